What follows belongs to an exercise in optimizing a design on an open flow for small area, a short achievable clock period and few clock cycles per item; a production flow would make more cautious choices. At most, simulation tests tie the RTL to the original design; equivalence was not proved. The runs stand in the order in which they began. Some may have run side by side, so a run need not build on the results above it, and the first need not be the original design. Some runs may be left out. An edit can pass the tests and still lose a function that they never use. The RTL of runs 2 and 4 was laid out without a check of its function. Power is estimated from default activity; no workload was simulated.

### flow/config.mk
export PLATFORM = sky130hd
export DESIGN_NAME = pkt_buffer_top
export DESIGN_NICKNAME = pkt_buffer_top
export VERILOG_FILES = /design/flow/design.v
export SDC_FILE = /design/flow/constraint.sdc
export NUM_CORES = 8
export LEC_CHECK = 0
export CAP_MARGIN = 20
export CORE_MARGIN = 2
export CORE_UTILIZATION = 40
export SLEW_MARGIN = 20
export SYNTH_MEMORY_MAX_BITS = 16384
### flow/constraint.sdc
create_clock -name core_clock -period 5.5 [get_ports {clk}]
set_input_delay 1.1000 -clock core_clock [delete_from_list [all_inputs] [get_ports {clk}]]
set_output_delay 1.1000 -clock core_clock [all_outputs]
set_load 0.01 [all_outputs]
### flow/design.v
`default_nettype none
package pkt_buffer_pkg;
    localparam int DATA_W  = 64;
    localparam int KEEP_W  = DATA_W / 8;
    localparam int ENTRY_W = 1 + KEEP_W + DATA_W;    
    localparam int META_W  = 32;
    localparam int ADDR_W  = 6;
    localparam int DEPTH   = 1 << ADDR_W;
    localparam logic [1:0] OP_PKT_RD  = 2'd0;
    localparam logic [1:0] OP_PKT_WR  = 2'd1;
    localparam logic [1:0] OP_META_RD = 2'd2;
    localparam logic [1:0] OP_META_WR = 2'd3;
endpackage
`default_nettype wire
`default_nettype none
import pkt_buffer_pkg::*;
module buffer_ram
#(
    parameter int WIDTH = ENTRY_W
)
(
    input  wire              clk,
    input  wire              a_we,
    input  wire [ADDR_W-1:0] a_addr,
    input  wire [WIDTH-1:0]  a_wdata,
    output logic [WIDTH-1:0] a_rdata,
    input  wire [ADDR_W-1:0] b_addr,
    output logic [WIDTH-1:0] b_rdata
);
    logic [WIDTH-1:0] mem [DEPTH];
    always_ff @(posedge clk)
    begin
        if (a_we)
        begin
            mem[a_addr] <= a_wdata;
        end
        a_rdata <= mem[a_addr];    
    end
    always_ff @(posedge clk)
    begin
        b_rdata <= mem[b_addr];
    end
endmodule
`default_nettype wire
`default_nettype none
import pkt_buffer_pkg::*;
module cpu_access_arbiter
(
    input  wire               clk,
    input  wire               rstn,
    input  wire               dp_wr_en,
    input  wire [ADDR_W-1:0]  dp_wr_addr,
    input  wire [ENTRY_W-1:0] dp_wr_entry,
    input  wire [META_W-1:0]  dp_wr_meta,
    input  wire               cpu_req_valid,
    input  logic [1:0]        cpu_req_op,
    input  wire [ADDR_W-1:0]  cpu_req_addr,
    input  wire [ENTRY_W-1:0] cpu_req_wdata,
    output logic [ADDR_W-1:0]  a_addr,
    output logic               pkt_a_we,
    output logic [ENTRY_W-1:0] pkt_a_wdata,
    output logic               meta_a_we,
    output logic [META_W-1:0]  meta_a_wdata,
    output logic               issue_valid,
    output logic [1:0]         issue_op
);
    typedef enum logic {
        ST_IDLE,
        ST_WAIT_DP_IDLE
    } arb_state_t;
    arb_state_t state, state_next;
    logic [1:0]           hold_op;
    logic [ADDR_W-1:0]    hold_addr;
    logic [ENTRY_W-1:0]   hold_wdata;
    logic                 sel_valid;
    logic [1:0]           sel_op;
    logic [ADDR_W-1:0]    sel_addr;
    logic [ENTRY_W-1:0]   sel_wdata;
    assign sel_valid = (state == ST_WAIT_DP_IDLE) || cpu_req_valid;
    assign sel_op    = (state == ST_WAIT_DP_IDLE) ? hold_op    : cpu_req_op;
    assign sel_addr  = (state == ST_WAIT_DP_IDLE) ? hold_addr  : cpu_req_addr;
    assign sel_wdata = (state == ST_WAIT_DP_IDLE) ? hold_wdata : cpu_req_wdata;
    always_comb
    begin
        state_next   = state;
        a_addr       = dp_wr_addr;
        pkt_a_we     = dp_wr_en;
        pkt_a_wdata  = dp_wr_entry;
        meta_a_we    = dp_wr_en;
        meta_a_wdata = dp_wr_meta;
        issue_valid  = 1'b0;
        issue_op     = sel_op;
        if (dp_wr_en)
        begin
            if (state == ST_IDLE && cpu_req_valid)
            begin
                state_next = ST_WAIT_DP_IDLE;    
            end
        end
        else if (sel_valid)
        begin
            state_next   = ST_IDLE;
            a_addr       = sel_addr;
            pkt_a_wdata  = sel_wdata;
            meta_a_wdata = sel_wdata[META_W-1:0];
            issue_valid  = 1'b1;
            unique case (sel_op)
                OP_PKT_WR:  pkt_a_we  = 1'b1;
                OP_META_WR: meta_a_we = 1'b1;
                default:    ;                    
            endcase
        end
    end
    always_ff @(posedge clk)
    begin
        if (!rstn)
        begin
            state <= ST_IDLE;
        end
        else
        begin
            state <= state_next;
        end
    end
    always_ff @(posedge clk)
    begin
        if (state == ST_IDLE && dp_wr_en && cpu_req_valid)
        begin
            hold_op    <= cpu_req_op;
            hold_addr  <= cpu_req_addr;
            hold_wdata <= cpu_req_wdata;
        end
    end
endmodule
`default_nettype wire
`default_nettype none
import pkt_buffer_pkg::*;
module cpu_result_pipe
(
    input  wire               clk,
    input  wire               rstn,
    input  wire               issue_valid,
    input  logic [1:0]        issue_op,
    input  wire [ENTRY_W-1:0] pkt_a_rdata,
    input  wire [META_W-1:0]  meta_a_rdata,
    output logic               cpu_rsp_valid,
    output logic [1:0]         cpu_rsp_op,
    output logic [ENTRY_W-1:0] cpu_rsp_data
);
    logic    s1_valid;
    logic [1:0] s1_op;
    always_ff @(posedge clk)
    begin
        if (!rstn)
        begin
            s1_valid      <= 1'b0;
            cpu_rsp_valid <= 1'b0;
        end
        else
        begin
            s1_valid      <= issue_valid;
            cpu_rsp_valid <= s1_valid;
        end
    end
    always_ff @(posedge clk)
    begin
        s1_op <= issue_op;
        if (s1_valid)
        begin
            cpu_rsp_op <= s1_op;
            unique case (s1_op)
                OP_PKT_RD:  cpu_rsp_data <= pkt_a_rdata;
                OP_META_RD: cpu_rsp_data <= ENTRY_W'(meta_a_rdata);    
                default:    cpu_rsp_data <= '0;                        
            endcase
        end
    end
endmodule
`default_nettype wire
`default_nettype none
import pkt_buffer_pkg::*;
module pkt_buffer_top
(
    input  wire               clk,
    input  wire               rstn,
    input  wire               dp_wr_en,
    input  wire [ADDR_W-1:0]  dp_wr_addr,
    input  wire [DATA_W-1:0]  dp_wr_data,
    input  wire [KEEP_W-1:0]  dp_wr_keep,
    input  wire               dp_wr_last,
    input  wire [META_W-1:0]  dp_wr_meta,
    input  wire               dp_rd_en,
    input  wire [ADDR_W-1:0]  dp_rd_addr,
    output logic              out_valid,
    output logic [DATA_W-1:0] out_data,
    output logic [KEEP_W-1:0] out_keep,
    output logic              out_last,
    output logic [META_W-1:0] out_meta,
    input  wire               cpu_req_valid,
    input  logic [1:0]        cpu_req_op,
    input  wire [ADDR_W-1:0]  cpu_req_addr,
    input  wire [ENTRY_W-1:0] cpu_req_wdata,
    output logic               cpu_rsp_valid,
    output logic [1:0]         cpu_rsp_op,
    output logic [ENTRY_W-1:0] cpu_rsp_data
);
    logic [ENTRY_W-1:0] dp_wr_entry;
    logic [ENTRY_W-1:0] pkt_b_rdata;
    logic [ADDR_W-1:0]  a_addr;
    logic               pkt_a_we;
    logic [ENTRY_W-1:0] pkt_a_wdata;
    logic [ENTRY_W-1:0] pkt_a_rdata;
    logic               meta_a_we;
    logic [META_W-1:0]  meta_a_wdata;
    logic [META_W-1:0]  meta_a_rdata;
    logic               issue_valid;
    logic [1:0]         issue_op;
    assign dp_wr_entry = {dp_wr_last, dp_wr_keep, dp_wr_data};
    assign {out_last, out_keep, out_data} = pkt_b_rdata;
    cpu_access_arbiter u_arbiter (
        .clk(clk), .rstn(rstn),
        .dp_wr_en(dp_wr_en), .dp_wr_addr(dp_wr_addr),
        .dp_wr_entry(dp_wr_entry), .dp_wr_meta(dp_wr_meta),
        .cpu_req_valid(cpu_req_valid), .cpu_req_op(cpu_req_op),
        .cpu_req_addr(cpu_req_addr), .cpu_req_wdata(cpu_req_wdata),
        .a_addr(a_addr),
        .pkt_a_we(pkt_a_we), .pkt_a_wdata(pkt_a_wdata),
        .meta_a_we(meta_a_we), .meta_a_wdata(meta_a_wdata),
        .issue_valid(issue_valid), .issue_op(issue_op)
    );
    buffer_ram #(.WIDTH(ENTRY_W)) pkt_ram (
        .clk(clk),
        .a_we(pkt_a_we), .a_addr(a_addr), .a_wdata(pkt_a_wdata), .a_rdata(pkt_a_rdata),
        .b_addr(dp_rd_addr), .b_rdata(pkt_b_rdata)
    );
    buffer_ram #(.WIDTH(META_W)) meta_ram (
        .clk(clk),
        .a_we(meta_a_we), .a_addr(a_addr), .a_wdata(meta_a_wdata), .a_rdata(meta_a_rdata),
        .b_addr(dp_rd_addr), .b_rdata(out_meta)
    );
    cpu_result_pipe u_result_pipe (
        .clk(clk), .rstn(rstn),
        .issue_valid(issue_valid), .issue_op(issue_op),
        .pkt_a_rdata(pkt_a_rdata), .meta_a_rdata(meta_a_rdata),
        .cpu_rsp_valid(cpu_rsp_valid), .cpu_rsp_op(cpu_rsp_op),
        .cpu_rsp_data(cpu_rsp_data)
    );
    always_ff @(posedge clk)
    begin
        if (!rstn)
        begin
            out_valid <= 1'b0;
        end
        else
        begin
            out_valid <= dp_rd_en;
        end
    end
endmodule
`default_nettype wire
### flow/run.sh
#!/bin/bash
# synth_recipe.tcl (not shown) runs the flow's synth.tcl, then flattens the netlist and writes it again
# the make line also repeats each setting of config.mk as NAME=value (left out here)
make -C /OpenROAD-flow-scripts/flow DESIGN_CONFIG=/design/flow/config.mk WORK_HOME=/design/flow/orfs CLKGATE_MAP_FILE= SYNTH_SCRIPT=/design/flow/synth_recipe.tcl finish
==> flow_summary.yaml, run 1 <==
outcome:
  status: "no timing/DRC/antenna violations"
synthesis:
  syn_nets: 18200
  synth_area_mm2: 0.318
  synth.yosys.seq_area_share_pct: 66.3
  synth_ff_type: "edfxtp_1"
  synthDistinctLibCells: 80
  async_reset_ff_share_pct: 0
  synth_cells: 17900
  synth_warnings: 5
  synth-edff-count: 6876
  syn_avg_cell_area_um2: 17.7
  ys_ff_latch: 7092
final_layout:
  fillCellCount: 65600
  syn_to_final_growth_pct: 18.2
  fin_cells: 30200
  stdcell_area_mm2: 0.376
  drive_above_1_share_pct: 28.9
  fin_util_pct: 47.4
  layout.nets: 19100
global_route:
  groute.usage.overall_pct: 33.5
  antenna_found_initial: 112
  grt_pass1_wl_um: 1850000
  grt_overflow: 0
  first_global_vias: 212000
  grt_max_degree: 103
cts:
  cts_buffer_depth: 4
  clk_latency_ns: 1.22
  cts_buffers: 750
  clkTransAtPathRegs_ns: 0.07
  cts_sinks: 7092
  cts_setup_buffers: 0
  hold_buffers: 0
  tritoncts: "built"
  root_buffer: "clkbuf_16"
  ctsHtreeMaxLevel: 6
  cts_resized: 0
flow_run:
  maxCapViolCount: 0
detailed_routing:
  ant_nets: 0
  wl_met3_um: 216000
  wl_met2_um: 587000
  drc: 0
  routed.top_layer: "met5"
  drt_iter0_markers: 45200
  routed_wl_um: 1390000
  vias: 222000
  wl_met1_um: 478000
  wire_per_inst_um: 46.0
  via_per_inst: 7.37
  drt_pass1_iterations: 12
power_and_ir_drop:
  power.density_mw_per_mm2: 351
  leakage_nw: 116
  peakVddDrop_mv: 0.289
sta:
  relSlewSlack_pct: 11.2
  min_period_ns: 4.54
  hold_viol: 0
  finClkSkew_ns: 0.0903
  rsz0062_at_grt: "no"
  fmax_mhz: 220
  setup_viol: 0
  worstMarginPinSlew_ns: 1.33
  finalMaxSlewViolations: 0
  finalCritPeriodShare_pct: 82.5
worst_setup_path:
  r2r_start: "u_arbiter.state"
  reg2reg_slack_ns: 0.99
  worstReg2RegEnd: "pkt_ram.mem[38][3]"
  worstSetupStartpointType: "input port"
  worst_ep_arrival_time_ns: 5.62
  critPathKind: "input port to register"
  r2r_cells: 7
  critPathCapture: "meta_ram.a_rdata[8]"
  cp_data_required_time_ns: 6.58
  setup.worst_path.start: "dp_wr_addr[1]"
  end_kind: "register"
  critPathMaxFanout: 14
floorplan:
  initial_core_util_pct: 40.1
  fp.dieArea_mm2: 0.802
  io_pins: 385
  die_h_um: 895
  num_rows: 327
  fp.coreArea_mm2: 0.793
  die_w_um: 895
placed_design:
  routabilityCongestion: 0.926
  placed_cells: 28700
  dp_hpwl_um: 832000
  port_buffers: 384
  dpl_cell_area_mm2: 0.350
worst_hold_path:
  hp-class: "input port to register"
==> per-stage QoR <==
stage / setup WS (ns) / total power, mW / setup TNS (ns) / hold slack (ns)
after floorplan: -1.03 / 70.8 / -632.92 / 0.406
after global placement: -0.0257 / 79.7 / -0.0257 / 0.504
after detailed placement: 0.0288 / 79.8 / 0 / 0.516
after CTS: 1.22 / 131 / 0 / 0.406
after global routing: 1.03 / 134 / 0 / 0.454
final: 0.960 / 132 / 0 / 0.460
==> power breakdown <==
| group | switching, mW | internal, mW | leakage, nW |
|---|---|---|---|
| clock | 22.5 | 29.9 | 12.2 |
| combinational | 11.6 | 5.78 | 40.2 |
| sequential | 0.984 | 61.0 | 63.6 |
| total | 35.1 | 96.8 | 116 |
==> worst max-delay path: stages <==
cell	delay (ns)
clkdlybuf4s50_1	0.92
buf_4	0.26
nor3_4	0.05
nor4_4	0.42
buf_12	0.29
nor3_4	0.13
buf_12	0.18
buf_4	0.23
a2111oi_0	0.47
a31oi_1	0.20
nor4_1	0.92
buf_4	0.24
nand4b_1	0.09
==> worst min path at each step <==
stage,startpoint,endpoint,slack [ns],cells past startpoint
2_1_floorplan,u_result_pipe.s1_op[0],u_result_pipe.cpu_rsp_op[0],0.41,0
3_3_place_gp,u_arbiter.hold_op[1],u_result_pipe.s1_op[1],0.50,1
3_5_place_dp,pkt_ram.a_rdata[55],u_result_pipe.cpu_rsp_data[55],0.52,1
4_1_cts,cpu_req_addr[0],u_arbiter.hold_addr[0],0.41,1
5_1_grt,cpu_req_wdata[49],u_arbiter.hold_wdata[49],0.45,1
6_report,cpu_req_addr[0],u_arbiter.hold_addr[0],0.46,1
==> per-layer routing <==
| metal | global-route usage [%] | vias up |
|---|---|---|
| li1 | - | 79700 |
| met1 | 44.2 | 115000 |
| met2 | 47.7 | 22900 |
| met3 | 11.0 | 4454 |
| met4 | 21.6 | 66 |
| met5 | 0 | - |
==> kinds of logic after synthesis <==
group	after synthesis	share of synthesized area, %
AND/OR/NAND/NOR	1908	3.04
AO/OA/AOI/OAI	4111	9.57
buffers and inverters	1803	2.33
flip-flops	7092	66.3
multiplexers	3033	18.7
==> flip-flops by register name, summed over array words and instances, names as in the netlist, 6 cells and up <==
| signal | cells |
|---|---|
| pkt_ram.mem | 4672 |
| meta_ram.mem | 2048 |
| pkt_ram.a_rdata | 73 |
| pkt_ram.b_rdata | 73 |
| u_arbiter.hold_wdata | 73 |
| u_result_pipe.cpu_rsp_data | 73 |
| meta_ram.a_rdata | 32 |
| meta_ram.b_rdata | 32 |
| u_arbiter.hold_addr | 6 |
==> cell usage in the layout, fill, tap and decap left out, types with 87 or more instances in the layout <==
master	netlist	final
a31oi_1	95	95
nand4_1	493	493
clkinv_1	0	116
o221ai_1	148	147
inv_1	161	161
mux2_2	472	472
diode_2	0	101
nor2_4	0	131
buf_12	0	672
clkdlybuf4s50_1	0	376
a21oi_1	520	415
edfxtp_1	6876	6876
o21ai_0	218	218
nand3_1	119	107
a221oi_1	146	146
a211oi_1	87	87
mux4_2	2283	2283
buf_4	37	795
clkinv_2	0	118
nor2_1	270	139
o2111a_1	89	89
a21oi_4	0	105
a22o_1	226	226
nor3_1	106	91
nand2_1	696	691
clkbuf_1	968	174
dfxtp_1	216	212
mux2i_1	274	272
clkbuf_16	0	763
a22oi_1	1645	1645
o22ai_1	282	282
a41oi_1	195	195
==> final cells by class <==
class / instances / area (um2) / area share [%]
multi-input combinational: 9052 / 102000 / 27.2
clock inverter: 412 / 4760 / 1.27
antenna: 101 / 253 / 0.0673
tap: 10500 / 13200 / 3.51
timing repair buffer: 1855 / 23400 / 6.23
clock buffer: 981 / 20400 / 5.42
sequential: 7092 / 211000 / 56.1
inverter: 163 / 627 / 0.167
==> cell usage after synthesis, drive strengths merged, types with 47 or more instances <==
cell type / number / area [um2]
nand4b: 69 / 604
a2111oi: 83 / 727
a22o: 226 / 1980
nor2: 271 / 1020
nand2: 696 / 2610
mux2i: 274 / 2740
o2111ai: 79 / 692
o21ai: 225 / 1130
o221ai: 149 / 1310
buf: 671 / 3160
and2: 47 / 294
a21oi: 520 / 2600
o22ai: 282 / 1760
edfxtp: 6876 / 206000
mux4: 2283 / 51400
a221oi: 146 / 1280
o2111a: 89 / 1000
inv: 163 / 612
a22oi: 1645 / 12300
o31a: 71 / 622
nand3: 120 / 606
a31oi: 95 / 594
dfxtp: 216 / 4320
mux2: 476 / 5360
clkbuf: 969 / 3640
a211oi: 87 / 653
o2bb2ai: 59 / 517
nand4: 493 / 3080
a41oi: 195 / 1710
nor3: 114 / 629
Testbench counts, summed over its fixed seeds: cycles 13,193, requests 4,800.
==> inputs of run 2 (changes only) <==
==> flow/design.v (replaced) <==
`default_nettype none
package pkt_buffer_pkg;
    localparam int DATA_W  = 64;
    localparam int KEEP_W  = DATA_W / 8;
    localparam int ENTRY_W = 1 + KEEP_W + DATA_W;    
    localparam int META_W  = 32;
    localparam int ADDR_W  = 6;
    localparam int DEPTH   = 1 << ADDR_W;
    localparam logic [1:0] OP_PKT_RD  = 2'd0;
    localparam logic [1:0] OP_PKT_WR  = 2'd1;
    localparam logic [1:0] OP_META_RD = 2'd2;
    localparam logic [1:0] OP_META_WR = 2'd3;
endpackage
`default_nettype wire
`default_nettype none
import pkt_buffer_pkg::*;
module pkt_buffer_top
(
    input  wire               clk,
    input  wire               rstn,
    input  wire               dp_wr_en,
    input  wire [ADDR_W-1:0]  dp_wr_addr,
    input  wire [DATA_W-1:0]  dp_wr_data,
    input  wire [KEEP_W-1:0]  dp_wr_keep,
    input  wire               dp_wr_last,
    input  wire [META_W-1:0]  dp_wr_meta,
    input  wire               dp_rd_en,
    input  wire [ADDR_W-1:0]  dp_rd_addr,
    output logic              out_valid,
    output logic [DATA_W-1:0] out_data,
    output logic [KEEP_W-1:0] out_keep,
    output logic              out_last,
    output logic [META_W-1:0] out_meta,
    input  wire               cpu_req_valid,
    input  logic [1:0]        cpu_req_op,
    input  wire [ADDR_W-1:0]  cpu_req_addr,
    input  wire [ENTRY_W-1:0] cpu_req_wdata,
    output logic               cpu_rsp_valid,
    output logic [1:0]         cpu_rsp_op,
    output logic [ENTRY_W-1:0] cpu_rsp_data
);
    localparam int NG = 1;               
    localparam int GR = DEPTH / NG;      
    logic               parked;
    logic [1:0]         hold_op;
    logic [ADDR_W-1:0]  hold_addr;
    logic [ENTRY_W-1:0] hold_wdata;
    logic [1:0]         s_op;
    logic [ADDR_W-1:0]  s_addr;
    logic [ENTRY_W-1:0] s_wdata;
    logic               issue;
    assign s_op    = parked ? hold_op    : cpu_req_op;
    assign s_addr  = parked ? hold_addr  : cpu_req_addr;
    assign s_wdata = parked ? hold_wdata : cpu_req_wdata;
    assign issue   = !dp_wr_en && (parked || cpu_req_valid);
    always_ff @(posedge clk)
    begin
        if (!rstn)
            parked <= 1'b0;
        else
            parked <= dp_wr_en && (parked || cpu_req_valid);
    end
    always_ff @(posedge clk)
    begin
        if (!parked)
        begin
            hold_op    <= cpu_req_op;
            hold_addr  <= cpu_req_addr;
            hold_wdata <= cpu_req_wdata;
        end
    end
    logic               pkt_we;
    logic               meta_we;
    logic [ADDR_W-1:0]  w_addr;
    logic [ENTRY_W-1:0] w_pkt;
    logic [META_W-1:0]  w_meta;
    assign pkt_we  = dp_wr_en || (issue && s_op == OP_PKT_WR);
    assign meta_we = dp_wr_en || (issue && s_op == OP_META_WR);
    assign w_addr  = dp_wr_en ? dp_wr_addr : s_addr;
    assign w_pkt   = dp_wr_en ? {dp_wr_last, dp_wr_keep, dp_wr_data} : s_wdata;
    assign w_meta  = dp_wr_en ? dp_wr_meta : s_wdata[META_W-1:0];
    logic [ENTRY_W-1:0] pkt_mem  [DEPTH];
    logic [META_W-1:0]  meta_mem [DEPTH];
    always_ff @(posedge clk)
    begin
        for (int r = 0; r < DEPTH; r++)
        begin
            if (pkt_we && w_addr == ADDR_W'(r))
                pkt_mem[r] <= w_pkt;
            if (meta_we && w_addr == ADDR_W'(r))
                meta_mem[r] <= w_meta;
        end
    end
    logic [ENTRY_W-1:0] dp_pkt_part  [NG];
    logic [META_W-1:0]  dp_meta_part [NG];
    logic [ENTRY_W-1:0] cpu_part     [NG];
    always_ff @(posedge clk)
    begin
        for (int g = 0; g < NG; g++)
        begin
            logic [ENTRY_W-1:0] p;
            logic [META_W-1:0]  m;
            logic [ENTRY_W-1:0] c;
            p = '0;
            m = '0;
            c = '0;
            for (int k = 0; k < GR; k++)
            begin
                logic rs, cp, cm;
                rs = dp_rd_addr == ADDR_W'(g * GR + k);
                cp = s_addr == ADDR_W'(g * GR + k) && s_op == OP_PKT_RD;
                cm = s_addr == ADDR_W'(g * GR + k) && s_op == OP_META_RD;
                p = p | ({ENTRY_W{rs}} & pkt_mem[g * GR + k]);
                m = m | ({META_W{rs}} & meta_mem[g * GR + k]);
                c = c | ({ENTRY_W{cp}} & pkt_mem[g * GR + k])
                      | ENTRY_W'({META_W{cm}} & meta_mem[g * GR + k]);
            end
            dp_pkt_part[g]  <= p;
            dp_meta_part[g] <= m;
            cpu_part[g]     <= c;
        end
    end
    always_ff @(posedge clk)
    begin
        if (!rstn)
        begin
            out_valid     <= 1'b0;
            cpu_rsp_valid <= 1'b0;
        end
        else
        begin
            out_valid     <= dp_rd_en;
            cpu_rsp_valid <= issue;
        end
    end
    always_ff @(posedge clk)
    begin
        cpu_rsp_op <= s_op;
    end
    always_comb
    begin
        logic [ENTRY_W-1:0] p;
        logic [META_W-1:0]  m;
        logic [ENTRY_W-1:0] c;
        p = '0;
        m = '0;
        c = '0;
        for (int g = 0; g < NG; g++)
        begin
            p = p | dp_pkt_part[g];
            m = m | dp_meta_part[g];
            c = c | cpu_part[g];
        end
        {out_last, out_keep, out_data} = p;
        out_meta     = m;
        cpu_rsp_data = c;
    end
endmodule
`default_nettype wire
--- a/flow/config.mk
+++ b/flow/config.mk
@@ -8,5 +8,8 @@
 export CAP_MARGIN = 20
 export CORE_MARGIN = 2
-export CORE_UTILIZATION = 40
+export CORE_UTILIZATION = 55
+export CTS_BUF_LIST = sky130_fd_sc_hd__clkbuf_8
+export CTS_CLUSTER_SIZE = 30
+export SETUP_SLACK_MARGIN = 1.5
 export SLEW_MARGIN = 20
 export SYNTH_MEMORY_MAX_BITS = 16384
==> flow_summary.yaml, run 2 <==
synthesis:
  synth_cells: 18000
  synth.most_common_cell: "edfxtp_1"
  synth.yosys.seq_area_share_pct: 72.8
  synthDistinctLibCells: 59
  synth_ff_type: "edfxtp_1"
  synth-edff-count: 6720
  yosysTopAreaCell: "edfxtp_1"
  synth_warnings: 6
  async_reset_ff_share_pct: 0
  synth_area_mm2: 0.285
  syn_avg_cell_area_um2: 15.8
  ys_ff_latch: 6982
  synthTopCellsByCount: "edfxtp_1 (6720), a22oi_1 (2668), a22o_1 (1861)"
  synth_top_area_share_pct: 70.9
  syn_nets: 18200
  synth_area_leaders: "edfxtp_1 (71%), a22oi_1 (7.0%), a22o_1 (5.7%)"
global_route:
  first_global_vias: 263000
  grt_max_degree: 65
  groute.usage.overall_pct: 85.6
  grt_pass1_wl_um: 2860000
  grt_overflow: 2
cts:
  ctsHtreeMaxLevel: 7
  cts_sinks: 6982
  root_buffer: "clkbuf_8"
  cts_buffers: 1212
  cts_buffer_depth: 5
floorplan:
  die_h_um: 723
  num_rows: 264
  io_pins: 385
  die_w_um: 723
  initial_core_util_pct: 55.1
outcome:
  toolErrorMsg: "[ERROR GRT-0116] Global routing finished with congestion. Check the congestion regions in the DRC Viewer."
  status: "did not finish"
  stop_stage: "global routing"
placed_design:
  routabilityCongestion: 1.19
  dpl_worst_slack_ns: 0.0761
  port_buffers: 384
  dp_hpwl_um: 1360000
## run 2: cell count changes after synthesis, sizes merged, moves of 349 or more
cell,change
a21oi,-441
a221oi,+1710
a22o,+1635
a22oi,+1023
mux2,-349
mux4,-2283
## run 2: metal layers
layer / track usage [%] / GRT overflow
met5: 63.1 / 0
met4: 80.5 / 0
met3: 80.6 / 0
met2: 92.6 / 2
met1: 86.9 / 0
## run 2: what timing repair did
action | CTS
setup endpoints to repair | 88
gates resized for setup | 2
cloned | 0
setup buffers | 1
hold buffers | 0
## run 2: logic make-up after synthesis
kind of cell	after synthesis	share of synthesized area, %
flops	6982	72.8
simple gates	2626	5.08
buf+inv	1517	2.18
mux	134	0.527
compound gates	6711	19.4
## run 2: power groups by stage
stage	Clock [mW]	Combinational [mW]	Sequential (mW)
4_1_cts	44.7	5.85	60.2
3_5_place_dp	0	5.83	61.3
3_3_place_gp	0	5.78	61.3
2_1_floorplan	0	2.04	61.1
## run 2: through the flow
stage	TNS, ns	area (um2)	power (mW)	utilization [%]	std cells
after floorplan	0	285000	63.2	-	18000
after global placement	-8.13	319000	67.1	61.8	25700
after detailed placement	0	319000	67.1	61.8	25700
after CTS	0	341000	111	66.1	27800
## run 2: worst max path at each step
stage	to	slack [ns]	from	cells after the start
after floorplan	pkt_mem[16][0]	1.09	dp_wr_en	8
after global placement	cpu_part[0][24]	-0.72	cpu_req_addr[3]	11
after detailed placement	cpu_part[0][15]	0.08	cpu_req_op[0]	12
after CTS	cpu_rsp_data[0]	1.51	cpu_part[0][0]	1
==> inputs of run 3 (changes only) <==
--- a/flow/design.v
+++ b/flow/design.v
@@ -92,32 +92,37 @@
         end
     end
-    logic [ENTRY_W-1:0] dp_pkt_part  [NG];
-    logic [META_W-1:0]  dp_meta_part [NG];
-    logic [ENTRY_W-1:0] cpu_part     [NG];
+    logic [ENTRY_W-1:0] dp_pt  [ADDR_W+1][DEPTH];
+    logic [META_W-1:0]  dp_mt  [ADDR_W+1][DEPTH];
+    logic [ENTRY_W-1:0] cpu_pt [ADDR_W+1][DEPTH];
+    logic [META_W-1:0]  cpu_mt [ADDR_W+1][DEPTH];
+    for (genvar r = 0; r < DEPTH; r++)
+    begin : g_leaf
+        assign dp_pt[0][r]  = pkt_mem[r];
+        assign dp_mt[0][r]  = meta_mem[r];
+        assign cpu_pt[0][r] = pkt_mem[r];
+        assign cpu_mt[0][r] = meta_mem[r];
+    end
+    for (genvar l = 1; l <= ADDR_W; l++)
+    begin : g_lvl
+        for (genvar r = 0; r < (DEPTH >> l); r++)
+        begin : g_node
+            assign dp_pt[l][r]  = dp_rd_addr[l-1] ? dp_pt[l-1][2*r+1]  : dp_pt[l-1][2*r];
+            assign dp_mt[l][r]  = dp_rd_addr[l-1] ? dp_mt[l-1][2*r+1]  : dp_mt[l-1][2*r];
+            assign cpu_pt[l][r] = s_addr[l-1]     ? cpu_pt[l-1][2*r+1] : cpu_pt[l-1][2*r];
+            assign cpu_mt[l][r] = s_addr[l-1]     ? cpu_mt[l-1][2*r+1] : cpu_mt[l-1][2*r];
+        end
+    end
+    logic [ENTRY_W-1:0] dp_pkt_q;
+    logic [META_W-1:0]  dp_meta_q;
+    logic [ENTRY_W-1:0] cpu_q;
     always_ff @(posedge clk)
     begin
-        for (int g = 0; g < NG; g++)
-        begin
-            logic [ENTRY_W-1:0] p;
-            logic [META_W-1:0]  m;
-            logic [ENTRY_W-1:0] c;
-            p = '0;
-            m = '0;
-            c = '0;
-            for (int k = 0; k < GR; k++)
-            begin
-                logic rs, cp, cm;
-                rs = dp_rd_addr == ADDR_W'(g * GR + k);
-                cp = s_addr == ADDR_W'(g * GR + k) && s_op == OP_PKT_RD;
-                cm = s_addr == ADDR_W'(g * GR + k) && s_op == OP_META_RD;
-                p = p | ({ENTRY_W{rs}} & pkt_mem[g * GR + k]);
-                m = m | ({META_W{rs}} & meta_mem[g * GR + k]);
-                c = c | ({ENTRY_W{cp}} & pkt_mem[g * GR + k])
-                      | ENTRY_W'({META_W{cm}} & meta_mem[g * GR + k]);
-            end
-            dp_pkt_part[g]  <= p;
-            dp_meta_part[g] <= m;
-            cpu_part[g]     <= c;
-        end
+        dp_pkt_q  <= dp_pt[ADDR_W][0];
+        dp_meta_q <= dp_mt[ADDR_W][0];
+        unique case (s_op)
+            OP_PKT_RD:  cpu_q <= cpu_pt[ADDR_W][0];
+            OP_META_RD: cpu_q <= ENTRY_W'(cpu_mt[ADDR_W][0]);
+            default:    cpu_q <= '0;
+        endcase
     end
     always_ff @(posedge clk)
@@ -138,22 +143,7 @@
         cpu_rsp_op <= s_op;
     end
-    always_comb
-    begin
-        logic [ENTRY_W-1:0] p;
-        logic [META_W-1:0]  m;
-        logic [ENTRY_W-1:0] c;
-        p = '0;
-        m = '0;
-        c = '0;
-        for (int g = 0; g < NG; g++)
-        begin
-            p = p | dp_pkt_part[g];
-            m = m | dp_meta_part[g];
-            c = c | cpu_part[g];
-        end
-        {out_last, out_keep, out_data} = p;
-        out_meta     = m;
-        cpu_rsp_data = c;
-    end
+    assign {out_last, out_keep, out_data} = dp_pkt_q;
+    assign out_meta     = dp_meta_q;
+    assign cpu_rsp_data = cpu_q;
 endmodule
 `default_nettype wire
--- a/flow/config.mk
+++ b/flow/config.mk
@@ -8,7 +8,5 @@
 export CAP_MARGIN = 20
 export CORE_MARGIN = 2
-export CORE_UTILIZATION = 55
-export CTS_BUF_LIST = sky130_fd_sc_hd__clkbuf_8
-export CTS_CLUSTER_SIZE = 30
+export CORE_UTILIZATION = 40
 export SETUP_SLACK_MARGIN = 1.5
 export SLEW_MARGIN = 20
==> flow_summary.yaml, run 3 <==
global_route:
  grtUsageMet1_pct: 40.5
  grt.busiest_layer: "met2"
  first_global_vias: 218000
  grt_overflow: 0
  grt_max_degree: 132
  groute.usage.overall_pct: 30.3
  grt.met2_usage_pct: 45.4
  antenna_found_initial: 87
  grt_pass1_wl_um: 1750000
  use_met3_pct: 7.38
synthesis:
  synth.most_common_cell: "edfxtp_1"
  syn_avg_cell_area_um2: 14.3
  synth_top_area_share_pct: 62.3
  synthTopCellsByCount: "edfxtp_1 (6720), nand2_1 (5778), nand3_1 (2672)"
  yosysTopAreaCell: "edfxtp_1"
  synth_cells: 22600
  syn_nets: 22800
  synthDistinctLibCells: 62
  synth_ff_type: "edfxtp_1"
  synth_warnings: 7
  ys_ff_latch: 6982
  synth.yosys.seq_area_share_pct: 63.9
  async_reset_ff_share_pct: 0
  synth_area_mm2: 0.324
  synth_area_leaders: "edfxtp_1 (62%), mux4_2 (16%), nand2_1 (6.7%)"
  synth-edff-count: 6720
sta:
  hold_viol: 0
  rsz0062_at_grt: "yes"
  finClkSkew_ns: 0.0822
  worstMarginPinSlew_ns: 1.36
  finalCritPeriodShare_pct: 76.3
  finalMaxSlewViolations: 0
  relSlewSlack_pct: 9.15
  fmax_mhz: 238
  setup_viol: 0
  min_period_ns: 4.20
worst_setup_path:
  cp_common_cell: "buf_4"
  crit_slowest_cell: "nor3_4"
  r2r_start: "parked"
  worstSetupStartpointType: "register"
  end_kind: "register"
  reg2reg_slack_ns: 1.30
  critPathMaxFanout: 9
  crit_chain: "buf_12 > mux2i_2 > inv_2 > buf_4 > o21a_2 > nand2_1 > buf_4 > nor2_1 > buf_4 > o21ai_1 > nand4_1 > nor3_4 > nand3_1"
  r2r_cells: 13
  critPathKind: "register to register"
  path_buf_inv: 5
  worst_ep_arrival_time_ns: 5.22
  slowest_delay_ns: 0.84
  cp_top_family: "simple AND/OR/NAND/NOR gates"
  worstReg2RegEnd: "cpu_q[8]"
  cp_data_required_time_ns: 6.52
floorplan:
  fp.dieArea_mm2: 0.817
  initial_core_util_pct: 40.1
  die_w_um: 904
  num_rows: 330
  io_pins: 385
  fp.coreArea_mm2: 0.807
  die_h_um: 904
final_layout:
  reg.largest.list: "pkt_mem (4672), meta_mem (2048)"
  drive_above_1_share_pct: 21.5
  stdcell_area_mm2: 0.377
  largest_reg_flops: 4672
  layout.nets: 23400
  mostFrequentLayoutCell: "edfxtp_1"
  largest_register: "pkt_mem"
  final_cell_mix: "edfxtp_1 (6720), nand2_1 (5755), nand3_1 (2669)"
  syn_to_final_growth_pct: 16.4
  fin_cells: 34700
placed_design:
  dpl_cell_area_mm2: 0.351
  placed_cells: 33200
  routabilityCongestion: 0.886
  dp_hpwl_um: 743000
  port_buffers: 384
outcome:
  status: "no timing/DRC/antenna violations"
cts:
  tritoncts: "built"
  clkTransAtPathRegs_ns: 0.06
  clk_latency_ns: 1.23
  root_buffer: "clkbuf_16"
  cts_buffer_depth: 4
  ctsHtreeMaxLevel: 6
  cts_sinks: 6982
  hold_buffers: 0
  cts_buffers: 749
detailed_routing:
  wire_per_inst_um: 36.8
  drc: 0
  ant_nets: 0
  drt_iter0_markers: 39700
  via_per_inst: 6.60
  vias: 229000
  drt_pass1_iterations: 7
  routed_wl_um: 1280000
flow_run:
  maxCapViolCount: 0
power_and_ir_drop:
  peakVddDrop_mv: 0.341
  power.density_mw_per_mm2: 336
  leakage_nw: 125
  totalPowerFinal_mw: 127
worst_hold_path:
  min_path_cells: 2
  hp-class: "input port to register"
  min-delay-start: "dp_rd_en"
  hold_end: "out_valid"
-- run 3: cell count changes after synthesis, moves of 1737 or more --
| cell | before | now |
|---|---|---|
| mux4_2 | 0 | 2322 |
| nand3_1 | 279 | 2672 |
| a221oi_1 | 1856 | 119 |
| nand2_1 | 613 | 5778 |
| a22oi_1 | 2668 | 18 |
| a22o_1 | 1861 | 0 |
-- run 3: what timing repair did --
item                        CTS  global route
setup buffers                13            21
setup endpoints to repair  4593           445
pin swaps                     4            11
resized for setup            25            41
cloned                        4             3
-- run 3: routing by layer --
layer | part of all wire [%] | up-vias
met2 | 44 | 18600
met1 | 36 | 117000
met3 | 13 | 3583
li1 | - | 89700
met4 | 7.1 | 46
met5 | 0.024 | -
-- run 3: logic make-up after synthesis --
group | after synthesis | synth area share [%]
compound gates | 1853 | 4.08
buf+inv | 1896 | 2.53
mux | 2747 | 17.5
simple gates | 9118 | 12.0
flops | 6982 | 63.9
-- run 3: power breakdown --
part | total (mW) | internal [mW] | leakage [nW] | switching, mW
sequential | 60.0 | 59.5 | 62.5 | 0.511
combinational | 14.9 | 5.10 | 50.4 | 9.80
clock | 51.8 | 29.4 | 12.1 | 22.4
total | 127 | 94.0 | 125 | 32.7
-- run 3: how the worst max path moves through the flow --
stage,cells past startpoint,endpoint,from
final,13,cpu_q[8],parked
after floorplan,5,meta_mem[0][10],dp_wr_en
after global routing,13,cpu_q[72],parked
after detailed placement,12,cpu_q[39],cpu_req_addr[1]
after global placement,10,cpu_q[12],cpu_req_addr[0]
after CTS,13,cpu_q[72],parked
-- run 3: per-stage QoR --
| stage | utilization (%) | setup TNS, ns | worst slack, ns | hold WS (ns) |
|---|---|---|---|---|
| final | 46.7 | 0 | 1.30 | 0.466 |
| after global routing | 46.7 | 0 | 1.43 | 0.471 |
| after CTS | 46.6 | 0 | 1.32 | 0.418 |
| after detailed placement | 43.5 | -0.220 | -0.116 | 0.456 |
| after global placement | 43.4 | -1.96 | -1.15 | 0.451 |
| after floorplan | - | 0 | 1.13 | 0.445 |
-- run 3: final cells by class --
class	instances	area, um2
Fill cell	69100	430000
Clock buffer	938	20000
Sequential cell	6982	207000
Clock inverter	449	4850
Antenna cell	77	193
Tap cell	10800	13500
Inverter	82	362
Timing Repair inverter	1	8.76
Timing Repair Buffer	1678	19900
Multi-Input combinational cell	13700	111000
-- run 3: worst reg2reg max path: cells and delay by family, from the launching register on --
family	cells	cell delay, ns
muxes	1	0.37
DFF	1	0.52
and+or+nand+nor	5	1.61
buffers and inverters	5	1.12
AOI/OAI and AO/OA	2	0.42
Testbench counts for the RTL of run 3, summed over its fixed seeds: cycles 6,972, requests 4,800.
==> inputs of run 4 (changes only) <==
--- a/flow/design.v
+++ b/flow/design.v
@@ -40,6 +40,7 @@
     output logic [ENTRY_W-1:0] cpu_rsp_data
 );
-    localparam int NG = 1;               
-    localparam int GR = DEPTH / NG;      
+    localparam int GB = 3;               
+    localparam int GR = 1 << GB;         
+    localparam int NG = DEPTH / GR;      
     logic               parked;
     logic [1:0]         hold_op;
@@ -92,23 +93,42 @@
         end
     end
-    logic [ENTRY_W-1:0] dp_pt  [ADDR_W+1][DEPTH];
-    logic [META_W-1:0]  dp_mt  [ADDR_W+1][DEPTH];
-    logic [ENTRY_W-1:0] cpu_pt [ADDR_W+1][DEPTH];
-    logic [META_W-1:0]  cpu_mt [ADDR_W+1][DEPTH];
-    for (genvar r = 0; r < DEPTH; r++)
-    begin : g_leaf
-        assign dp_pt[0][r]  = pkt_mem[r];
-        assign dp_mt[0][r]  = meta_mem[r];
-        assign cpu_pt[0][r] = pkt_mem[r];
-        assign cpu_mt[0][r] = meta_mem[r];
+    logic [GR-1:0] dp_lo;        
+    logic [NG-1:0] dp_hi;        
+    logic [GR-1:0] cpu_lo;       
+    logic [NG-1:0] cpu_hi_p;     
+    logic [NG-1:0] cpu_hi_m;     
+    always_comb
+    begin
+        for (int j = 0; j < GR; j++)
+        begin
+            dp_lo[j]  = dp_rd_addr[GB-1:0] == GB'(j);
+            cpu_lo[j] = s_addr[GB-1:0] == GB'(j);
+        end
+        for (int k = 0; k < NG; k++)
+        begin
+            dp_hi[k]    = dp_rd_addr[ADDR_W-1:GB] == (ADDR_W-GB)'(k);
+            cpu_hi_p[k] = s_addr[ADDR_W-1:GB] == (ADDR_W-GB)'(k) && s_op == OP_PKT_RD;
+            cpu_hi_m[k] = s_addr[ADDR_W-1:GB] == (ADDR_W-GB)'(k) && s_op == OP_META_RD;
+        end
     end
-    for (genvar l = 1; l <= ADDR_W; l++)
-    begin : g_lvl
-        for (genvar r = 0; r < (DEPTH >> l); r++)
-        begin : g_node
-            assign dp_pt[l][r]  = dp_rd_addr[l-1] ? dp_pt[l-1][2*r+1]  : dp_pt[l-1][2*r];
-            assign dp_mt[l][r]  = dp_rd_addr[l-1] ? dp_mt[l-1][2*r+1]  : dp_mt[l-1][2*r];
-            assign cpu_pt[l][r] = s_addr[l-1]     ? cpu_pt[l-1][2*r+1] : cpu_pt[l-1][2*r];
-            assign cpu_mt[l][r] = s_addr[l-1]     ? cpu_mt[l-1][2*r+1] : cpu_mt[l-1][2*r];
+    logic [ENTRY_W-1:0] dp_pkt_grp  [NG];
+    logic [META_W-1:0]  dp_meta_grp [NG];
+    logic [ENTRY_W-1:0] cpu_pkt_grp [NG];
+    logic [META_W-1:0]  cpu_meta_grp[NG];
+    always_comb
+    begin
+        for (int k = 0; k < NG; k++)
+        begin
+            dp_pkt_grp[k]   = '0;
+            dp_meta_grp[k]  = '0;
+            cpu_pkt_grp[k]  = '0;
+            cpu_meta_grp[k] = '0;
+            for (int j = 0; j < GR; j++)
+            begin
+                dp_pkt_grp[k]   = dp_pkt_grp[k]   | ({ENTRY_W{dp_lo[j]}}  & pkt_mem[k * GR + j]);
+                dp_meta_grp[k]  = dp_meta_grp[k]  | ({META_W{dp_lo[j]}}   & meta_mem[k * GR + j]);
+                cpu_pkt_grp[k]  = cpu_pkt_grp[k]  | ({ENTRY_W{cpu_lo[j]}} & pkt_mem[k * GR + j]);
+                cpu_meta_grp[k] = cpu_meta_grp[k] | ({META_W{cpu_lo[j]}}  & meta_mem[k * GR + j]);
+            end
         end
     end
@@ -118,11 +138,20 @@
     always_ff @(posedge clk)
     begin
-        dp_pkt_q  <= dp_pt[ADDR_W][0];
-        dp_meta_q <= dp_mt[ADDR_W][0];
-        unique case (s_op)
-            OP_PKT_RD:  cpu_q <= cpu_pt[ADDR_W][0];
-            OP_META_RD: cpu_q <= ENTRY_W'(cpu_mt[ADDR_W][0]);
-            default:    cpu_q <= '0;
-        endcase
+        logic [ENTRY_W-1:0] p;
+        logic [META_W-1:0]  m;
+        logic [ENTRY_W-1:0] c;
+        p = '0;
+        m = '0;
+        c = '0;
+        for (int k = 0; k < NG; k++)
+        begin
+            p = p | ({ENTRY_W{dp_hi[k]}} & dp_pkt_grp[k]);
+            m = m | ({META_W{dp_hi[k]}}  & dp_meta_grp[k]);
+            c = c | ({ENTRY_W{cpu_hi_p[k]}} & cpu_pkt_grp[k])
+                  | ENTRY_W'({META_W{cpu_hi_m[k]}} & cpu_meta_grp[k]);
+        end
+        dp_pkt_q  <= p;
+        dp_meta_q <= m;
+        cpu_q     <= c;
     end
     always_ff @(posedge clk)
==> flow/flow/run.sh (new file) <==
#!/bin/bash
# The standard layout, with one addition: before the first global
# placement, flow/grid.tcl puts the 6720 storage flip-flops in a regular grid
# (memory row by memory row, bit columns aligned) and holds them there, so the
# read trees and the write data and enable nets stay short. Every other step is
# the standard one. The make output goes to standard.log here; each ORFS step
# keeps its own log under orfs/logs.
set -euo pipefail
here=$(pwd)
export GRID_SLOT=36 GRID_PAT=10 GRID_FIRST_ROW=4 GRID_X0_SITE=60
export PRE_GLOBAL_PLACE_SKIP_IO_TCL="$here/flow/grid.tcl"
bash standard.sh > "$here/standard.log" 2>&1
==> flow/flow/grid.tcl (new file) <==
# Place the storage flip-flops in a regular grid before global placement.
# Memory row r, bit k (pkt bits 0..72, then meta bits 0..31 as k = 73..104)
# goes to storage cell row r*2 + k/NPR, slot k%NPR, one slot every SLOT sites,
# nudged right past any tap cell.
set block [ord::get_db_block]
set SLOT $::env(GRID_SLOT)
set NPR 53
set PAT $::env(GRID_PAT)
set FIRST $::env(GRID_FIRST_ROW)
set X0SITE $::env(GRID_X0_SITE)

set rows [lsort -command {apply {{a b} {expr {[lindex [$a getOrigin] 1] - [lindex [$b getOrigin] 1]}}}} [$block getRows]]
set srows {}
set i 0
foreach r [lrange $rows $FIRST end] {
  set p [string index $PAT [expr {$i % [string length $PAT]}]]
  if {$p == "1"} { lappend srows $r }
  incr i
}
puts "grid: [llength $srows] storage rows available"

# tap sites per row y
set taps [dict create]
foreach inst [$block getInsts] {
  if {[[$inst getMaster] getType] == "CORE_WELLTAP" || [string match "*tapvpwrvgnd*" [[$inst getMaster] getName]]} {
    lassign [$inst getLocation] x y
    dict lappend taps $y $x
  }
}

set byname [dict create]
foreach inst [$block getInsts] {
  set n [$inst getName]
  if {[regexp {^(pkt|meta)_mem\\\[(\d+)\\\]\\\[(\d+)\\\]} $n -> kind r b]} {
    if {$kind == "pkt"} { set k $b } else { set k [expr {73 + $b}] }
    dict set byname "$r,$k" $inst
  }
}
puts "grid: [dict size $byname] storage flops"
# per storage cell row, its flops by slot
set percr [dict create]
dict for {key inst} $byname {
  lassign [split $key ,] r k
  set cr [expr {$r * 2 + $k / $NPR}]
  dict lappend percr $cr [list [expr {$k % $NPR}] $inst]
}
set placed 0
dict for {cr items} $percr {
  set row [lindex $srows $cr]
  lassign [$row getOrigin] ox oy
  set rowtaps {}
  if {[dict exists $taps $oy]} {
    foreach tx [dict get $taps $oy] { lappend rowtaps [expr {($tx - $ox) / 460}] }
  }
  set cursor 0
  foreach it [lsort -integer -index 0 $items] {
    lassign $it slot inst
    set w [expr {[[$inst getMaster] getWidth] / 460}]
    set s [expr {max($X0SITE + $slot * $SLOT, $cursor)}]
    set moved 1
    while {$moved} {
      set moved 0
      foreach t $rowtaps {
        if {$t >= $s && $t < $s + $w} { set s [expr {$t + 1}]; set moved 1 }
      }
    }
    set cursor [expr {$s + $w}]
    $inst setOrient [$row getOrient]
    $inst setLocation [expr {$ox + $s * 460}] $oy
    $inst setPlacementStatus FIRM
    incr placed
  }
}
puts "grid: placed $placed"
==> flow/standard.sh (new file) <==
#!/bin/bash
# synth_recipe.tcl (not shown) runs the flow's synth.tcl, then flattens the netlist and writes it again
# the make line also repeats each setting of config.mk as NAME=value (left out here)
make -C /OpenROAD-flow-scripts/flow DESIGN_CONFIG=/design/flow/config.mk WORK_HOME=/design/flow/orfs CLKGATE_MAP_FILE= SYNTH_SCRIPT=/design/flow/synth_recipe.tcl "${@:-finish}"
--- a/flow/config.mk
+++ b/flow/config.mk
@@ -7,7 +7,6 @@
 export LEC_CHECK = 0
 export CAP_MARGIN = 20
-export CORE_MARGIN = 2
-export CORE_UTILIZATION = 40
-export SETUP_SLACK_MARGIN = 1.5
+export CORE_AREA = 4 4 936 736
+export DIE_AREA = 0 0 940 740
 export SLEW_MARGIN = 20
 export SYNTH_MEMORY_MAX_BITS = 16384
removed: flow/run.sh
==> flow_summary.yaml, run 4 <==
worst_hold_path:
  hp-class: "register to register"
  hold_end: "hold_wdata[67]"
  min_path_cells: 1
  min-delay-start: "hold_wdata[67]"
placed_design:
  dp_hpwl_um: 1160000
  routabilityCongestion: 1.09
  port_buffers: 384
cts:
  root_buffer: "clkbuf_16"
  cts_buffer_depth: 4
  cts_sinks: 6982
  clkTransAtPathRegs_ns: 0.06
  tritoncts: "built"
  hold_buffers: 0
  ctsHtreeMaxLevel: 6
  clk_latency_ns: 1.20
  cts_resized: 0
  cts_setup_buffers: 0
  cts_buffers: 698
worst_setup_path:
  reg2reg_slack_ns: 0.27
  critPathMaxFanout: 57
  critPathKind: "register to register"
  cp_common_cell: "buf_12"
  crit_slowest_cell: "a22o_4"
  worst_ep_arrival_time_ns: 6.34
  r2r_start: "parked"
  setup.worst_path.start: "parked"
  worstSetupStartpointType: "register"
  end_kind: "register"
  r2r_cells: 8
  slowest_delay_ns: 0.96
  worstReg2RegEnd: "cpu_q[25]"
  crit_chain: "and3b_1 > a22o_4 > buf_12 > buf_12 > a22oi_1 > a31oi_2 > nor4_2 > nand4_1"
  cp_data_required_time_ns: 6.60
synthesis:
  synth.most_common_cell: "edfxtp_1"
  synth_ff_type: "edfxtp_1"
  synth_warnings: 7
  ys_ff_latch: 6982
  synthAdderAreaFrac_pct: 0
  async_reset_ff_share_pct: 0
  synth_area_mm2: 0.285
  synth_cells: 17900
  yosysTopAreaCell: "edfxtp_1"
  synth_top_area_share_pct: 70.9
  synth.yosys.seq_area_share_pct: 72.7
  muxShareOfSynthArea_pct: 1.97
  synth-simple-area-share_pct: 1.84
  syn_nets: 18100
  synth-xor-area-share_pct: 0
  synthDistinctLibCells: 49
  synthTopCellsByCount: "edfxtp_1 (6720), a22oi_1 (3310), a31oi_1 (1455)"
  synth_area_leaders: "edfxtp_1 (71%), a22oi_1 (8.7%), a222oi_1 (4.6%)"
  synth_compound_area_share_pct: 21.0
  synth-edff-count: 6720
  syn_avg_cell_area_um2: 15.9
  synth_comb_area_leader: "compound AO/OA/AOI/OAI gates"
global_route:
  first_global_vias: 218000
  grt_pass1_wl_um: 2000000
  grt_overflow: 0
  antenna_found_initial: 210
  grt_max_degree: 75
  groute.usage.overall_pct: 42.3
detailed_routing:
  routed_wl_um: 1530000
  via_per_inst: 7.61
  drt_iter0_markers: 58300
  drt_pass1_iterations: 14
  wire_per_inst_um: 52.7
  vias: 221000
  drc: 0
  ant_nets: 0
floorplan:
  fp.coreArea_mm2: 0.679
  io_pins: 385
  die_h_um: 740
  num_rows: 268
  fp.dieArea_mm2: 0.696
  die_w_um: 940
  initial_core_util_pct: 41.9
sta:
  finalCritPeriodShare_pct: 95.2
  hold_viol: 0
  finClkSkew_ns: 0.0718
  setup_viol: 0
  fmax_mhz: 191
  rsz0062_at_grt: "no"
  whs_ns: 0.471
  finalMaxSlewViolations: 2
  worstMarginPinSlew_ns: 1.53
  relSlewSlack_pct: -2.26
  min_period_ns: 5.23
flow_run:
  maxCapViolCount: 1
outcome:
  check.faults: "capacitance limit, slew limit"
  status: "failed layout checks"
final_layout:
  final_cell_mix: "edfxtp_1 (6720), a22oi_1 (3310), buf_4 (1558)"
  fin_util_pct: 50.0
  layout.nets: 19500
  mostFrequentLayoutCell: "edfxtp_1"
  drive_above_1_share_pct: 19.2
  largest_register: "pkt_mem"
  reg.largest.list: "pkt_mem (4672), meta_mem (2048)"
  largest_reg_flops: 4672
  syn_to_final_growth_pct: 19.2
power_and_ir_drop:
  leakage_nw: 103
  peakVddDrop_mv: 0.356
  power.density_mw_per_mm2: 348
-- run 4: cell count changes after synthesis, sizes merged, moves of 304 or more --
cell | before | now
a221oi | 119 | 619
a222oi | 0 | 1321
a22o | 0 | 625
a22oi | 18 | 3310
a311oi | 534 | 0
a31oi | 243 | 1455
and3 | 354 | 3
buf | 998 | 396
clkbuf | 816 | 1308
mux2 | 115 | 483
mux2i | 310 | 6
mux4 | 2322 | 0
nand2 | 5778 | 98
nand3 | 2672 | 100
-- run 4: layout make-up --
cell class	count	area [um2]
Multi-Input combinational cell	9113	74100
Clock buffer	956	19300
Timing Repair Buffer	2386	24300
Inverter	74	285
Clock inverter	316	2530
Fill cell	55900	340000
Tap cell	9045	11300
Sequential cell	6982	207000
Antenna cell	178	445
-- run 4: metal layers --
metal | share of wire [%] | GRT usage, % | vias up
li1 | - | - | 82600
met1 | 30 | 44.3 | 106000
met2 | 42 | 61.9 | 24800
met3 | 15 | 18.9 | 7092
met4 | 14 | 42.8 | 90
met5 | 0.18 | 2.13 | -
-- run 4: power by group --
group / total, mW / switching [mW] / internal [mW]
logic: 11.6 / 8.49 / 3.15
registers: 60.0 / 0.500 / 59.5
clock network: 46.6 / 20.4 / 26.2
total: 118 / 29.4 / 88.8
-- run 4: critical path: cells and delay by family, from the launching register on --
| kind | cells | cell delay [ns] |
|---|---|---|
| AND/OR/NAND/NOR | 3 | 1.36 |
| buffers and inverters | 2 | 0.60 |
| flip-flops | 1 | 0.86 |
| AO/OA/AOI/OAI | 3 | 2.02 |
-- run 4: worst max path at each step --
stage,end,slack [ns],cells after the start
after floorplan,pkt_mem[19][0],-0.70,8
after global placement,cpu_q[26],-0.52,9
after detailed placement,cpu_q[25],0.04,11
after CTS,cpu_q[25],0.76,10
after global routing,cpu_q[25],0.48,10
final,cpu_q[25],0.27,8
-- run 4: cells by family after synthesis --
logic type / Yosys count
compound gates: 7664
flops: 6982
buf+inv: 1778
simple gates: 960
mux: 489
-- run 4: per-stage QoR --
step	power [mW]	setup WS [ns]	setup TNS, ns	instance area, um2	cells
6_report	118	0.267	0	339000	29100
5_1_grt	120	0.478	0	339000	28900
4_1_cts	117	0.762	0	339000	28900
3_5_place_dp	71.7	0.0445	0	317000	27600
3_3_place_gp	71.6	-0.518	-2.25	317000	27600
2_1_floorplan	65.4	-0.696	-2420.61	285000	17900
==> inputs of run 5 (changes only) <==
--- a/flow/design.v
+++ b/flow/design.v
@@ -51,18 +51,25 @@
     logic [ENTRY_W-1:0] s_wdata;
     logic               issue;
+    logic               parked_wr;   
     assign s_op    = parked ? hold_op    : cpu_req_op;
     assign s_addr  = parked ? hold_addr  : cpu_req_addr;
-    assign s_wdata = parked ? hold_wdata : cpu_req_wdata;
+    assign s_wdata = parked_wr ? hold_wdata : cpu_req_wdata;
     assign issue   = !dp_wr_en && (parked || cpu_req_valid);
     always_ff @(posedge clk)
     begin
         if (!rstn)
-            parked <= 1'b0;
+        begin
+            parked    <= 1'b0;
+            parked_wr <= 1'b0;
+        end
         else
-            parked <= dp_wr_en && (parked || cpu_req_valid);
+        begin
+            parked    <= dp_wr_en && (parked || cpu_req_valid);
+            parked_wr <= dp_wr_en && (parked || cpu_req_valid) && s_op[0];
+        end
     end
     always_ff @(posedge clk)
     begin
-        if (!parked)
+        if (cpu_req_valid)
         begin
             hold_op    <= cpu_req_op;
--- a/flow/config.mk
+++ b/flow/config.mk
@@ -9,4 +9,6 @@
 export CORE_AREA = 4 4 936 736
 export DIE_AREA = 0 0 940 740
+export SETUP_SLACK_MARGIN = 2.0
 export SLEW_MARGIN = 20
 export SYNTH_MEMORY_MAX_BITS = 16384
+export TNS_END_PERCENT = 10
==> flow_summary.yaml, run 5 <==
detailed_routing:
  via_per_inst: 7.52
  drt_iter0_markers: 51100
  wire_per_inst_um: 51.2
  routed_wl_um: 1530000
  vias: 224000
  drt_pass1_iterations: 17
  ant_nets: 0
  drc: 0
worst_setup_path:
  end_kind: "register"
  critPathMaxFanout: 16
  slowest_delay_ns: 0.76
  crit_chain: "buf_4 > or3b_2 > a21oi_1 > buf_4 > nand2_2 > buf_12 > a41oi_1 > nor4_2 > nand4_1"
  crit_slowest_cell: "a41oi_1"
  cp_top_family: "simple AND/OR/NAND/NOR gates"
  critPathKind: "register to register"
  path_buf_inv: 3
  worst_ep_arrival_time_ns: 4.94
  cp_data_required_time_ns: 6.65
  worstSetupStartpointType: "register"
  cp_common_cell: "buf_4"
floorplan:
  fp.dieArea_mm2: 0.696
  io_pins: 385
  die_h_um: 740
  num_rows: 268
  fp.coreArea_mm2: 0.679
  die_w_um: 940
  initial_core_util_pct: 42.3
cts:
  root_buffer: "clkbuf_16"
  ctsHtreeMaxLevel: 6
  clkTransAtPathRegs_ns: 0.06
  cts_buffer_depth: 4
  clk_latency_ns: 1.25
  cts_sinks: 6985
  tritoncts: "built"
  cts_buffers: 703
synthesis:
  synth-edff-count: 6801
  synth.most_common_cell: "edfxtp_1"
  synth_top_area_share_pct: 71.2
  synth_cells: 18400
  syn_avg_cell_area_um2: 15.6
  syn_nets: 18600
  yosysTopAreaCell: "edfxtp_1"
  ys_ff_latch: 6985
  async_reset_ff_share_pct: 0
  synth_area_mm2: 0.287
  synthTopCellsByCount: "edfxtp_1 (6801), a22oi_1 (6066), clkbuf_1 (1434)"
  synth_ff_type: "edfxtp_1"
  synth_warnings: 7
  synth.yosys.seq_area_share_pct: 72.5
  synth_area_leaders: "edfxtp_1 (71%), a22oi_1 (16%), a41oi_1 (3.6%)"
  synthDistinctLibCells: 48
power_and_ir_drop:
  clkPwrFrac_pct: 39.4
  power.density_mw_per_mm2: 342
  p_seq_share_pct: 50.9
  switchingPower_mw: 29.7
  swShare_pct: 25.1
  totalPowerFinal_mw: 118
  pwr-share-comb_pct: 9.7
  leakage_nw: 102
  p_int_mw: 88.7
  peakVddDrop_mv: 0.353
final_layout:
  reg.largest.list: "pkt_mem (4672), meta_mem (2048)"
  multi_input_area_mm2: 0.0779
  stdcell_area_mm2: 0.346
  mostFrequentLayoutCell: "edfxtp_1"
  layout.nets: 20200
  drive_above_1_share_pct: 19.3
  final_cell_mix: "edfxtp_1 (6801), a22oi_1 (6032), buf_4 (1720)"
  fillCellCount: 55300
  fin_util_pct: 50.9
  regArea_mm2: 0.208
  largest_reg_flops: 4672
  syn_to_final_growth_pct: 20.6
  largest_register: "pkt_mem"
  fin_cells: 29800
global_route:
  grt_overflow: 0
  first_global_vias: 222000
  grt_max_degree: 92
  grt_pass1_wl_um: 1990000
  groute.usage.overall_pct: 41.9
  antenna_found_initial: 209
placed_design:
  dp_hpwl_um: 1150000
  placed_cells: 28200
  port_buffers: 384
  dpl_worst_slack_ns: -0.197
  routabilityCongestion: 1.10
  dpl_cell_area_mm2: 0.320
sta:
  fin_setup_tns_ns: 0
  setup_slack_ns: 1.71
  setup_viol: 0
  fmax_mhz: 264
  rsz0062_at_grt: "yes"
  finalCritPeriodShare_pct: 68.9
  min_period_ns: 3.79
  finClkSkew_ns: 0.0838
  whs_ns: 0.303
  worstMarginPinSlew_ns: 1.36
  hold_viol: 0
  finalMaxSlewViolations: 0
  relSlewSlack_pct: 8.87
outcome:
  status: "no timing/DRC/antenna violations"
worst_hold_path:
  hp-class: "input port to register"
flow_run:
  maxCapViolCount: 0
[run 5: power by group through the flow]
stage	Clock [mW]	Sequential (mW)	Combinational [mW]
2_1_floorplan	0	61.1	4.16
3_3_place_gp	0	61.3	10.2
3_5_place_dp	0	61.3	10.4
4_1_cts	46.7	60.1	10.5
5_1_grt	48.7	60.2	11.3
6_report	46.6	60.2	11.5
[run 5: cell families (layout without fill, tap and decap cells)]
| logic type | after synthesis | after routing | synth area share [%] |
|---|---|---|---|
| compound gates | 8437 | 8439 | 22.5 |
| simple gates | 1005 | 1008 | 1.91 |
| flops | 6985 | 6985 | 72.5 |
| mux | 212 | 214 | 0.792 |
| buf+inv | 1781 | 3948 | 2.37 |
| other cells | 0 | 197 | 0 |
[run 5: path summary, 6_finish.rpt]
kind	from	endpoint	slack, ns	cells after the start
setup / recovery	parked	cpu_q[14]	1.71	9
hold / removal	cpu_req_valid	hold_wdata[50]	0.30	1
setup reg to reg	parked	cpu_q[14]	1.71	9
hold reg to reg	pkt_mem[18][63]	cpu_q[63]	0.66	4
[run 5: area by class of cell]
type | count | area share [%]
inverter | 70 | 0.0781
clock buffer | 968 | 5.57
tap | 9045 | 3.27
sequential | 6985 | 60.1
clock inverter | 331 | 0.780
antenna | 197 | 0.143
timing repair buffer | 2579 | 7.55
multi-input combinational | 9661 | 22.5
[run 5: repair_timing]
| action | in CTS | in global routing |
|---|---|---|
| gates resized for setup | 152 | 153 |
| pin swaps | 23 | 45 |
| setup buffers | 57 | 62 |
| hold buffers | 0 | 0 |
| setup endpoints to repair | 6733 | 1094 |
| gates cloned | 3 | 14 |
[run 5: per-layer routing]
metal  track usage [%]  share of wire, %  vias up  wire, um
met4              43.2                14       84    211000
met3              17.6                14     7371    221000
li1                  -                 -    84400         -
met1              44.5                30   108000    462000
met2              60.9                41    24600    631000
met5              1.89             0.097        -      1480
Testbench counts for the RTL of run 5, summed over its fixed seeds: cycles 6,972, requests 4,800.
==> inputs of run 6 (changes only) <==
==> flow/run.sh (new file) <==
#!/bin/bash
# synth_recipe.tcl (not shown) runs the flow's synth.tcl, then flattens the netlist and writes it again
# the make line also repeats each setting of config.mk as NAME=value (left out here)
make -C /OpenROAD-flow-scripts/flow DESIGN_CONFIG=/design/flow/config.mk WORK_HOME=/design/flow/orfs CLKGATE_MAP_FILE= SYNTH_SCRIPT=/design/flow/synth_recipe.tcl finish
--- a/flow/config.mk
+++ b/flow/config.mk
@@ -7,6 +7,6 @@
 export LEC_CHECK = 0
 export CAP_MARGIN = 20
-export CORE_AREA = 4 4 936 736
-export DIE_AREA = 0 0 940 740
+export CORE_MARGIN = 2
+export CORE_UTILIZATION = 40
 export SETUP_SLACK_MARGIN = 2.0
 export SLEW_MARGIN = 20
removed: flow/flow/run.sh
removed: flow/flow/grid.tcl
removed: flow/standard.sh
==> flow_summary.yaml, run 6 <==
sta:
  fin_setup_tns_ns: 0
  hold_viol: 0
  finalMaxSlewViolations: 0
  rsz0062_at_grt: "yes"
  min_period_ns: 3.74
  worstMarginPinSlew_ns: 1.28
  fmax_mhz: 268
  finalCritPeriodShare_pct: 68.0
  finClkSkew_ns: 0.106
  setup_slack_ns: 1.76
  setup_viol: 0
  relSlewSlack_pct: 14.1
synthesis:
  syn_nets: 18600
  synth_area_leaders: "edfxtp_1 (71%), a22oi_1 (16%), a41oi_1 (3.6%)"
  synth.yosys.seq_area_share_pct: 72.5
  synthDistinctLibCells: 48
  synth_cells: 18400
  ys_ff_latch: 6985
  synth_warnings: 7
  synth_top_area_share_pct: 71.2
  synthTopCellsByCount: "edfxtp_1 (6801), a22oi_1 (6066), clkbuf_1 (1434)"
  syn_avg_cell_area_um2: 15.6
  synth-edff-count: 6801
  synth.most_common_cell: "edfxtp_1"
  synth_area_mm2: 0.287
  yosysTopAreaCell: "edfxtp_1"
  async_reset_ff_share_pct: 0
  synth_ff_type: "edfxtp_1"
detailed_routing:
  wire_per_inst_um: 47.6
  drc: 0
  drt_iter0_markers: 55900
  drt_pass1_iterations: 16
  ant_nets: 0
  via_per_inst: 7.82
  routed_wl_um: 1420000
  vias: 233000
flow_run:
  maxCapViolCount: 0
worst_setup_path:
  worst_ep_arrival_time_ns: 4.79
  setup.worst_path.start: "parked"
  reg2reg_slack_ns: 1.76
  end_kind: "register"
  r2r_cells: 13
  worstReg2RegEnd: "cpu_q[26]"
  critPathKind: "register to register"
  cp_data_required_time_ns: 6.55
  r2r_start: "parked"
  critPathMaxFanout: 28
  critPathCapture: "cpu_q[26]"
  worstSetupStartpointType: "register"
floorplan:
  die_h_um: 851
  num_rows: 311
  initial_core_util_pct: 40.1
  io_pins: 385
  die_w_um: 851
  fp.dieArea_mm2: 0.724
  fp.coreArea_mm2: 0.716
power_and_ir_drop:
  p_seq_share_pct: 49.9
  clkPwrFrac_pct: 41.4
  power.density_mw_per_mm2: 351
  peakVddDrop_mv: 0.426
  pwr-share-comb_pct: 8.7
  leakage_nw: 100
  swShare_pct: 25.0
  p_int_mw: 90.5
  switchingPower_mw: 30.1
final_layout:
  drive_above_1_share_pct: 16.4
  syn_to_final_growth_pct: 19.9
  mostFrequentLayoutCell: "edfxtp_1"
  largest_reg_flops: 4672
  reg.largest.list: "pkt_mem (4672), meta_mem (2048)"
  fin_cells: 29800
  layout.nets: 19700
  final_cell_mix: "edfxtp_1 (6801), a22oi_1 (6053), buf_4 (1097)"
  largest_register: "pkt_mem"
global_route:
  grt_max_degree: 93
  grt_overflow: 0
  groute.usage.overall_pct: 37.3
  antenna_found_initial: 143
  grt_pass1_wl_um: 1870000
  first_global_vias: 215000
placed_design:
  dp_hpwl_um: 823000
  placed_cells: 28200
  routabilityCongestion: 0.975
  dpl_worst_slack_ns: -0.349
  port_buffers: 384
cts:
  clkTransAtPathRegs_ns: 0.08
  ctsHtreeMaxLevel: 6
  cts_buffer_depth: 4
  root_buffer: "clkbuf_16"
  tritoncts: "built"
  hold_buffers: 0
  cts_sinks: 6985
  clk_latency_ns: 1.24
  cts_buffers: 730
outcome:
  status: "no timing/DRC/antenna violations"
worst_hold_path:
  hp-class: "input port to register"
==> run 6: cell counts after synthesis <==
Identical to the previous run, type by type.
==> run 6: power by group through the flow <==
stage	sequential (mW)	combinational (mW)	clock (mW)
global placement	61.2	9.59	0
CTS	60.1	9.78	49.7
detailed placement	61.2	9.68	0
floorplan	61.1	4.16	0
global route	60.1	10.4	51.8
finish	60.1	10.5	50.0
==> run 6: logic make-up after synthesis <==
kind of cell / after synthesis / share of synthesized area (%)
AO/OA/AOI/OAI: 8437 / 22.5
buffers and inverters: 1781 / 2.37
AND/OR/NAND/NOR: 1005 / 1.91
flip-flops: 6985 / 72.5
multiplexers: 212 / 0.792
==> run 6: metrics by stage <==
stage | power [mW] | area, um2 | util, % | hold slack, ns
6_report | 121 | 344000 | 48.0 | 0.340
5_1_grt | 122 | 344000 | 48.0 | 0.394
4_1_cts | 120 | 342000 | 47.8 | 0.360
3_5_place_dp | 70.9 | 317000 | 44.3 | 0.641
3_3_place_gp | 70.8 | 317000 | 44.3 | 0.638
2_1_floorplan | 65.3 | 288000 | - | 0.490
==> run 6: cell type report <==
class / instances / area (um2)
Fill cell: 60000 / 372000
Sequential cell: 6985 / 208000
Multi-Input combinational cell: 9655 / 76300
Timing Repair Buffer: 2037 / 23200
Clock buffer: 968 / 19700
Tap cell: 9546 / 11900
Clock inverter: 383 / 4080
Antenna cell: 187 / 468
Inverter: 70 / 270
==> run 6: worst min-delay path by stage <==
| stage | start | endpoint | slack [ns] | cells after the start |
|---|---|---|---|---|
| 3_3_place_gp | pkt_mem[15][49] | cpu_q[49] | 0.64 | 4 |
| 3_5_place_dp | pkt_mem[22][34] | cpu_q[34] | 0.64 | 4 |
| 2_1_floorplan | hold_op[0] | cpu_rsp_op[0] | 0.49 | 2 |
| 5_1_grt | dp_wr_en | cpu_rsp_valid | 0.39 | 2 |
| 6_report | cpu_req_valid | cpu_rsp_valid | 0.34 | 3 |
| 4_1_cts | dp_wr_en | cpu_rsp_valid | 0.36 | 2 |
==> run 6: what timing repair did <==
action | 4_1_cts | 5_1_grt
cloned | 2 | 6
setup buffers | 40 | 11
pin swaps | 17 | 21
resized for setup | 136 | 92
endpoints found under the setup margin | 3380 | 950
==> run 6: routing by layer <==
metal	vias up	global-route usage (%)	part of all wire (%)	wire [um]
li1	83400	-	-	-
met1	115000	46.2	32	460000
met2	28100	50.1	40	561000
met3	6887	17.9	19	267000
met4	130	27.7	9.1	130000
met5	-	0.695	0.11	1510
==> run 6: critical path, stage by stage, from the launching register on <==
cell	delay [ns]
dfxtp_4	0.45
buf_12	0.19
nor2_4	0.07
buf_12	0.15
a32o_4	0.35
buf_12	0.17
buf_12	0.20
buf_12	0.21
buf_4	0.25
a22oi_1	0.32
a41oi_4	0.35
nor4_2	0.29
buf_4	0.30
nand4_1	0.10
==> inputs of run 7 (changes only) <==
==> flow/flow/run.sh (new file) <==
#!/bin/bash
# The standard layout (standard.sh: ORFS synthesis to finish) with three
# changes, each passed to ORFS through its own variables:
#  - before the first global placement, flow/grid.tcl puts the 6720 storage
#    flip-flops in a regular grid (memory row by memory row, bit columns
#    aligned) and holds them there, so read trees and write nets stay short;
#  - the port buffers are buf_4 cells instead of the delay cell buffer_ports
#    picks by default (every port still gets its buffer);
#  - clock tree synthesis clusters up to 25 flip-flops per leaf buffer and
#    inserts no dummy loads.
# The make output goes to standard.log here; each ORFS step keeps its own log
# under orfs/logs.
set -euo pipefail
here=$(pwd)
export GRID_SLOT=36 GRID_PAT=10 GRID_FIRST_ROW=4 GRID_X0_SITE=60
export PRE_GLOBAL_PLACE_SKIP_IO_TCL="$here/flow/grid.tcl"
export BUFFER_PORTS_ARGS="-buffer_cell sky130_fd_sc_hd__buf_4"
export CTS_ARGS="-sink_clustering_enable -repair_clock_nets -sink_clustering_size 25 -sink_clustering_max_diameter 100 -dont_use_dummy_load"
bash standard.sh > "$here/standard.log" 2>&1
==> flow/flow/grid.tcl (new file) <==
# Place the storage flip-flops in a regular grid before global placement.
# Memory row r, bit k (pkt bits 0..72, then meta bits 0..31 as k = 73..104)
# goes to storage cell row r*2 + k/NPR, slot k%NPR, one slot every SLOT sites,
# nudged right past any tap cell.
set block [ord::get_db_block]
set SLOT $::env(GRID_SLOT)
set NPR 53
set PAT $::env(GRID_PAT)
set FIRST $::env(GRID_FIRST_ROW)
set X0SITE $::env(GRID_X0_SITE)

set rows [lsort -command {apply {{a b} {expr {[lindex [$a getOrigin] 1] - [lindex [$b getOrigin] 1]}}}} [$block getRows]]
set srows {}
set i 0
foreach r [lrange $rows $FIRST end] {
  set p [string index $PAT [expr {$i % [string length $PAT]}]]
  if {$p == "1"} { lappend srows $r }
  incr i
}
puts "grid: [llength $srows] storage rows available"

# tap sites per row y
set taps [dict create]
foreach inst [$block getInsts] {
  if {[[$inst getMaster] getType] == "CORE_WELLTAP" || [string match "*tapvpwrvgnd*" [[$inst getMaster] getName]]} {
    lassign [$inst getLocation] x y
    dict lappend taps $y $x
  }
}

set byname [dict create]
foreach inst [$block getInsts] {
  set n [$inst getName]
  if {[regexp {^(pkt|meta)_mem\\\[(\d+)\\\]\\\[(\d+)\\\]} $n -> kind r b]} {
    if {$kind == "pkt"} { set k $b } else { set k [expr {73 + $b}] }
    dict set byname "$r,$k" $inst
  }
}
puts "grid: [dict size $byname] storage flops"
# per storage cell row, its flops by slot
set percr [dict create]
dict for {key inst} $byname {
  lassign [split $key ,] r k
  set cr [expr {$r * 2 + $k / $NPR}]
  dict lappend percr $cr [list [expr {$k % $NPR}] $inst]
}
set placed 0
dict for {cr items} $percr {
  set row [lindex $srows $cr]
  lassign [$row getOrigin] ox oy
  set rowtaps {}
  if {[dict exists $taps $oy]} {
    foreach tx [dict get $taps $oy] { lappend rowtaps [expr {($tx - $ox) / 460}] }
  }
  set cursor 0
  foreach it [lsort -integer -index 0 $items] {
    lassign $it slot inst
    set w [expr {[[$inst getMaster] getWidth] / 460}]
    set s [expr {max($X0SITE + $slot * $SLOT, $cursor)}]
    set moved 1
    while {$moved} {
      set moved 0
      foreach t $rowtaps {
        if {$t >= $s && $t < $s + $w} { set s [expr {$t + 1}]; set moved 1 }
      }
    }
    set cursor [expr {$s + $w}]
    $inst setOrient [$row getOrient]
    $inst setLocation [expr {$ox + $s * 460}] $oy
    $inst setPlacementStatus FIRM
    incr placed
  }
}
puts "grid: placed $placed"
==> flow/standard.sh (new file) <==
#!/bin/bash
# synth_recipe.tcl (not shown) runs the flow's synth.tcl, then flattens the netlist and writes it again
# the make line also repeats each setting of config.mk as NAME=value (left out here)
make -C /OpenROAD-flow-scripts/flow DESIGN_CONFIG=/design/flow/config.mk WORK_HOME=/design/flow/orfs CLKGATE_MAP_FILE= SYNTH_SCRIPT=/design/flow/synth_recipe.tcl "${@:-finish}"
--- a/flow/config.mk
+++ b/flow/config.mk
@@ -7,7 +7,7 @@
 export LEC_CHECK = 0
 export CAP_MARGIN = 20
-export CORE_MARGIN = 2
-export CORE_UTILIZATION = 40
-export SETUP_SLACK_MARGIN = 2.0
+export CORE_AREA = 4 4 936 736
+export DIE_AREA = 0 0 940 740
+export SETUP_SLACK_MARGIN = 2.6
 export SLEW_MARGIN = 20
 export SYNTH_MEMORY_MAX_BITS = 16384
removed: flow/run.sh
==> flow_summary.yaml, run 7 <==
detailed_routing:
  vias: 230000
  drc: 0
  routed_wl_um: 1660000
  drt_iter0_markers: 55700
  drt_pass1_iterations: 17
  via_per_inst: 7.89
  wire_per_inst_um: 56.8
  ant_nets: 0
worst_setup_path:
  crit_cells: 10
  worst_ep_arrival_time_ns: 5.78
  end_kind: "register"
  worstSetupStartpointType: "register"
  cp_top_family: "compound AO/OA/AOI/OAI gates"
  critPathKind: "register to register"
  worstReg2RegEnd: "cpu_q[66]"
  r2r_start: "parked"
  cp_data_required_time_ns: 6.36
  crit_slowest_cell: "a21oi_1"
  critPathMaxFanout: 52
  slowest_delay_ns: 2.08
  crit_chain: "buf_6 > and2_4 > a32o_4 > buf_12 > buf_12 > buf_16 > a22oi_1 > nand4_1 > a21oi_1 > nand4_1"
  reg2reg_slack_ns: 0.58
  path_buf_inv: 4
  r2r_cells: 10
placed_design:
  dp_hpwl_um: 1130000
  routabilityCongestion: 1.12
  port_buffers: 384
  placed_cells: 27800
  dpl_worst_slack_ns: 0.217
final_layout:
  syn_to_final_growth_pct: 20.6
  fin_cells: 29100
  largest_register: "pkt_mem"
  fillCellCount: 54600
  mostFrequentLayoutCell: "edfxtp_1"
  multi_input_area_mm2: 0.0834
  final_cell_mix: "edfxtp_1 (6801), a22oi_1 (5837), buf_4 (1759)"
  reg.largest.list: "pkt_mem (4672), meta_mem (2048)"
  layout.nets: 20100
  drive_above_1_share_pct: 23.0
  regArea_mm2: 0.208
  largest_reg_flops: 4672
power_and_ir_drop:
  power.density_mw_per_mm2: 287
  leakage_nw: 100
  peakVddDrop_mv: 0.278
synthesis:
  synth_warnings: 7
  synth-edff-count: 6801
  synth_cells: 18400
  synthDistinctLibCells: 48
  synth_top_area_share_pct: 71.2
  synth.most_common_cell: "edfxtp_1"
  async_reset_ff_share_pct: 0
  synth_area_mm2: 0.287
  synth_ff_type: "edfxtp_1"
  yosysTopAreaCell: "edfxtp_1"
  syn_nets: 18600
  syn_avg_cell_area_um2: 15.6
  synthTopCellsByCount: "edfxtp_1 (6801), a22oi_1 (6066), clkbuf_1 (1434)"
  synth_area_leaders: "edfxtp_1 (71%), a22oi_1 (16%), a41oi_1 (3.6%)"
  ys_ff_latch: 6985
  synth.yosys.seq_area_share_pct: 72.5
outcome:
  check.faults: "capacitance limit, slew limit"
  status: "failed layout checks"
floorplan:
  initial_core_util_pct: 42.3
  die_w_um: 940
  num_rows: 268
  fp.coreArea_mm2: 0.679
  io_pins: 385
  die_h_um: 740
  fp.dieArea_mm2: 0.696
global_route:
  grt_pass1_wl_um: 2050000
  groute.usage.overall_pct: 43.8
  grt_overflow: 0
  grt_max_degree: 83
  antenna_found_initial: 203
  first_global_vias: 219000
sta:
  worstMarginPinSlew_ns: 2.77
  hold_viol: 0
  rsz0062_at_grt: "yes"
  fmax_mhz: 203
  finClkSkew_ns: 0.110
  setup_viol: 0
  setup_slack_ns: 0.576
  min_period_ns: 4.92
  fin_setup_tns_ns: 0
  finalCritPeriodShare_pct: 89.5
  relSlewSlack_pct: -84.8
  finalMaxSlewViolations: 5
cts:
  cts_buffer_depth: 4
  clk_latency_ns: 1.18
  cts_buffers: 318
  hold_buffers: 0
  cts_sinks: 6985
  tritoncts: "built"
  root_buffer: "clkbuf_16"
  ctsHtreeMaxLevel: 5
  clkTransAtPathRegs_ns: 0.10
worst_hold_path:
  hold_end: "hold_wdata[5]"
  min-delay-start: "cpu_req_wdata[5]"
  min_path_cells: 1
  hp-class: "input port to register"
flow_run:
  maxCapViolCount: 2
run 7: cell counts after synthesis:
Identical to the previous run, type by type.
run 7: how the worst max path moves through the flow:
stage                          startpoint             to  slack, ns
after floorplan           cpu_req_addr[1]  pkt_mem[1][0]       1.44
after CTS                    hold_addr[2]       cpu_q[1]       2.18
final                              parked      cpu_q[66]       0.58
after global routing               parked      cpu_q[66]       1.08
after detailed placement  cpu_req_addr[0]      cpu_q[62]       0.22
after global placement    cpu_req_addr[0]       cpu_q[4]      -1.21
run 7: kinds of logic after synthesis:
group	after synthesis	synth area share, %
muxes	212	0.792
buffers and inverters	1781	2.37
AOI/OAI and AO/OA	8437	22.5
and+or+nand+nor	1005	1.91
DFF	6985	72.5
run 7: what timing repair did:
item                                    4_1_cts  5_1_grt
setup buffers                               344      240
cloned                                      140      135
gates resized for setup                     938      840
endpoints found under the hold margin         0        0
pin swaps                                   253      339
endpoints found under the setup margin     8956     9558
run 7: final cells by class:
type | instances | area share (%)
multi-input cells | 9676 | 24.1
flip-flops and latches | 6985 | 60.1
clock buffers | 318 | 2.30
inverters | 70 | 0.0781
repair buffers | 2861 | 10.0
well taps | 9045 | 3.27
diodes | 190 | 0.137
run 7: metal layers:
layer  GRT usage [%]  share of wire [%]  vias to the layer above
li1                -                  -                    83600
met2            62.0                 39                    27300
met3            21.5                 17                     8441
met4            44.5                 14                       84
met1            45.9                 30                   111000
met5            3.61               0.33                        -
run 7: worst register-to-register path, stage by stage (launching register included):
cell and delay, ns:
dfxtp_4 0.41, buf_6 0.15, and2_4 0.18, a32o_4 0.30
buf_12 0.18, buf_12 0.20, buf_16 0.42, a22oi_1 0.21
nand4_1 0.11, a21oi_1 2.08, nand4_1 0.36
run 7: report_power, final:
group	total (mW)	switching, mW	internal, mW
clock network	26.6	16.2	10.4
logic	12.7	9.26	3.48
registers	60.1	0.572	59.5
run 7: through the flow:
stage                     util, %  total power, mW  hold WS (ns)  area, um2
final                        50.9             99.4         0.105     346000
after global routing         50.9              101         0.122     346000
after CTS                    49.5             97.4         0.121     336000
after detailed placement     46.5             71.3         0.648     316000
after global placement       46.3             71.1         0.641     315000
after floorplan                 -             65.3         0.490     288000
==> inputs of run 8 (changes only) <==
==> flow/flow/run.sh (replaced) <==
#!/bin/bash
# The standard layout (standard.sh: ORFS synthesis to finish) with two
# changes, each passed to ORFS through its own variables:
#  - the port buffers are buf_4 cells instead of the delay cell buffer_ports
#    picks by default (every port still gets its buffer);
#  - clock tree synthesis clusters up to 25 flip-flops per leaf buffer and
#    inserts no dummy loads.
# The make output goes to standard.log here; each ORFS step keeps its own log
# under orfs/logs.
set -euo pipefail
here=$(pwd)
export BUFFER_PORTS_ARGS="-buffer_cell sky130_fd_sc_hd__buf_4"
export CTS_ARGS="-sink_clustering_enable -repair_clock_nets -sink_clustering_size 25 -sink_clustering_max_diameter 100 -dont_use_dummy_load"
bash standard.sh > "$here/standard.log" 2>&1
--- a/flow/config.mk
+++ b/flow/config.mk
@@ -7,6 +7,6 @@
 export LEC_CHECK = 0
 export CAP_MARGIN = 20
-export CORE_AREA = 4 4 936 736
-export DIE_AREA = 0 0 940 740
+export CORE_MARGIN = 2
+export CORE_UTILIZATION = 40
 export SETUP_SLACK_MARGIN = 2.6
 export SLEW_MARGIN = 20
removed: flow/flow/grid.tcl
==> flow_summary.yaml, run 8 <==
worst_setup_path:
  cp_common_cell: "buf_4"
  worst_ep_arrival_time_ns: 4.34
  crit_slowest_cell: "and3b_4"
  path_buf_inv: 4
  worstSetupStartpointType: "input port"
  crit_chain: "buf_4 > and3b_4 > buf_12 > buf_4 > buf_4 > a22oi_1 > a41oi_1 > a21oi_1 > nand3_1"
  slowest_delay_ns: 0.67
  critPathKind: "input port to register"
  end_kind: "register"
  cp_data_required_time_ns: 6.46
  cp_top_family: "buffers and inverters"
  critPathMaxFanout: 24
sta:
  hold_viol: 0
  fin_setup_tns_ns: 0
  relSlewSlack_pct: 8.94
  finClkSkew_ns: 0.192
  finalMaxSlewViolations: 0
  fmax_mhz: 296
  worstMarginPinSlew_ns: 1.37
  finalCritPeriodShare_pct: 61.4
  rsz0062_at_grt: "yes"
  setup_viol: 0
  min_period_ns: 3.38
final_layout:
  mostFrequentLayoutCell: "edfxtp_1"
  largest_register: "pkt_mem"
  layout.nets: 19400
  drive_above_1_share_pct: 18.1
  syn_to_final_growth_pct: 17.2
  largest_reg_flops: 4672
  fin_cells: 29000
  reg.largest.list: "pkt_mem (4672), meta_mem (2048)"
  final_cell_mix: "edfxtp_1 (6801), a22oi_1 (5920), buf_4 (1297)"
floorplan:
  initial_core_util_pct: 40.1
  fp.coreArea_mm2: 0.716
  io_pins: 385
  die_h_um: 851
  die_w_um: 851
  fp.dieArea_mm2: 0.724
  num_rows: 311
synthesis:
  async_reset_ff_share_pct: 0
  synthTopCellsByCount: "edfxtp_1 (6801), a22oi_1 (6066), clkbuf_1 (1434)"
  synth_top_area_share_pct: 71.2
  synth.most_common_cell: "edfxtp_1"
  synth_cells: 18400
  synth_area_leaders: "edfxtp_1 (71%), a22oi_1 (16%), a41oi_1 (3.6%)"
  synth_warnings: 7
  syn_avg_cell_area_um2: 15.6
  synthDistinctLibCells: 48
  synth.yosys.seq_area_share_pct: 72.5
  ys_ff_latch: 6985
  synth_area_mm2: 0.287
  yosysTopAreaCell: "edfxtp_1"
  syn_nets: 18600
  synth_ff_type: "edfxtp_1"
  synth-edff-count: 6801
power_and_ir_drop:
  leakage_nw: 95.8
  pwr-share-comb_pct: 11.3
  peakVddDrop_mv: 0.256
  clkPwrFrac_pct: 28.1
  p_int_mw: 73.5
  swShare_pct: 25.7
  switchingPower_mw: 25.5
  p_seq_share_pct: 60.6
  power.density_mw_per_mm2: 295
placed_design:
  routabilityCongestion: 0.944
  dp_hpwl_um: 789000
  placed_cells: 27900
  port_buffers: 384
detailed_routing:
  wire_per_inst_um: 51.8
  drc: 0
  vias: 237000
  drt_iter0_markers: 60200
  via_per_inst: 8.18
  routed_wl_um: 1500000
  ant_nets: 0
  drt_pass1_iterations: 17
flow_run:
  maxCapViolCount: 0
worst_hold_path:
  hp-class: "input port to register"
cts:
  clk_latency_ns: 1.17
  cts_sinks: 6985
  tritoncts: "built"
  clkTransAtPathRegs_ns: 0.10
  cts_buffer_depth: 4
  root_buffer: "clkbuf_16"
  ctsHtreeMaxLevel: 5
  cts_buffers: 334
global_route:
  grt_pass1_wl_um: 1920000
  first_global_vias: 211000
  antenna_found_initial: 152
  groute.usage.overall_pct: 38.6
  grt_max_degree: 96
  grt_overflow: 0
outcome:
  status: "no timing/DRC/antenna violations"
## run 8: cell counts after synthesis
No cell type changed its count.
## run 8: power groups by stage
stage	combinational (mW)	clock (mW)	sequential [mW]
final	11.2	27.8	60.0
after floorplan	4.20	0	61.1
after global routing	11.0	29.1	60.1
after global placement	9.25	0	61.2
after detailed placement	9.33	0	61.2
after CTS	10.1	27.5	60.0
## run 8: per-layer routing
metal	up-vias	share of wire, %	track usage (%)	routed length, um
met3	7716	19	17.9	290000
li1	82300	-	-	-
met1	116000	31	47.1	462000
met4	96	10	29.7	156000
met2	30600	39	52.7	591000
met5	-	0.096	0.485	1440
## run 8: layout make-up
type / instances / area, um2
clock buffers: 334 / 8360
well taps: 9546 / 11900
diodes: 201 / 503
inverters: 70 / 270
multi-input cells: 9676 / 79500
flip-flops and latches: 6985 / 208000
fillers: 60300 / 380000
repair buffers: 2158 / 27600
## run 8: worst paths after layout
check                    from            end  slack [ns]  cells past startpoint
min reg2reg   pkt_mem[56][72]      cpu_q[72]        0.67                      4
max reg2reg      hold_addr[1]      cpu_q[24]        2.15                     11
min          cpu_req_wdata[4]  hold_wdata[4]        0.12                      1
max             dp_rd_addr[0]   dp_pkt_q[61]        2.12                      9
## run 8: worst register-to-register path: cells and delay by family (launching register included)
family | cells | cell delay, ns
compound gates | 3 | 0.70
buf+inv | 5 | 0.83
simple gates | 3 | 1.13
flops | 1 | 0.43
## run 8: cells by family after synthesis
family	count (synthesis)	share of synthesized area (%)
AOI/OAI and AO/OA	8437	22.5
buffers and inverters	1781	2.37
DFF	6985	72.5
muxes	212	0.792
and+or+nand+nor	1005	1.91
## run 8: per-stage QoR
stage	power [mW]	hold WS (ns)	worst slack, ns	area (um2)	util [%]
floorplan	65.3	0.490	1.44	288000	-
global placement	70.5	0.595	0.450	313000	43.7
detailed placement	70.6	0.597	0.436	313000	43.8
CTS	97.6	0.102	2.35	331000	46.3
global route	100	0.126	2.27	336000	46.9
finish	99.0	0.118	2.12	336000	46.9
## run 8: what timing repair did
action                                  4_1_cts  5_1_grt
hold buffers                                  0        0
setup buffers                               280      130
gates cloned                                 85       54
resized for setup                           684      357
pin swaps                                   222      142
endpoints found under the hold margin         0        0
endpoints found under the setup margin     9301     7461
==> inputs of run 9 (changes only) <==
--- a/flow/flow/run.sh
+++ b/flow/flow/run.sh
@@ -1,5 +1,8 @@
 #!/bin/bash
-# The standard layout (standard.sh: ORFS synthesis to finish) with two
+# The standard layout (standard.sh: ORFS synthesis to finish) with three
 # changes, each passed to ORFS through its own variables:
+#  - before the first global placement, flow/upsize.tcl gives the plain
+#    flip-flops (the output, response and request-state registers) drive
+#    strength 4; the cell type stays the one synthesis gave them;
 #  - the port buffers are buf_4 cells instead of the delay cell buffer_ports
 #    picks by default (every port still gets its buffer);
@@ -10,4 +13,5 @@
 set -euo pipefail
 here=$(pwd)
+export PRE_GLOBAL_PLACE_SKIP_IO_TCL="$here/flow/upsize.tcl"
 export BUFFER_PORTS_ARGS="-buffer_cell sky130_fd_sc_hd__buf_4"
 export CTS_ARGS="-sink_clustering_enable -repair_clock_nets -sink_clustering_size 25 -sink_clustering_max_diameter 100 -dont_use_dummy_load"
==> flow/flow/upsize.tcl (new file) <==
# Give the output registers (and the other plain flip-flops of the design, the
# response and read data registers and the request state) the strongest drive
# strength of their cell, so that each drives its long net to an output
# buffer without a slow edge. Only the drive strength changes, never the type.
set n 0
foreach inst [[ord::get_db_block] getInsts] {
  if {[[$inst getMaster] getName] == "sky130_fd_sc_hd__dfxtp_1"} {
    replace_cell [$inst getName] sky130_fd_sc_hd__dfxtp_4
    incr n
  }
}
puts "upsize: $n flip-flops to dfxtp_4"
--- a/flow/config.mk
+++ b/flow/config.mk
@@ -8,5 +8,5 @@
 export CAP_MARGIN = 20
 export CORE_MARGIN = 2
-export CORE_UTILIZATION = 40
+export CORE_UTILIZATION = 55
 export SETUP_SLACK_MARGIN = 2.6
 export SLEW_MARGIN = 20
==> flow_summary.yaml, run 9 <==
synthesis:
  async_reset_ff_share_pct: 0
  synth.yosys.seq_area_share_pct: 72.5
  synth_top_area_share_pct: 71.2
  synth_ff_type: "edfxtp_1"
  synth_area_mm2: 0.287
  synth_warnings: 7
  muxShareOfSynthArea_pct: 0.792
  yosysTopAreaCell: "edfxtp_1"
  synth-edff-count: 6801
  synth_comb_area_leader: "compound AO/OA/AOI/OAI gates"
  ys_ff_latch: 6985
  syn_avg_cell_area_um2: 15.6
  synthTopCellsByCount: "edfxtp_1 (6801), a22oi_1 (6066), clkbuf_1 (1434)"
  synthDistinctLibCells: 48
  synth.most_common_cell: "edfxtp_1"
  syn_nets: 18600
  synth_area_leaders: "edfxtp_1 (71%), a22oi_1 (16%), a41oi_1 (3.6%)"
  synth_compound_area_share_pct: 22.5
  synthAdderAreaFrac_pct: 0
  synth-xor-area-share_pct: 0
  synth_cells: 18400
  synth-simple-area-share_pct: 1.91
worst_setup_path:
  r2r_cells: 8
  setup.worst_path.start: "dp_rd_addr[4]"
  cp_data_required_time_ns: 6.45
  reg2reg_slack_ns: 2.20
  r2r_start: "parked"
  crit_chain: "buf_4 > nand3b_1 > buf_12 > buf_4 > a41oi_1 > a21oi_1 > nand3_1"
  crit_cells: 7
  worstReg2RegEnd: "pkt_mem[3][9]"
  end_kind: "register"
  critPathMaxFanout: 14
  cp_top_family: "simple AND/OR/NAND/NOR gates"
  worst_ep_arrival_time_ns: 4.34
  critPathKind: "input port to register"
  path_buf_inv: 3
  crit_slowest_cell: "nand3b_1"
  critPathCapture: "dp_pkt_q[2]"
  worstSetupStartpointType: "input port"
  cp_common_cell: "buf_4"
  slowest_delay_ns: 0.95
placed_design:
  dpl_worst_slack_ns: 0.342
  port_buffers: 384
  dp_hpwl_um: 783000
  routabilityCongestion: 0.964
cts:
  cts_sinks: 6985
  ctsHtreeMaxLevel: 5
  clk_latency_ns: 1.12
  hold_buffers: 0
  cts_buffer_depth: 4
  root_buffer: "clkbuf_16"
  cts_buffers: 319
  tritoncts: "built"
  clkTransAtPathRegs_ns: 0.10
final_layout:
  syn_to_final_growth_pct: 16.6
  reg.largest.list: "pkt_mem (4672), meta_mem (2048)"
  fin_util_pct: 64.3
  mostFrequentLayoutCell: "edfxtp_1"
  drive_above_1_share_pct: 19.8
  largest_reg_flops: 4672
  final_cell_mix: "edfxtp_1 (6801), a22oi_1 (5880), buf_4 (1372)"
  fillCellCount: 36500
  layout.nets: 19500
  largest_register: "pkt_mem"
floorplan:
  num_rows: 265
  die_w_um: 726
  fp.dieArea_mm2: 0.527
  die_h_um: 726
  fp.coreArea_mm2: 0.520
  io_pins: 385
  initial_core_util_pct: 55.1
detailed_routing:
  ant_nets: 0
  vias: 233000
  via_per_inst: 8.82
  wire_per_inst_um: 54.0
  drt_pass1_iterations: 20
  drt_iter0_markers: 57600
  drc: 0
  routed_wl_um: 1420000
power_and_ir_drop:
  peakVddDrop_mv: 0.324
  switchingPower_mw: 25.0
  p_int_mw: 73.2
  swShare_pct: 25.4
  leakage_nw: 96.3
  p_seq_share_pct: 61.2
  clkPwrFrac_pct: 27.5
  power.density_mw_per_mm2: 294
  totalPowerFinal_mw: 98.2
  pwr-share-comb_pct: 11.3
sta:
  finClkSkew_ns: 0.0819
  worstMarginPinSlew_ns: 1.30
  finalMaxSlewViolations: 0
  hold_viol: 0
  min_period_ns: 3.39
  relSlewSlack_pct: 13.1
  fin_setup_tns_ns: 0
  fmax_mhz: 295
  finalCritPeriodShare_pct: 61.7
  setup_viol: 0
  rsz0062_at_grt: "yes"
  whs_ns: 0.164
  setup_slack_ns: 2.11
global_route:
  grt_pass1_wl_um: 1820000
  first_global_vias: 207000
  groute.usage.overall_pct: 50.3
  grt_overflow: 0
  antenna_found_initial: 124
  grt_max_degree: 101
worst_hold_path:
  hp-class: "input port to register"
flow_run:
  maxCapViolCount: 0
outcome:
  status: "no timing/DRC/antenna violations"
## run 9: cell counts after synthesis
Identical to the previous run, type by type.
## run 9: worst min-delay path by stage
stage	from	to	slack [ns]	cells past startpoint
2_1_floorplan	hold_op[0]	cpu_rsp_op[0]	0.49	2
3_3_place_gp	hold_op[0]	cpu_rsp_op[0]	0.55	2
3_5_place_dp	hold_op[0]	cpu_rsp_op[0]	0.55	2
4_1_cts	cpu_req_wdata[29]	hold_wdata[29]	0.17	1
5_1_grt	cpu_req_wdata[28]	hold_wdata[28]	0.18	1
6_report	cpu_req_wdata[29]	hold_wdata[29]	0.16	1
## run 9: kinds of logic (layout without fill, tap and decap cells)
| logic type | after synthesis | after routing |
|---|---|---|
| AO/OA/AOI/OAI | 8437 | 8444 |
| flip-flops | 6985 | 6985 |
| buffers and inverters | 1781 | 2655 |
| AND/OR/NAND/NOR | 1005 | 1009 |
| multiplexers | 212 | 217 |
| other | 0 | 115 |
## run 9: power groups by stage
stage,clock network (mW),registers (mW),logic (mW)
global route,28.2,60.1,11.0
global placement,0,61.2,9.13
finish,27.0,60.1,11.1
CTS,26.5,60.0,9.78
floorplan,0,61.1,4.20
detailed placement,0,61.2,9.20
## run 9: layout make-up
class	instances	area [um2]	area share, %
Antenna cell	115	288	0.0861
Clock buffer	319	7980	2.39
Inverter	70	270	0.0808
Multi-Input combinational cell	9670	80000	23.9
Sequential cell	6985	209000	62.4
Tap cell	6942	8690	2.60
Timing Repair Buffer	2266	28600	8.54
## run 9: per-stage QoR
stage	cell area (um2)	cells
2_1_floorplan	288000	18400
3_3_place_gp	310000	25300
3_5_place_dp	310000	25300
4_1_cts	326000	26000
5_1_grt	334000	26300
6_report	334000	26400
## run 9: what timing repair did
action / in CTS / in global routing
setup buffers: 278 / 191
cloned: 57 / 96
endpoints found under the setup margin: 7963 / 7030
resized for setup: 530 / 625
pin swaps: 172 / 250
## run 9: layer usage
layer,vias to the layer above,wire length (um),GRT usage (%)
li1,82300,-,-
met1,115000,454000,65.7
met2,28900,558000,67.3
met3,6567,277000,21.8
met4,110,132000,34.8
met5,-,2250,0.644

[what the ideal ports hide]
The results above use ideal ports. As a check the final layouts listed here were re-extracted and re-timed, cells and wires unchanged.
Step 1 (the two cells are an assumption about what drives the block):
set clk [get_ports {clk}]
set_driving_cell -lib_cell sky130_fd_sc_hd__clkbuf_16 $clk
set_driving_cell -lib_cell sky130_fd_sc_hd__buf_2 [delete_from_list [all_inputs] $clk]
Step 2 adds t to the input delays and takes it off the output delays; t is the mean of the earliest and latest rising clock arrival at the registers after step 1. Input paths then give back, and output paths get back, about the clock's delay inside the block.
Slacks: ideal / step 1 / step 2; pairs: ideal / step 1.
run	t (ns)	slack for setup (ns)	hold WS [ns]	pins driven straight from the clock port
run 1	1.316	0.960 / 0.985 / -0.244	0.460 / 0.365 / 0.524	1
run 3	1.353	1.303 / 1.303 / 0.151	0.466 / 0.327 / 0.468	1
run 4	1.346	0.267 / 0.267 / -0.616	0.471 / 0.358 / 0.471	1
run 5	1.373	1.713 / 1.576 / 0.203	0.303 / 0.166 / 0.664	1
run 6	1.338	1.762 / 1.717 / 0.401	0.340 / 0.231 / 0.673	1
run 7	1.300	0.576 / 0.269 / -1.031	0.105 / 0.002 / 0.684	1
run 8	1.236	2.123 / 2.139 / 0.996	0.118 / -0.023 / 0.671	1
run 9	1.199	2.107 / 2.056 / 0.857	0.164 / 0.051 / 0.582	1
The setup slack of run 7, which loses most, moves by -0.307 ns with the drivers and by -1.607 ns with both steps.
